Context: an optimization exercise on an open-source flow, tuned for small area, a short achievable clock period and few clock cycles per item. The choices shown serve that exercise and are no tape-out recipe.
At most, simulation tests tie the RTL to the original design; equivalence was not proved.
Runs are listed by start time; runs that overlapped did not see each other's results, and the first one shown may already differ from the original design.
Some runs may be left out. An edit can pass the tests and still lose a function that they never use.
Function not checked in runs 1 to 3: the RTL went through the layout flow alone.
Power is estimated from default activity; no workload was simulated.

$ cat flow/run.sh
#!/bin/bash
# synth_recipe.tcl (not shown) runs the flow's synth.tcl, then flattens the netlist and writes it again
# the make line also repeats each setting of config.mk as NAME=value (left out here)
make -C /OpenROAD-flow-scripts/flow DESIGN_CONFIG=/design/flow/config.mk WORK_HOME=/design/flow/orfs CLKGATE_MAP_FILE= SYNTH_SCRIPT=/design/flow/synth_recipe.tcl finish
$ cat flow/config.mk
export PLATFORM = sky130hd
export DESIGN_NAME = dmem_ctrl
export DESIGN_NICKNAME = dmem_ctrl
export VERILOG_FILES = /design/flow/design.v
export SDC_FILE = /design/flow/constraint.sdc
export NUM_CORES = 4
export LEC_CHECK = 0
export CAP_MARGIN = 20
export CORE_MARGIN = 2
export CORE_UTILIZATION = 40
export CTS_BUF_LIST = sky130_fd_sc_hd__clkbuf_4 sky130_fd_sc_hd__clkbuf_8
export CTS_CLUSTER_SIZE = 30
export PLACE_DENSITY = 0.5
export SETUP_SLACK_MARGIN = 3.4
export SLEW_MARGIN = 20
$ cat flow/constraint.sdc
create_clock -name core_clock -period 6.0 [get_ports {clk}]
set_input_delay 1.2000 -clock core_clock [delete_from_list [all_inputs] [get_ports {clk}]]
set_output_delay 1.2000 -clock core_clock [all_outputs]
set_load 0.01 [all_outputs]
$ cat flow/design.v
module dmem_ctrl (
  input  logic        clk,
  input  logic        rst_n,
  input  logic        req_valid,
  output logic        req_ready,
  input  logic        req_we,
  input  logic [1:0]  req_size,
  input  logic        req_unsigned,
  input  logic [31:0] req_addr,
  input  logic [31:0] req_wdata,
  output logic        rsp_valid,
  input  logic        rsp_ready,
  output logic [31:0] rsp_rdata,
  output logic        rsp_err
);
  localparam int NW = 100;    
  localparam int NG = 4;      
  logic       accept, take;
  logic       req_ready_q;
  logic [2:0] cnt_q;          
  assign accept = req_valid && req_ready_q;
  assign take   = rsp_valid && rsp_ready;
  logic cur_err;
  assign cur_err = (req_size == 2'b11) ||
                   (req_size == 2'b01 && req_addr[0]) ||
                   (req_size == 2'b10 && req_addr[1:0] != 2'b00) ||
                   (|req_addr[31:9]) ||
                   (req_addr[8] && req_addr[7] && (req_addr[6] || req_addr[5] || req_addr[4]));
  logic [3:0] be_in;
  always_comb begin
    case (req_size)
      2'b00:   be_in = 4'b0001 << req_addr[1:0];
      2'b01:   be_in = req_addr[1] ? 4'b1100 : 4'b0011;
      default: be_in = 4'b1111;
    endcase
  end
  logic        v0_q;           
  logic [3:0]  be0_q;          
  logic [31:0] lsel0_q;        
  logic [3:0]  gsel0_q;        
  logic [31:0] wd0_q;          
  logic        ld0_q;          
  logic        err0_q;
  logic [1:0]  lane0_q, size0_q;
  logic        uns0_q;
  always_ff @(posedge clk or negedge rst_n) begin
    if (!rst_n) begin
      v0_q  <= 1'b0;
      be0_q <= 4'b0;
    end else begin
      v0_q  <= accept;
      be0_q <= (accept && req_we && !cur_err) ? be_in : 4'b0;
    end
  end
  always_ff @(posedge clk) begin
    for (int j = 0; j < 32; j++) lsel0_q[j] <= (req_addr[6:2] == 5'(j));
    for (int g = 0; g < NG; g++) gsel0_q[g] <= (req_addr[8:7] == 2'(g));
    lane0_q <= req_addr[1:0];
    size0_q <= req_size;
    uns0_q  <= req_unsigned;
    ld0_q   <= !req_we && !cur_err;
    err0_q  <= cur_err;
    case (req_size)
      2'b00:   wd0_q <= {4{req_wdata[7:0]}};
      2'b01:   wd0_q <= {2{req_wdata[15:0]}};
      default: wd0_q <= req_wdata;
    endcase
  end
  logic [NW-1:0][31:0] mem;
  logic [NW-1:0]       wsel;
  for (genvar w = 0; w < NW; w++) begin : g_word
    assign wsel[w] = gsel0_q[w / 32] && lsel0_q[w % 32];
    for (genvar b = 0; b < 4; b++) begin : g_byte
      always_ff @(posedge clk)
        if (wsel[w] && be0_q[b]) mem[w][8*b +: 8] <= wd0_q[8*b +: 8];
    end
  end
  logic [NG-1:0][31:0] part;
  always_comb begin
    for (int g = 0; g < NG; g++) begin
      part[g] = 32'd0;
      for (int j = 0; j < 32; j++)
        if (g * 32 + j < NW) part[g] = part[g] | (mem[g * 32 + j] & {32{lsel0_q[j]}});
    end
  end
  logic                v1_q;
  logic [NG-1:0][31:0] part1_q;
  logic [NG-1:0]       gsel1_q;
  logic                ld1_q, err1_q;
  logic [1:0]          lane1_q, size1_q;
  logic                uns1_q;
  always_ff @(posedge clk or negedge rst_n) begin
    if (!rst_n) v1_q <= 1'b0;
    else        v1_q <= v0_q;
  end
  always_ff @(posedge clk) begin
    part1_q <= part;
    for (int g = 0; g < NG; g++) gsel1_q[g] <= gsel0_q[g];
    ld1_q   <= ld0_q;
    err1_q  <= err0_q;
    lane1_q <= lane0_q;
    size1_q <= size0_q;
    uns1_q  <= uns0_q;
  end
  logic [31:0] word2, load2, res_rdata;
  logic [7:0]  sel_b;
  logic [15:0] sel_h;
  always_comb begin
    word2 = 32'd0;
    for (int g = 0; g < NG; g++) word2 = word2 | (part1_q[g] & {32{gsel1_q[g]}});
    sel_b = word2[{lane1_q, 3'b000} +: 8];
    sel_h = lane1_q[1] ? word2[31:16] : word2[15:0];
    case (size1_q)
      2'b00:   load2 = {{24{~uns1_q & sel_b[7]}}, sel_b};
      2'b01:   load2 = {{16{~uns1_q & sel_h[15]}}, sel_h};
      default: load2 = word2;
    endcase
    res_rdata = ld1_q ? load2 : 32'd0;
  end
  logic        hv_q;                
  logic [31:0] hd_q;
  logic        he_q;
  logic [2:0][31:0] sd_q;           
  logic [2:0]       se_q;
  logic [1:0]  wp_q, rp_q;          
  logic [1:0]  sc_q;                
  logic head_free, from_skid, to_head, to_skid;
  assign head_free = !hv_q || rsp_ready;
  assign from_skid = head_free && (sc_q != 2'd0);
  assign to_head   = head_free && (sc_q == 2'd0) && v1_q;
  assign to_skid   = v1_q && !to_head;
  always_ff @(posedge clk or negedge rst_n) begin
    if (!rst_n) begin
      hv_q <= 1'b0;
      wp_q <= 2'd0;
      rp_q <= 2'd0;
      sc_q <= 2'd0;
    end else begin
      if (head_free) hv_q <= from_skid || to_head;
      if (to_skid)   wp_q <= (wp_q == 2'd2) ? 2'd0 : wp_q + 2'd1;
      if (from_skid) rp_q <= (rp_q == 2'd2) ? 2'd0 : rp_q + 2'd1;
      sc_q <= sc_q + {1'b0, to_skid} - {1'b0, from_skid};
    end
  end
  always_ff @(posedge clk) begin
    if (from_skid) begin
      hd_q <= sd_q[rp_q];
      he_q <= se_q[rp_q];
    end else if (to_head) begin
      hd_q <= res_rdata;
      he_q <= err1_q;
    end
    for (int k = 0; k < 3; k++)
      if (to_skid && wp_q == 2'(k)) begin
        sd_q[k] <= res_rdata;
        se_q[k] <= err1_q;
      end
  end
  logic [2:0] cnt_d;
  assign cnt_d = cnt_q + {2'b0, accept} - {2'b0, take};
  always_ff @(posedge clk or negedge rst_n) begin
    if (!rst_n) begin
      cnt_q       <= 3'd0;
      req_ready_q <= 1'b1;
    end else begin
      cnt_q       <= cnt_d;
      req_ready_q <= (cnt_d < 3'd4);
    end
  end
  assign req_ready = req_ready_q;
  assign rsp_valid = hv_q;
  assign rsp_rdata = hd_q;
  assign rsp_err   = he_q;
endmodule
==> results of run 1 <==
-- cell usage after synthesis (5+ instances only) --
cell type	n
a31oi_1	18
nand3_1	204
a221oi_2	7
o21a_1	11
o21ai_0	28
nor2b_1	7
a211oi_1	20
a221oi_1	197
clkbuf_1	306
buf_2	139
mux2_2	17
buf_6	18
buf_1	72
mux2i_1	44
dfxtp_1	214
nor2_1	65
nand2b_1	9
or4_1	95
o31ai_1	7
o211ai_1	14
nor4_1	5
a22oi_1	1252
nor3_1	22
edfxtp_1	3332
a21oi_1	15
nand2_1	126
nand4_1	196
inv_1	13
a22o_1	209
dfrtp_1	16
a21boi_0	5
nand3b_1	6
and3_1	401
-- report_power, final --
part           leakage, nW  switching (mW)  internal (mW)
clock                 6.27            9.95           11.6
combinational         9.69            1.85          0.778
sequential            32.1           0.618           27.8
-- sequential cells by signal, indices dropped and copies added (netlist names), 2 cells and up --
signal and count:
part1_q 128, be0_q 4, lane1_q 2, se_q 3, size0_q 2, lane0_q 2, wd0_q 32, wp_q 2
cnt_q 3, sc_q 2, lsel0_q 32, sd_q 96, rp_q 2, mem 3200, size1_q 2, gsel0_q 4
gsel1_q 4, hd_q 32
-- final cells by class --
type	instances	share of cell area
Antenna cell	12	0.000204
Clock buffer	883	0.0716
Clock inverter	185	0.00887
Inverter	14	0.000382
Multi-Input combinational cell	3023	0.147
Sequential cell	3563	0.714
Tap cell	4305	0.0366
Timing Repair Buffer	274	0.0213
Timing Repair inverter	1	0.0000340
-- through the flow --
stage               setup WS (ns)  instances  hold WS (ns)  utilization  cell area [sq um]
detailed placement           1.70      11100         0.324        0.419             134000
global route                 2.89      12200        0.0478        0.459             147000
finish                       2.93      12300        0.0654        0.459             147000
CTS                          2.79      12200         0.340        0.458             147000
floorplan                    3.17       7135         0.310            -             129000
global placement             1.54      11100         0.320        0.419             134000
-- worst max-delay path by stage --
stage / from / end / slack [ns] / depth (start not counted)
6_report: hd_q[22] / rsp_rdata[22] / 2.93 / 1
5_1_grt: hd_q[22] / rsp_rdata[22] / 2.89 / 1
4_1_cts: hd_q[22] / rsp_rdata[22] / 2.79 / 1
3_5_place_dp: rsp_ready / sc_q[1] / 1.70 / 9
3_3_place_gp: rsp_ready / sc_q[1] / 1.54 / 9
2_1_floorplan: rsp_ready / sd_q[32] / 3.17 / 4
-- repair_timing --
action	4_1_cts	5_1_grt
gates resized for setup	238	50
pin swaps	3	4
endpoints found under the setup margin	894	205
hold buffers	0	0
cloned	6	2
setup buffers	19	7
-- kinds of logic (layout without fill, tap and decap cells) --
| kind of cell | after synthesis | after routing |
|---|---|---|
| buffers and inverters | 552 | 1357 |
| AO/OA/AOI/OAI | 1803 | 1806 |
| flip-flops | 3563 | 3563 |
| AND/OR/NAND/NOR | 1147 | 1147 |
| XOR/XNOR | 4 | 4 |
| adder cells (fa/ha/maj) | 5 | 5 |
| multiplexers | 61 | 61 |
| other | 0 | 12 |
-- layer usage --
| metal | vias to the layer above | routed length (um) |
|---|---|---|
| met3 | 660 | 37700 |
| li1 | 30600 | - |
| met4 | 2 | 13100 |
| met1 | 40500 | 186000 |
| met2 | 4136 | 214000 |
| met5 | - | 13 |
==> results.json, run 1 <==
{
  "outcome": "no timing/DRC/antenna violations",
  "clkLatencyLatePin_ns": 1.17,
  "wl_um": 451000,
  "synth_comb_area_leader": "compound AO/OA/AOI/OAI gates",
  "synth_fa_ha_area_frac": 0.000545,
  "cp.arrival_ns": 1.87,
  "muxShareOfSynthArea": 0.00492,
  "grt_pass1_wl_um": 610000,
  "port_buffers": 106,
  "start_kind": "register",
  "multi_input_area_sq_um": 21700,
  "critical_path.top_delay_family": "flip-flops",
  "rows": 208,
  "reg2reg_depth": 5,
  "cts_buffers": 594,
  "syn_area_per_cell_sq_um": 18.0,
  "cp.required_ns": 4.80,
  "final_common_cell": "edfxtp_1",
  "area_growth_pct": 14.6,
  "crit_chain": "buf_2",
  "num_vias": 75900,
  "coreArea_sq_um": 320000,
  "regArea_sq_um": 105000,
  "synth-compound-area-share": 0.109,
  "finalSetupViolations": 0,
  "syn_nets": 7212,
  "syn_inst": 7135,
  "start_util": 0.401,
  "hold_viol_final": 0,
  "first_iter_violations": 10700,
  "worst_pin_slew_ns": 1.14,
  "finalClockSkew_ns": 0.0871,
  "overflow": 0,
  "netlist_area_sq_um": 128000,
  "regToRegSetupSlack_ns": 3.31,
  "fp.dieArea_sq_um": 326000,
  "slowest_delay_ns": 0.54,
  "slew_viol_final": 0,
  "min_period_ns": 3.07,
  "rr_endpoint": "part1_q[35]",
  "power.leakage_nw": 48.0,
  "dieHeight_um": 571,
  "cts_tree": "built",
  "grt_util_met2": 0.431,
  "peakVddDrop_mv": 0.220,
  "die_w_um": 571,
  "yosysSeqAreaShare": 0.816,
  "cts_sinks": 3563,
  "place_congestion": 0.834,
  "synth_top_area_cell": "edfxtp_1",
  "p_per_area_nw_per_um2": 357,
  "cp_num_buf_inv": 1,
  "drc": 0,
  "synth_cell_types": 57,
  "nNetsFinal": 7548,
  "yosys.area.top_type_share": 0.779,
  "synthTopCellsByArea": "edfxtp_1 (78%), a22oi_1 (7.3%), dfxtp_1 (3.3%)",
  "critPathKind": "register to primary output",
  "top_usage_layer": "met2",
  "grt_max_degree": 101,
  "min_path_type": "primary input to asynchronous set/reset pin",
  "grtUsageMet3": 0.0428,
  "yosys_warnings": 1,
  "post-route-period-util": 0.511,
  "drtAntennaViolNets": 0,
  "layout_common_cells": "edfxtp_1 (3332), a22oi_1 (1245), clkbuf_8 (624)",
  "synthXorXnorAreaFrac": 0.000273,
  "antenna_found_initial": 29,
  "root_buffer": "clkbuf_8",
  "rsz0062_at_grt": "true",
  "viasPerCell": 6.19,
  "max_freq_mhz": 326,
  "drive_gt1_frac": 0.177,
  "ys_seq_elements": 3563,
  "grtUsageMet1": 0.377,
  "dp_hpwl_um": 248000,
  "r2r-start": "lsel0_q[16]",
  "drtPass1Iterations": 8,
  "synth_simple_gate_area_share": 0.0510,
  "slew_headroom": 0.240,
  "worstPathMaxFanout": 1,
  "fillerInstances": 27400,
  "path_clk_slew_ns": 0.06,
  "synth-edff-count": 3332,
  "h-tree-depth": 6,
  "finalPower_mw": 52.6,
  "grt_usage": 0.268,
  "pin_count": 107,
  "postSynth.asyncResetShare": 0.00477,
  "clk_path_buf_depth": 4,
  "critPathSlowestCell": "edfxtp_1",
  "cp-end-kind": "primary output",
  "synth_flop_cell": "edfxtp_1",
  "wl_per_cell_um": 36.8,
  "cap_violations": 0,
  "grt_pass1_vias": 74300,
  "finalSetupTns_ns": 0
}
==> inputs of run 2 (changes only) <==
--- a/flow/design.v
+++ b/flow/design.v
@@ -35,22 +35,15 @@
     endcase
   end
   logic        v0_q;           
-  logic [3:0]  be0_q;          
   logic [31:0] lsel0_q;        
   logic [3:0]  gsel0_q;        
-  logic [31:0] wd0_q;          
   logic        ld0_q;          
   logic        err0_q;
   logic [1:0]  lane0_q, size0_q;
   logic        uns0_q;
   always_ff @(posedge clk or negedge rst_n) begin
-    if (!rst_n) begin
-      v0_q  <= 1'b0;
-      be0_q <= 4'b0;
-    end else begin
-      v0_q  <= accept;
-      be0_q <= (accept && req_we && !cur_err) ? be_in : 4'b0;
-    end
+    if (!rst_n) v0_q <= 1'b0;
+    else        v0_q <= accept;
   end
   always_ff @(posedge clk) begin
     for (int j = 0; j < 32; j++) lsel0_q[j] <= (req_addr[6:2] == 5'(j));
@@ -60,19 +53,26 @@
     uns0_q  <= req_unsigned;
     ld0_q   <= !req_we && !cur_err;
     err0_q  <= cur_err;
-    case (req_size)
-      2'b00:   wd0_q <= {4{req_wdata[7:0]}};
-      2'b01:   wd0_q <= {2{req_wdata[15:0]}};
-      default: wd0_q <= req_wdata;
-    endcase
   end
   logic [NW-1:0][31:0] mem;
-  logic [NW-1:0]       wsel;
+  logic [3:0]          wbe;
+  logic [31:0]         wd;
+  logic [31:0]         wl;
+  logic [3:0]          wg;
+  assign wbe = (rst_n && accept && req_we && !cur_err) ? be_in : 4'b0;
+  always_comb begin
+    case (req_size)
+      2'b00:   wd = {4{req_wdata[7:0]}};
+      2'b01:   wd = {2{req_wdata[15:0]}};
+      default: wd = req_wdata;
+    endcase
+    for (int j = 0; j < 32; j++) wl[j] = (req_addr[6:2] == 5'(j));
+    for (int g = 0; g < NG; g++) wg[g] = (req_addr[8:7] == 2'(g));
+  end
   for (genvar w = 0; w < NW; w++) begin : g_word
-    assign wsel[w] = gsel0_q[w / 32] && lsel0_q[w % 32];
     for (genvar b = 0; b < 4; b++) begin : g_byte
       always_ff @(posedge clk)
-        if (wsel[w] && be0_q[b]) mem[w][8*b +: 8] <= wd0_q[8*b +: 8];
+        if (wg[w / 32] && wl[w % 32] && wbe[b]) mem[w][8*b +: 8] <= wd[8*b +: 8];
     end
   end
   logic [NG-1:0][31:0] part;
@@ -117,43 +117,46 @@
     endcase
     res_rdata = ld1_q ? load2 : 32'd0;
   end
-  logic        hv_q;                
-  logic [31:0] hd_q;
-  logic        he_q;
-  logic [2:0][31:0] sd_q;           
-  logic [2:0]       se_q;
-  logic [1:0]  wp_q, rp_q;          
-  logic [1:0]  sc_q;                
-  logic head_free, from_skid, to_head, to_skid;
-  assign head_free = !hv_q || rsp_ready;
-  assign from_skid = head_free && (sc_q != 2'd0);
-  assign to_head   = head_free && (sc_q == 2'd0) && v1_q;
-  assign to_skid   = v1_q && !to_head;
+  logic             hv_q;           
+  logic [31:0]      hd_q;           
+  logic             he_q;           
+  logic [3:0][31:0] qd_q;
+  logic [3:0]       qe_q;
+  logic [1:0]       wp_q, rp_q;
+  logic [2:0]       qc_q;
+  logic       push, pop, show_new;
+  logic [1:0] rp_n;
+  logic [2:0] qc_d;
+  assign push     = v1_q;
+  assign pop      = take;
+  assign qc_d     = qc_q + {2'b0, push} - {2'b0, pop};
+  assign rp_n     = rp_q + {1'b0, pop};
+  assign show_new = (qc_q == 3'd0) || (qc_q == 3'd1 && pop);
   always_ff @(posedge clk or negedge rst_n) begin
     if (!rst_n) begin
       hv_q <= 1'b0;
       wp_q <= 2'd0;
       rp_q <= 2'd0;
-      sc_q <= 2'd0;
+      qc_q <= 3'd0;
     end else begin
-      if (head_free) hv_q <= from_skid || to_head;
-      if (to_skid)   wp_q <= (wp_q == 2'd2) ? 2'd0 : wp_q + 2'd1;
-      if (from_skid) rp_q <= (rp_q == 2'd2) ? 2'd0 : rp_q + 2'd1;
-      sc_q <= sc_q + {1'b0, to_skid} - {1'b0, from_skid};
+      hv_q <= (qc_d != 3'd0);
+      if (push) wp_q <= wp_q + 2'd1;
+      rp_q <= rp_n;
+      qc_q <= qc_d;
     end
   end
   always_ff @(posedge clk) begin
-    if (from_skid) begin
-      hd_q <= sd_q[rp_q];
-      he_q <= se_q[rp_q];
-    end else if (to_head) begin
+    if (show_new) begin
       hd_q <= res_rdata;
       he_q <= err1_q;
+    end else begin
+      hd_q <= qd_q[rp_n];
+      he_q <= qe_q[rp_n];
     end
-    for (int k = 0; k < 3; k++)
-      if (to_skid && wp_q == 2'(k)) begin
-        sd_q[k] <= res_rdata;
-        se_q[k] <= err1_q;
+    for (int k = 0; k < 4; k++)
+      if (push && wp_q == 2'(k)) begin
+        qd_q[k] <= res_rdata;
+        qe_q[k] <= err1_q;
       end
   end
   logic [2:0] cnt_d;
--- a/flow/config.mk
+++ b/flow/config.mk
@@ -8,8 +8,8 @@
 export CAP_MARGIN = 20
 export CORE_MARGIN = 2
 export CORE_UTILIZATION = 40
-export CTS_BUF_LIST = sky130_fd_sc_hd__clkbuf_4 sky130_fd_sc_hd__clkbuf_8
-export CTS_CLUSTER_SIZE = 30
+export CTS_CLUSTER_DIAMETER = 60
+export CTS_CLUSTER_SIZE = 40
 export PLACE_DENSITY = 0.5
-export SETUP_SLACK_MARGIN = 3.4
+export SETUP_SLACK_MARGIN = 3.3
 export SLEW_MARGIN = 20
==> results.json, run 2 <==
{
  "outcome": "no timing/DRC/antenna violations",
  "cp.required_ns": 6.62,
  "grt_pass1_wl_um": 670000,
  "netlist_area_sq_um": 128000,
  "slowest_delay_ns": 0.49,
  "largest_reg_flops": 3200,
  "path_clk_slew_ns": 0.07,
  "area_growth_pct": 17.8,
  "slew_headroom": 0.210,
  "cpMostUsedCell": "buf_12",
  "synth_comb_area_leader": "compound AO/OA/AOI/OAI gates",
  "synthTopCellsByArea": "edfxtp_1 (78%), a22oi_1 (7.4%), dfxtp_1 (3.4%)",
  "yosys_warnings": 1,
  "synth_fa_ha_area_frac": 0.00119,
  "num_vias": 78200,
  "cp_num_buf_inv": 7,
  "viasPerCell": 6.55,
  "nNetsFinal": 7627,
  "drive_gt1_frac": 0.207,
  "slew_viol_final": 0,
  "worstPathMaxFanout": 8,
  "finalSetupTns_ns": 0,
  "start_kind": "primary input",
  "utilization": 0.473,
  "dp_hpwl_um": 310000,
  "synth_cell_types": 56,
  "synth-edff-count": 3332,
  "rows": 207,
  "overflow": 0,
  "muxShareOfSynthArea": 0.00856,
  "synth_top_area_cell": "edfxtp_1",
  "layout_common_cells": "edfxtp_1 (3332), a22oi_1 (1253), nor2_4 (319)",
  "pin_count": 107,
  "synth_common_cells": "edfxtp_1 (3332), a22oi_1 (1268), nor2_1 (463), clkbuf_1 (307), nand2_1 (233)",
  "finalSetupViolations": 0,
  "grt_pass1_vias": 72600,
  "cp.arrival_ns": 3.59,
  "synth_most_common_cell": "edfxtp_1",
  "wl_met1_um": 192000,
  "p_per_area_nw_per_um2": 326,
  "die_w_um": 569,
  "cts_sinks": 3561,
  "hold_viol_final": 0,
  "fillerInstances": 26700,
  "critPathKind": "primary input to register",
  "h-tree-depth": 4,
  "synthXorXnorAreaFrac": 0.000411,
  "wl_um": 511000,
  "syn_inst": 7143,
  "met3_length_um": 67700,
  "cts_tree": "built",
  "synth_simple_gate_area_share": 0.0472,
  "hold_slack_ns": 0.329,
  "drc": 0,
  "critical_path.top_delay_family": "buffers and inverters",
  "peakVddDrop_mv": 0.260,
  "critPathSlowestCell": "or3_4",
  "port_buffers": 106,
  "top_register": "mem",
  "yosys.area.top_type_share": 0.783,
  "postSynth.asyncResetShare": 0.00393,
  "syn_nets": 7226,
  "crit_chain": "buf_4 -> or3_4 -> a2111oi_4 -> buf_4 -> buf_12 -> o21ai_4 -> buf_6 -> buf_12 -> buf_12 -> buf_16 -> nor2_4",
  "synth_flop_cell": "edfxtp_1",
  "cap_violations": 0,
  "post-route-period-util": 0.495,
  "drtPass1Iterations": 6,
  "syn_area_per_cell_sq_um": 17.9,
  "ys_seq_elements": 3561,
  "largest_registers": "mem (3200), part1_q (128), qd_q (128)",
  "min_period_ns": 2.97,
  "min_path_type": "register to register",
  "grt_max_degree": 101,
  "grt_usage": 0.306,
  "cp-end-kind": "register",
  "start_util": 0.402,
  "routed.top_layer": "met5",
  "power.leakage_nw": 46.5,
  "synth-compound-area-share": 0.107,
  "finalClockSkew_ns": 0.0605,
  "fp.dieArea_sq_um": 324000,
  "clkLatencyLatePin_ns": 0.98,
  "first_iter_violations": 14600,
  "clk_path_buf_depth": 4,
  "max_freq_mhz": 337,
  "dieHeight_um": 569,
  "cts_buffers": 231,
  "met2_length_um": 224000,
  "final_common_cell": "edfxtp_1",
  "rsz0062_at_grt": "true",
  "worst_pin_slew_ns": 1.19,
  "coreArea_sq_um": 318000,
  "yosysSeqAreaShare": 0.819,
  "wl_per_cell_um": 42.8,
  "place_congestion": 0.948,
  "drtAntennaViolNets": 0,
  "antenna_found_initial": 36,
  "root_buffer": "clkbuf_16"
}
-- run 2: cell count changes in the layout (fill, tap and decap cells not counted), moves of 46 or more --
cell       before  now
and3_1        338    2
and3_2         63    0
buf_12         47  101
buf_4          89  253
buf_6          28   89
buf_8           1   55
clkbuf_16       2  251
clkbuf_4      259    0
clkbuf_8      624    6
clkinv_1       95   13
nand2_2         1   47
nor2_1         64  119
nor2_4          1  319
-- run 2: metal layers --
metal / track usage / up-vias
li1: - / 30200
met1: 0.415 / 40900
met2: 0.453 / 6082
met3: 0.0923 / 989
met4: 0.140 / 12
met5: 0 / -
-- run 2: where the power goes --
| group | switching (mW) | internal, mW |
|---|---|---|
| clock | 9.64 | 8.50 |
| combinational | 2.19 | 0.946 |
| sequential | 0.253 | 27.6 |
| total | 12.1 | 37.1 |
-- run 2: layout make-up --
type	instances	area (sq um)	share of cell area
tap	4180	5230	0.0347
multi-input combinational	3106	24400	0.162
timing repair buffer	628	7520	0.0500
inverter	16	60.1	0.000399
clock buffer	259	6090	0.0405
antenna	14	35.0	0.000233
sequential	3561	105000	0.697
clock inverter	175	2340	0.0155
-- run 2: logic make-up (layout without fill, tap and decap cells) --
| group | Yosys count | after routing |
|---|---|---|
| XOR/XNOR | 6 | 7 |
| flip-flops | 3561 | 3561 |
| AO/OA/AOI/OAI | 1760 | 1760 |
| other | 0 | 14 |
| multiplexers | 65 | 65 |
| adder cells (fa/ha/maj) | 11 | 11 |
| AND/OR/NAND/NOR | 1263 | 1263 |
| buffers and inverters | 477 | 1078 |
-- run 2: final timing paths --
path | from | end | slack [ns] | cells after the start
min in group asynchronous | rst_n | wp_q[1] | 0.46 | 3
worst max register to register | req_ready_q | mem[2045] | 3.11 | 11
worst min-delay path | uns0_q | uns1_q | 0.33 | 0
worst min register to register | uns0_q | uns1_q | 0.33 | 0
max in group asynchronous | rst_n | req_ready_q | 5.30 | 3
worst max-delay path | req_addr[5] | mem[2045] | 3.03 | 11
-- run 2: timing repair --
item,CTS,global route
gates resized for setup,1103,282
pin swaps,93,191
gates cloned,21,18
setup endpoints to repair,4470,3220
setup buffers,63,58
hold buffers,0,0
-- run 2: through the flow --
stage	power, mW	area [sq um]	setup slack (ns)	instances
2_1_floorplan	29.7	128000	2.65	7143
3_3_place_gp	31.5	135000	0.893	11300
3_5_place_dp	31.5	135000	0.791	11300
4_1_cts	49.2	148000	3.09	11800
5_1_grt	50.3	150000	2.99	11900
6_report	49.1	151000	3.03	11900
-- run 2: worst register-to-register path: cells and delay by family (launching register included) --
kind	cells	cell delay, ns
AOI/OAI and AO/OA	2	0.44
buffers and inverters	6	0.95
DFF	1	0.55
and+or+nand+nor	3	0.64
==> inputs of run 3 (changes only) <==
--- a/flow/config.mk
+++ b/flow/config.mk
@@ -8,8 +8,7 @@
 export CAP_MARGIN = 20
 export CORE_MARGIN = 2
 export CORE_UTILIZATION = 40
-export CTS_CLUSTER_DIAMETER = 60
-export CTS_CLUSTER_SIZE = 40
+export CTS_CLUSTER_SIZE = 20
 export PLACE_DENSITY = 0.5
 export SETUP_SLACK_MARGIN = 3.3
 export SLEW_MARGIN = 20
==> results.json, run 3 <==
{
  "pin_count": 107,
  "cp-end-kind": "register",
  "path_clk_slew_ns": 0.06,
  "syn_nets": 7226,
  "r2r-start": "lsel0_q[3]",
  "critPathKind": "primary input to register",
  "timing.final.ws_setup_ns": 3.00,
  "netlist_area_sq_um": 128000,
  "antenna_found_initial": 40,
  "outcome": "no timing/DRC/antenna violations",
  "top_register": "mem",
  "num_vias": 79400,
  "worstPathMaxFanout": 8,
  "holdCritStartpoint": "gsel0_q[3]",
  "yosys.area.top_type_share": 0.783,
  "rr_endpoint": "part1_q[30]",
  "synth-edff-count": 3332,
  "grt_util_met2": 0.454,
  "synth_flop_cell": "edfxtp_1",
  "drtAntennaViolNets": 0,
  "finalSetupTns_ns": 0,
  "cap_violations": 0,
  "grt_usage": 0.311,
  "root_buffer": "clkbuf_16",
  "min_period_ns": 3.00,
  "crit_path_end": "mem[2047]",
  "synth_top_area_cell": "edfxtp_1",
  "finalClockSkew_ns": 0.0582,
  "cp.arrival_ns": 3.60,
  "largest_reg_flops": 3200,
  "synth_fa_ha_area_frac": 0.00119,
  "finalSetupViolations": 0,
  "postSynth.asyncResetShare": 0.00393,
  "layout_common_cells": "edfxtp_1 (3332), a22oi_1 (1252), nor2_4 (399)",
  "placed_cells": 11300,
  "cts_buffers": 369,
  "area_growth_pct": 22.3,
  "top_usage_layer": "met2",
  "grt_pass1_wl_um": 680000,
  "place_ws_ns": 0.791,
  "power.leakage_nw": 49.1,
  "grt_max_degree": 101,
  "cts_tree": "built",
  "min_path_type": "register to register",
  "synth-compound-area-share": 0.107,
  "p_per_area_nw_per_um2": 348,
  "start_kind": "primary input",
  "crit_path_start": "req_addr[5]",
  "hold_slack_ns": 0.276,
  "post-route-period-util": 0.499,
  "synthTopCellsByArea": "edfxtp_1 (78%), a22oi_1 (7.4%), dfxtp_1 (3.4%)",
  "place_congestion": 0.948,
  "nNetsFinal": 7801,
  "slew_viol_final": 0,
  "syn_area_per_cell_sq_um": 17.9,
  "slew_headroom": 0.222,
  "final_common_cell": "edfxtp_1",
  "regToRegSetupSlack_ns": 3.07,
  "synth_comb_area_leader": "compound AO/OA/AOI/OAI gates",
  "synth_common_cells": "edfxtp_1 (3332), a22oi_1 (1268), nor2_1 (463), clkbuf_1 (307), nand2_1 (233)",
  "yosys_warnings": 1,
  "drtPass1Iterations": 6,
  "rsz0062_at_grt": "true",
  "dpl_cell_area_sq_um": 135000,
  "synth_cell_types": 56,
  "utilization": 0.491,
  "grtUsageMet3": 0.0965,
  "cts_sinks": 3561,
  "clkLatencyLatePin_ns": 0.99,
  "wl_um": 517000,
  "hold_viol_final": 0,
  "coreArea_sq_um": 318000,
  "drc": 0,
  "dp_hpwl_um": 310000,
  "start_util": 0.402,
  "rows": 207,
  "muxShareOfSynthArea": 0.00856,
  "peakVddDrop_mv": 0.242,
  "design_area_sq_um": 156000,
  "fillerInstances": 26200,
  "grtUsageMet1": 0.421,
  "h-tree-depth": 5,
  "wl_per_cell_um": 42.3,
  "worst_pin_slew_ns": 1.17,
  "yosysSeqAreaShare": 0.819,
  "ys_seq_elements": 3561,
  "die_w_um": 569,
  "cts_hold_buf": 0,
  "max_freq_mhz": 334,
  "synth_most_common_cell": "edfxtp_1",
  "first_iter_violations": 13900,
  "viasPerCell": 6.49,
  "cp.required_ns": 6.61,
  "drive_gt1_frac": 0.228,
  "synth_simple_gate_area_share": 0.0472,
  "overflow": 0,
  "instances_no_fill": 12200,
  "synthXorXnorAreaFrac": 0.000411,
  "reg2reg_depth": 5,
  "clk_path_buf_depth": 4,
  "largest_registers": "mem (3200), part1_q (128), qd_q (128)",
  "fp.dieArea_sq_um": 324000,
  "grt_pass1_vias": 74700,
  "finalPower_mw": 54.4,
  "port_buffers": 106,
  "dieHeight_um": 569,
  "syn_inst": 7143
}
[run 3: changes by cell type in the layout (fill, tap and decap cells not counted), moves of 24 or more]
cell	delta
inv_6	-27
buf_4	-56
clkbuf_1	+67
clkbuf_16	+137
nor2_4	+80
clkinv_2	+50
buf_8	+43
clkinv_8	-24
nor2_1	-68
buf_12	+27
clkinv_1	+61
[run 3: what timing repair did]
item | in CTS | in global routing
pin swaps | 183 | 188
gates resized for setup | 1297 | 391
cloned | 39 | 11
setup endpoints to repair | 4528 | 3700
setup buffers | 92 | 54
[run 3: logic make-up after synthesis]
group	count (synthesis)
XOR/XNOR	6
buffers and inverters	477
AND/OR/NAND/NOR	1263
flip-flops	3561
multiplexers	65
AO/OA/AOI/OAI	1760
adder cells (fa/ha/maj)	11
[run 3: worst max-delay path: stages]
cell       delay (ns)
buf_2            0.21
or3_4            0.48
a2111oi_4        0.42
buf_6            0.22
buf_12           0.14
buf_12           0.11
o21ai_4          0.14
buf_6            0.23
buf_16           0.16
nor2_4           0.27
[run 3: worst min-delay path by stage]
stage,end,cells past startpoint
2_1_floorplan,err1_q,0
3_3_place_gp,gsel1_q[1],0
3_5_place_dp,size1_q[1],0
4_1_cts,gsel1_q[3],0
5_1_grt,gsel1_q[3],0
6_report,gsel1_q[3],0
[run 3: power breakdown]
| part | internal (mW) | total, mW | switching (mW) |
|---|---|---|---|
| registers | 27.7 | 27.9 | 0.262 |
| clock network | 13.4 | 23.4 | 9.96 |
| logic | 0.945 | 3.14 | 2.19 |
| total | 42.0 | 54.4 | 12.4 |
[run 3: final cells by class]
| type | instances | area, sq um | area share |
|---|---|---|---|
| flip-flops and latches | 3561 | 105000 | 0.671 |
| inverters | 16 | 60.1 | 0.000384 |
| repair buffers | 662 | 8750 | 0.0560 |
| clock inverters | 206 | 2210 | 0.0142 |
| multi-input cells | 3108 | 25100 | 0.160 |
| well taps | 4180 | 5230 | 0.0335 |
| clock buffers | 482 | 10100 | 0.0644 |
| diodes | 12 | 30.0 | 0.000192 |
[run 3: layer usage]
layer / up-vias / part of all wire
met5: - / 0.00046
met4: 17 / 0.061
met1: 41400 / 0.37
li1: 30700 / -
met2: 6145 / 0.43
met3: 1159 / 0.13
==> inputs of run 4 (changes only) <==
--- a/flow/design.v
+++ b/flow/design.v
@@ -14,7 +14,6 @@
   output logic        rsp_err
 );
   localparam int NW = 100;    
-  localparam int NG = 4;      
   logic       accept, take;
   logic       req_ready_q;
   logic [2:0] cnt_q;          
@@ -35,85 +34,78 @@
     endcase
   end
   logic        v0_q;           
-  logic [31:0] lsel0_q;        
-  logic [3:0]  gsel0_q;        
+  logic [3:0]  be0_q;          
+  logic [31:0] wd0_q;          
+  logic [15:0] lo0_q;          
+  logic [6:0]  hi0_q;          
   logic        ld0_q;          
   logic        err0_q;
   logic [1:0]  lane0_q, size0_q;
   logic        uns0_q;
   always_ff @(posedge clk or negedge rst_n) begin
-    if (!rst_n) v0_q <= 1'b0;
-    else        v0_q <= accept;
+    if (!rst_n) begin
+      v0_q  <= 1'b0;
+      be0_q <= 4'b0;
+    end else begin
+      v0_q  <= accept;
+      be0_q <= (accept && req_we && !cur_err) ? be_in : 4'b0;
+    end
   end
   always_ff @(posedge clk) begin
-    for (int j = 0; j < 32; j++) lsel0_q[j] <= (req_addr[6:2] == 5'(j));
-    for (int g = 0; g < NG; g++) gsel0_q[g] <= (req_addr[8:7] == 2'(g));
+    for (int j = 0; j < 16; j++) lo0_q[j] <= (req_addr[5:2] == 4'(j));
+    for (int h = 0; h < 7; h++)  hi0_q[h] <= (req_addr[8:6] == 3'(h));
     lane0_q <= req_addr[1:0];
     size0_q <= req_size;
     uns0_q  <= req_unsigned;
     ld0_q   <= !req_we && !cur_err;
     err0_q  <= cur_err;
+    case (req_size)
+      2'b00:   wd0_q <= {4{req_wdata[7:0]}};
+      2'b01:   wd0_q <= {2{req_wdata[15:0]}};
+      default: wd0_q <= req_wdata;
+    endcase
   end
   logic [NW-1:0][31:0] mem;
-  logic [3:0]          wbe;
-  logic [31:0]         wd;
-  logic [31:0]         wl;
-  logic [3:0]          wg;
-  assign wbe = (rst_n && accept && req_we && !cur_err) ? be_in : 4'b0;
-  always_comb begin
-    case (req_size)
-      2'b00:   wd = {4{req_wdata[7:0]}};
-      2'b01:   wd = {2{req_wdata[15:0]}};
-      default: wd = req_wdata;
-    endcase
-    for (int j = 0; j < 32; j++) wl[j] = (req_addr[6:2] == 5'(j));
-    for (int g = 0; g < NG; g++) wg[g] = (req_addr[8:7] == 2'(g));
-  end
+  logic [NW-1:0]       rsel;
+  logic [31:0]         word;
   for (genvar w = 0; w < NW; w++) begin : g_word
+    assign rsel[w] = hi0_q[w / 16] && lo0_q[w % 16];
     for (genvar b = 0; b < 4; b++) begin : g_byte
       always_ff @(posedge clk)
-        if (wg[w / 32] && wl[w % 32] && wbe[b]) mem[w][8*b +: 8] <= wd[8*b +: 8];
+        if (rsel[w] && be0_q[b]) mem[w][8*b +: 8] <= wd0_q[8*b +: 8];
     end
   end
-  logic [NG-1:0][31:0] part;
   always_comb begin
-    for (int g = 0; g < NG; g++) begin
-      part[g] = 32'd0;
-      for (int j = 0; j < 32; j++)
-        if (g * 32 + j < NW) part[g] = part[g] | (mem[g * 32 + j] & {32{lsel0_q[j]}});
-    end
+    word = 32'd0;
+    for (int w = 0; w < NW; w++) word = word | (mem[w] & {32{rsel[w]}});
   end
-  logic                v1_q;
-  logic [NG-1:0][31:0] part1_q;
-  logic [NG-1:0]       gsel1_q;
-  logic                ld1_q, err1_q;
-  logic [1:0]          lane1_q, size1_q;
-  logic                uns1_q;
+  logic        v1_q;
+  logic [31:0] word1_q;
+  logic        ld1_q, err1_q;
+  logic [1:0]  lane1_q, size1_q;
+  logic        uns1_q;
   always_ff @(posedge clk or negedge rst_n) begin
     if (!rst_n) v1_q <= 1'b0;
     else        v1_q <= v0_q;
   end
   always_ff @(posedge clk) begin
-    part1_q <= part;
-    for (int g = 0; g < NG; g++) gsel1_q[g] <= gsel0_q[g];
+    word1_q <= word;
     ld1_q   <= ld0_q;
     err1_q  <= err0_q;
     lane1_q <= lane0_q;
     size1_q <= size0_q;
     uns1_q  <= uns0_q;
   end
-  logic [31:0] word2, load2, res_rdata;
+  logic [31:0] load2, res_rdata;
   logic [7:0]  sel_b;
   logic [15:0] sel_h;
   always_comb begin
-    word2 = 32'd0;
-    for (int g = 0; g < NG; g++) word2 = word2 | (part1_q[g] & {32{gsel1_q[g]}});
-    sel_b = word2[{lane1_q, 3'b000} +: 8];
-    sel_h = lane1_q[1] ? word2[31:16] : word2[15:0];
+    sel_b = word1_q[{lane1_q, 3'b000} +: 8];
+    sel_h = lane1_q[1] ? word1_q[31:16] : word1_q[15:0];
     case (size1_q)
       2'b00:   load2 = {{24{~uns1_q & sel_b[7]}}, sel_b};
       2'b01:   load2 = {{16{~uns1_q & sel_h[15]}}, sel_h};
-      default: load2 = word2;
+      default: load2 = word1_q;
     endcase
     res_rdata = ld1_q ? load2 : 32'd0;
   end
--- a/flow/config.mk
+++ b/flow/config.mk
@@ -8,7 +8,6 @@
 export CAP_MARGIN = 20
 export CORE_MARGIN = 2
 export CORE_UTILIZATION = 40
-export CTS_CLUSTER_SIZE = 20
 export PLACE_DENSITY = 0.5
 export SETUP_SLACK_MARGIN = 3.3
 export SLEW_MARGIN = 20
==> results.json, run 4 <==
{
  "fp.dieArea_sq_um": 327000,
  "drtAntennaViolNets": 0,
  "place_congestion": 0.943,
  "post-route-period-util": 0.493,
  "cp.arrival_ns": 3.83,
  "cts_buffers": 362,
  "hold_viol_final": 0,
  "p_per_area_nw_per_um2": 353,
  "ys_seq_elements": 3484,
  "synth_flop_cell": "edfxtp_1",
  "cts_tree": "built",
  "drc": 0,
  "start_kind": "register",
  "peakVddDrop_mv": 0.415,
  "p_int_mw": 40.7,
  "largest_reg_flops": 3200,
  "antenna_found_initial": 59,
  "p_sw_frac": 0.235,
  "cts_sinks": 3484,
  "min_period_ns": 2.96,
  "drtPass1Iterations": 8,
  "area_growth_pct": 16.8,
  "synth_cell_types": 68,
  "worst_pin_slew_ns": 1.30,
  "wl_per_cell_um": 47.4,
  "syn_nets": 7481,
  "fillerInstances": 27200,
  "instances_no_fill": 12300,
  "rows": 208,
  "synth_most_common_cell": "edfxtp_1",
  "finalSetupTns_ns": 0,
  "min_path_type": "primary input to asynchronous set/reset pin",
  "worstPathMaxFanout": 8,
  "root_buffer": "clkbuf_16",
  "die_w_um": 572,
  "syn_inst": 7398,
  "grt_max_degree": 101,
  "grt_pass1_wl_um": 750000,
  "clkPwrFrac": 0.417,
  "cp.required_ns": 6.87,
  "utilization": 0.469,
  "rsz0062_at_grt": "true",
  "netSwitchingPower_mw": 12.5,
  "yosys_warnings": 1,
  "grt_usage": 0.344,
  "yosysSeqAreaShare": 0.800,
  "cap_violations": 0,
  "viasPerCell": 6.95,
  "port_buffers": 106,
  "largest_registers": "mem (3200), qd_q (128)",
  "layout_common_cells": "edfxtp_1 (3332), a22oi_1 (1072), and3_1 (383)",
  "synthTopCellsByArea": "edfxtp_1 (78%), a22oi_1 (6.3%), and3_1 (2.2%)",
  "multi_input_area_sq_um": 24200,
  "finalClockSkew_ns": 0.0525,
  "clkLatencyLatePin_ns": 0.96,
  "clk_path_buf_depth": 4,
  "power.leakage_nw": 47.4,
  "netlist_area_sq_um": 129000,
  "dpl_cell_area_sq_um": 135000,
  "critPathKind": "register to register",
  "dp_hpwl_um": 341000,
  "finalSetupViolations": 0,
  "dieHeight_um": 572,
  "postSynth.asyncResetShare": 0.00517,
  "grt_pass1_vias": 78400,
  "slew_viol_final": 0,
  "pwr-share-comb": 0.063,
  "regArea_sq_um": 103000,
  "path_clk_slew_ns": 0.06,
  "slew_headroom": 0.135,
  "pin_count": 107,
  "coreArea_sq_um": 321000,
  "syn_area_per_cell_sq_um": 17.4,
  "seqPwrFrac": 0.520,
  "outcome": "no timing/DRC/antenna violations",
  "cp-end-kind": "register",
  "synth_common_cells": "edfxtp_1 (3332), a22oi_1 (1083), and3_1 (456), clkbuf_1 (413), a21oi_1 (193)",
  "nNetsFinal": 7732,
  "wl_um": 583000,
  "max_freq_mhz": 338,
  "h-tree-depth": 5,
  "overflow": 0,
  "final_common_cell": "edfxtp_1",
  "placed_cells": 11400,
  "synth-edff-count": 3332,
  "num_vias": 85500,
  "top_register": "mem",
  "first_iter_violations": 17500,
  "start_util": 0.402,
  "design_area_sq_um": 151000,
  "drive_gt1_frac": 0.164,
  "synth_top_area_cell": "edfxtp_1",
  "yosys.area.top_type_share": 0.776
}
## run 4: cell count changes in the layout (fill, tap and decap cells not counted), sizes merged, moves of 112 or more
cell,before,now
and3,2,456
nor2,463,103
buf,608,401
a22oi,1268,1083
o22ai,0,181
a21oi,19,193
a221oi,198,53
a222oi,0,143
nand2,233,110
nand4,196,75
nand3,213,101
## run 4: area by class of cell
type / count / share of cell area
antenna: 44 / 0.000731
clock buffer: 481 / 0.0641
clock inverter: 176 / 0.0109
inverter: 39 / 0.00154
multi-input combinational: 3258 / 0.161
sequential: 3484 / 0.687
tap: 4305 / 0.0358
timing repair buffer: 504 / 0.0399
## run 4: worst paths after layout
kind / startpoint / to / slack, ns / cells past startpoint
max reg2reg: word1_q[15] / hd_q[12] / 3.04 / 5
max in group asynchronous: rst_n / be0_q[1] / 5.34 / 1
min: rst_n / be0_q[3] / 0.23 / 1
min in group core_clock: size0_q[1] / size1_q[1] / 0.32 / 0
min reg2reg: size0_q[1] / size1_q[1] / 0.32 / 0
max: word1_q[15] / hd_q[12] / 3.04 / 5
## run 4: worst max-delay path: stages (launching register included)
cell	delay (ns)
dfxtp_1	0.95
mux2_2	0.36
nor2_1	0.05
o41a_1	0.46
a21oi_1	0.72
mux2_2	0.29
## run 4: kinds of logic (layout without fill, tap and decap cells)
group	Yosys count	count (layout)	synth area share
flops	3484	3484	0.800
compound gates	2060	2060	0.120
simple gates	1105	1105	0.0492
buf+inv	657	1200	0.0198
mux	75	75	0.00934
fa+ha+maj	11	11	0.00118
xor+xnor	6	7	0.000408
other cells	0	44	0
## run 4: metrics by stage
step	setup WS (ns)	hold WS (ns)	total power [mW]
2_1_floorplan	3.20	0.310	29.6
3_3_place_gp	1.95	0.315	31.2
3_5_place_dp	1.97	0.313	31.2
4_1_cts	3.10	0.221	52.9
5_1_grt	3.07	0.273	54.1
6_report	3.04	0.226	53.2
## run 4: metal layers
layer  global-route usage  up-vias  share of wire  wire length [um]
li1                     -    31600              -                 -
met5                    0        -        0.00029               169
met2                0.507     7736           0.43            253000
met4                0.188       24          0.063             36800
met3                0.101     1425           0.14             82900
met1                0.459    44700           0.36            210000
## run 4: what timing repair did
action,CTS,global route
gates cloned,23,12
pin swaps,32,36
gates resized for setup,427,106
hold buffers,0,0
setup endpoints to repair,1067,233
setup buffers,79,60
## run 4: power groups by stage
stage / Clock [mW] / Combinational (mW) / Sequential [mW]
2_1_floorplan: 0 / 1.47 / 28.1
3_3_place_gp: 0 / 2.98 / 28.2
3_5_place_dp: 0 / 3.01 / 28.2
4_1_cts: 22.1 / 3.15 / 27.7
5_1_grt: 23.0 / 3.45 / 27.7
6_report: 22.2 / 3.33 / 27.7
Testbench counts for the RTL of run 4, summed over its fixed seeds: cycles 24,024, items 24,000.
==> inputs of run 5 (changes only) <==
--- a/flow/config.mk
+++ b/flow/config.mk
@@ -9,5 +9,4 @@
 export CORE_MARGIN = 2
 export CORE_UTILIZATION = 40
 export PLACE_DENSITY = 0.5
-export SETUP_SLACK_MARGIN = 3.3
 export SLEW_MARGIN = 20
==> results.json, run 5 <==
{
  "antenna_found_initial": 39,
  "regToRegSetupSlack_ns": 2.26,
  "port_buffers": 106,
  "rsz0062_at_grt": "false",
  "clkLatencyLatePin_ns": 0.97,
  "crit_path_end": "word1_q[30]",
  "critPathSlowestCell": "nor4_1",
  "finalSetupTns_ns": 0,
  "seqPwrFrac": 0.521,
  "path_clk_slew_ns": 0.06,
  "synth_top_area_cell": "edfxtp_1",
  "largest_registers": "mem (3200), qd_q (128)",
  "h-tree-depth": 5,
  "rows": 208,
  "cts_tree": "built",
  "ys_seq_elements": 3484,
  "slew_viol_final": 0,
  "grt_pass1_wl_um": 715000,
  "num_vias": 81900,
  "root_buffer": "clkbuf_16",
  "top_register": "mem",
  "cap_violations": 0,
  "finalSetupViolations": 0,
  "cts_buffers": 362,
  "synth_cell_types": 68,
  "die_w_um": 572,
  "fp.dieArea_sq_um": 327000,
  "grt_usage": 0.325,
  "postCtsSetupRepairBufs": 0,
  "slew_headroom": 0.101,
  "pin_count": 107,
  "worstPathMaxFanout": 49,
  "p_sw_frac": 0.232,
  "pwr-share-comb": 0.057,
  "rr_endpoint": "word1_q[30]",
  "final_common_cell": "edfxtp_1",
  "peakVddDrop_mv": 0.324,
  "drc": 0,
  "drtAntennaViolNets": 0,
  "cts_hold_buf": 0,
  "timing.final.ws_setup_ns": 2.26,
  "synth_flop_cell": "edfxtp_1",
  "finalClockSkew_ns": 0.0661,
  "first_iter_violations": 15500,
  "drtPass1Iterations": 7,
  "yosys_warnings": 1,
  "p_int_mw": 40.8,
  "start_util": 0.402,
  "place_ws_ns": 1.88,
  "utilization": 0.458,
  "slowest_delay_ns": 0.97,
  "area_growth_pct": 13.9,
  "max_freq_mhz": 267,
  "cp.required_ns": 6.77,
  "synth_common_cells": "edfxtp_1 (3332), a22oi_1 (1083), and3_1 (456), clkbuf_1 (413), a21oi_1 (193)",
  "crit_path_start": "hi0_q[1]",
  "grt_max_degree": 101,
  "min_path_type": "primary input to asynchronous set/reset pin",
  "synthTopCellsByArea": "edfxtp_1 (78%), a22oi_1 (6.3%), and3_1 (2.2%)",
  "place_congestion": 0.943,
  "critPathKind": "register to register",
  "dp_hpwl_um": 333000,
  "fillerInstances": 27400,
  "viasPerCell": 6.78,
  "drive_gt1_frac": 0.111,
  "yosys.area.top_type_share": 0.776,
  "reg2reg_depth": 6,
  "outcome": "no timing/DRC/antenna violations",
  "layout_common_cells": "edfxtp_1 (3332), a22oi_1 (1083), and3_1 (452)",
  "wl_per_cell_um": 44.9,
  "synth-edff-count": 3332,
  "nNetsFinal": 7530,
  "netSwitchingPower_mw": 12.3,
  "start_kind": "register",
  "clkPwrFrac": 0.423,
  "min_period_ns": 3.74,
  "synth_most_common_cell": "edfxtp_1",
  "syn_area_per_cell_sq_um": 17.4,
  "power.leakage_nw": 45.7,
  "cp-end-kind": "register",
  "cp.arrival_ns": 4.51,
  "post-route-period-util": 0.623,
  "r2r-start": "hi0_q[1]",
  "hold_viol_final": 0,
  "syn_inst": 7398,
  "dieHeight_um": 572,
  "postSynth.asyncResetShare": 0.00517,
  "coreArea_sq_um": 321000,
  "overflow": 0,
  "crit_chain": "buf_4 -> and3_1 -> a2111oi_1 -> nand3_1 -> nor4_1 -> nand4_1",
  "largest_reg_flops": 3200,
  "grt_pass1_vias": 76100,
  "clk_path_buf_depth": 4,
  "yosysSeqAreaShare": 0.800,
  "p_per_area_nw_per_um2": 362,
  "cts_sinks": 3484,
  "cts_resized": 0,
  "netlist_area_sq_um": 129000,
  "wl_um": 543000,
  "worst_pin_slew_ns": 1.35,
  "syn_nets": 7481
}
run 5: cell counts after synthesis:
No cell type changed its count.
run 5: worst min-delay path by stage:
stage	from	to	slack (ns)
6_report	rst_n	be0_q[3]	0.24
2_1_floorplan	err0_q	err1_q	0.31
4_1_cts	rst_n	be0_q[3]	0.23
5_1_grt	rst_n	be0_q[3]	0.27
3_3_place_gp	size0_q[0]	size1_q[0]	0.31
3_5_place_dp	size0_q[1]	size1_q[1]	0.31
run 5: cell type report:
type	instances	area, sq um	share of cell area
flip-flops and latches	3484	103000	0.704
multi-input cells	3257	23300	0.159
clock buffers	467	9640	0.0656
well taps	4305	5390	0.0367
repair buffers	303	3020	0.0205
clock inverters	200	1930	0.0132
inverters	39	158	0.00107
diodes	23	57.6	0.000392
run 5: power by group through the flow:
| stage | clock network, mW | logic, mW | registers [mW] |
|---|---|---|---|
| 3_3_place_gp | 0 | 2.97 | 28.1 |
| 6_report | 22.4 | 3.00 | 27.7 |
| 3_5_place_dp | 0 | 2.98 | 28.2 |
| 4_1_cts | 22.4 | 2.99 | 27.6 |
| 5_1_grt | 23.4 | 3.15 | 27.7 |
| 2_1_floorplan | 0 | 1.39 | 28.1 |
run 5: cells by family after synthesis:
group / synth area share
xor+xnor: 0.000408
compound gates: 0.120
fa+ha+maj: 0.00118
simple gates: 0.0492
flops: 0.800
buf+inv: 0.0198
mux: 0.00934
run 5: worst max-delay path: cells and delay by family, from the launching register on:
| kind | cells | cell delay, ns |
|---|---|---|
| flip-flops | 1 | 0.52 |
| AND/OR/NAND/NOR | 4 | 1.63 |
| buffers and inverters | 1 | 0.43 |
| AO/OA/AOI/OAI | 1 | 0.80 |
run 5: metal layers:
layer,up-vias,GRT usage,wire length (um)
met5,-,0,178
met4,28,0.149,29000
met3,1172,0.0835,68500
met2,6639,0.490,240000
met1,43000,0.443,205000
li1,31100,-,-
run 5: stage by stage:
step	hold WS [ns]	area, sq um	instances	total power [mW]
final	0.236	147000	12100	53.1
after global routing	0.268	147000	12100	54.2
after CTS	0.229	147000	12100	53.1
after detailed placement	0.313	135000	11400	31.1
after global placement	0.314	135000	11400	31.1
after floorplan	0.310	129000	7398	29.5
==> inputs of run 6 (changes only) <==
--- a/flow/design.v
+++ b/flow/design.v
@@ -36,8 +36,7 @@
   logic        v0_q;           
   logic [3:0]  be0_q;          
   logic [31:0] wd0_q;          
-  logic [15:0] lo0_q;          
-  logic [6:0]  hi0_q;          
+  logic [NW-1:0] sel0_q;       
   logic        ld0_q;          
   logic        err0_q;
   logic [1:0]  lane0_q, size0_q;
@@ -52,8 +51,7 @@
     end
   end
   always_ff @(posedge clk) begin
-    for (int j = 0; j < 16; j++) lo0_q[j] <= (req_addr[5:2] == 4'(j));
-    for (int h = 0; h < 7; h++)  hi0_q[h] <= (req_addr[8:6] == 3'(h));
+    for (int w = 0; w < NW; w++) sel0_q[w] <= (req_addr[8:2] == 7'(w));
     lane0_q <= req_addr[1:0];
     size0_q <= req_size;
     uns0_q  <= req_unsigned;
@@ -66,48 +64,80 @@
     endcase
   end
   logic [NW-1:0][31:0] mem;
-  logic [NW-1:0]       rsel;
   logic [31:0]         word;
   for (genvar w = 0; w < NW; w++) begin : g_word
-    assign rsel[w] = hi0_q[w / 16] && lo0_q[w % 16];
     for (genvar b = 0; b < 4; b++) begin : g_byte
       always_ff @(posedge clk)
-        if (rsel[w] && be0_q[b]) mem[w][8*b +: 8] <= wd0_q[8*b +: 8];
+        if (sel0_q[w] && be0_q[b]) mem[w][8*b +: 8] <= wd0_q[8*b +: 8];
     end
   end
   always_comb begin
     word = 32'd0;
-    for (int w = 0; w < NW; w++) word = word | (mem[w] & {32{rsel[w]}});
+    for (int w = 0; w < NW; w++) word = word | (mem[w] & {32{sel0_q[w]}});
+  end
+  logic [3:0] b0sel, sgsel;
+  logic [1:0] b1sel;
+  logic       hisel, ext1, ext2;
+  always_comb begin
+    b0sel = 4'b0;
+    b1sel = 2'b0;
+    sgsel = 4'b0;
+    hisel = 1'b0;
+    ext1  = 1'b0;
+    ext2  = 1'b0;
+    if (ld0_q) begin
+      case (size0_q)
+        2'b00: begin
+          b0sel = 4'b0001 << lane0_q;
+          sgsel = uns0_q ? 4'b0 : (4'b0001 << lane0_q);
+          ext1  = 1'b1;
+          ext2  = 1'b1;
+        end
+        2'b01: begin
+          b0sel = lane0_q[1] ? 4'b0100 : 4'b0001;
+          b1sel = lane0_q[1] ? 2'b10 : 2'b01;
+          sgsel = uns0_q ? 4'b0 : (lane0_q[1] ? 4'b1000 : 4'b0010);
+          ext2  = 1'b1;
+        end
+        default: begin
+          b0sel = 4'b0001;
+          b1sel = 2'b01;
+          hisel = 1'b1;
+        end
+      endcase
+    end
   end
   logic        v1_q;
   logic [31:0] word1_q;
-  logic        ld1_q, err1_q;
-  logic [1:0]  lane1_q, size1_q;
-  logic        uns1_q;
+  logic        err1_q;
+  logic [3:0]  b0sel1_q, sgsel1_q;
+  logic [1:0]  b1sel1_q;
+  logic        hisel1_q, ext11_q, ext21_q;
   always_ff @(posedge clk or negedge rst_n) begin
     if (!rst_n) v1_q <= 1'b0;
     else        v1_q <= v0_q;
   end
   always_ff @(posedge clk) begin
-    word1_q <= word;
-    ld1_q   <= ld0_q;
-    err1_q  <= err0_q;
-    lane1_q <= lane0_q;
-    size1_q <= size0_q;
-    uns1_q  <= uns0_q;
+    word1_q  <= word;
+    err1_q   <= err0_q;
+    b0sel1_q <= b0sel;
+    b1sel1_q <= b1sel;
+    sgsel1_q <= sgsel;
+    hisel1_q <= hisel;
+    ext11_q  <= ext1;
+    ext21_q  <= ext2;
   end
-  logic [31:0] load2, res_rdata;
-  logic [7:0]  sel_b;
-  logic [15:0] sel_h;
+  logic [31:0] res_rdata;
+  logic        sgn;
   always_comb begin
-    sel_b = word1_q[{lane1_q, 3'b000} +: 8];
-    sel_h = lane1_q[1] ? word1_q[31:16] : word1_q[15:0];
-    case (size1_q)
-      2'b00:   load2 = {{24{~uns1_q & sel_b[7]}}, sel_b};
-      2'b01:   load2 = {{16{~uns1_q & sel_h[15]}}, sel_h};
-      default: load2 = word1_q;
-    endcase
-    res_rdata = ld1_q ? load2 : 32'd0;
+    sgn = |(sgsel1_q & {word1_q[31], word1_q[23], word1_q[15], word1_q[7]});
+    res_rdata[7:0] = 8'd0;
+    for (int k = 0; k < 4; k++)
+      res_rdata[7:0] = res_rdata[7:0] | (word1_q[8*k +: 8] & {8{b0sel1_q[k]}});
+    res_rdata[15:8]  = (word1_q[15:8] & {8{b1sel1_q[0]}}) |
+                       (word1_q[31:24] & {8{b1sel1_q[1]}}) |
+                       {8{ext11_q & sgn}};
+    res_rdata[31:16] = (word1_q[31:16] & {16{hisel1_q}}) | {16{ext21_q & sgn}};
   end
   logic             hv_q;           
   logic [31:0]      hd_q;           
--- a/flow/config.mk
+++ b/flow/config.mk
@@ -9,4 +9,5 @@
 export CORE_MARGIN = 2
 export CORE_UTILIZATION = 40
 export PLACE_DENSITY = 0.5
+export SETUP_SLACK_MARGIN = 3.3
 export SLEW_MARGIN = 20
==> results.json, run 6 <==
{
  "outcome": "no timing/DRC/antenna violations",
  "p_per_area_nw_per_um2": 362,
  "min_path_type": "primary input to asynchronous set/reset pin",
  "grt_pass1_wl_um": 718000,
  "p_sw_frac": 0.219,
  "synth_cell_types": 44,
  "netSwitchingPower_mw": 11.7,
  "cts_hold_buf": 0,
  "clk_path_buf_depth": 4,
  "place_congestion": 0.920,
  "largest_reg_flops": 3200,
  "yosys_warnings": 1,
  "worst_pin_slew_ns": 1.27,
  "final_common_cell": "edfxtp_1",
  "h-tree-depth": 5,
  "finalClockSkew_ns": 0.0559,
  "synth_top_area_cell": "edfxtp_1",
  "syn_nets": 6971,
  "cp.arrival_ns": 3.61,
  "drtAntennaViolNets": 0,
  "clkPwrFrac": 0.430,
  "seqPwrFrac": 0.528,
  "yosys.area.top_type_share": 0.781,
  "cp.required_ns": 6.73,
  "hold_slack_ns": 0.283,
  "grt_pass1_vias": 73200,
  "synth_most_common_cell": "edfxtp_1",
  "grt_usage": 0.336,
  "ys_seq_elements": 3568,
  "area_growth_pct": 15.0,
  "peakVddDrop_mv": 0.386,
  "dp_hpwl_um": 346000,
  "cts_tree": "built",
  "port_buffers": 106,
  "start_kind": "register",
  "drtPass1Iterations": 6,
  "synthTopCellsByArea": "edfxtp_1 (78%), a22oi_1 (4.9%), dfxtp_1 (3.4%)",
  "reg2reg_depth": 6,
  "wl_um": 556000,
  "antenna_found_initial": 48,
  "finalPower_mw": 53.4,
  "netlist_area_sq_um": 128000,
  "post-route-period-util": 0.481,
  "pin_count": 107,
  "synth_flop_cell": "edfxtp_1",
  "finalSetupTns_ns": 0,
  "dieHeight_um": 570,
  "rows": 207,
  "worstPathMaxFanout": 18,
  "critPathKind": "register to register",
  "p_int_mw": 41.7,
  "start_util": 0.403,
  "max_freq_mhz": 347,
  "design_area_sq_um": 147000,
  "root_buffer": "clkbuf_16",
  "clkLatencyLatePin_ns": 0.93,
  "drive_gt1_frac": 0.156,
  "cp-end-kind": "register",
  "syn_inst": 6888,
  "cts_sinks": 3568,
  "dpl_cell_area_sq_um": 135000,
  "postSynth.asyncResetShare": 0.00504,
  "first_iter_violations": 14500,
  "cap_violations": 0,
  "syn_area_per_cell_sq_um": 18.6,
  "die_w_um": 570,
  "min_period_ns": 2.89,
  "num_vias": 79200,
  "pwr-share-comb": 0.042,
  "nNetsFinal": 7214,
  "coreArea_sq_um": 318000,
  "rsz0062_at_grt": "true",
  "fp.dieArea_sq_um": 325000,
  "drc": 0,
  "cts_buffers": 368,
  "power.leakage_nw": 46.4,
  "grt_max_degree": 101,
  "viasPerCell": 6.80,
  "hold_viol_final": 0,
  "synth_common_cells": "edfxtp_1 (3332), a22oi_1 (842), and2_1 (408), a22o_1 (388), a221oi_1 (362)",
  "finalSetupViolations": 0,
  "top_register": "mem",
  "slew_viol_final": 0,
  "path_clk_slew_ns": 0.06,
  "wl_per_cell_um": 47.8,
  "layout_common_cells": "edfxtp_1 (3332), a22oi_1 (839), a22o_1 (388)",
  "yosysSeqAreaShare": 0.818,
  "slew_headroom": 0.156,
  "overflow": 0,
  "synth-edff-count": 3332,
  "largest_registers": "mem (3200), qd_q (128), sel0_q (100)"
}
-- run 6: changes by cell type after synthesis, sizes merged, moves of 42 or more --
cell	change
and2	+332
o22ai	-181
a22o	+290
and3	-454
nand2	-47
a31oi	-42
a21oi	-189
a221oi	+335
a222oi	-143
clkbuf	-109
a22oi	-241
dfxtp	+84
a32oi	-103
nand4	+170
-- run 6: path summary, 6_finish.rpt --
check	from	to	slack, ns
max	sel0_q[32]	word1_q[4]	3.11
min in group core_clock	v0_q	v1_q	0.36
min reg2reg	v0_q	v1_q	0.36
max in group asynchronous	rst_n	be0_q[3]	5.33
max reg2reg	sel0_q[32]	word1_q[4]	3.11
min	rst_n	be0_q[2]	0.28
-- run 6: power groups by stage --
stage / combinational [mW] / sequential (mW) / clock (mW)
after floorplan: 1.11 / 28.6 / 0
after global placement: 2.22 / 28.7 / 0
after detailed placement: 2.22 / 28.7 / 0
after CTS: 2.22 / 28.2 / 22.9
after global routing: 2.41 / 28.2 / 23.9
final: 2.26 / 28.2 / 23.0
-- run 6: cell type report --
type | instances | area (sq um)
sequential | 3568 | 105000
inverter | 14 | 52.6
clock inverter | 194 | 1830
clock buffer | 469 | 9940
tap | 4180 | 5230
fill | 26700 | 171000
antenna | 32 | 80.1
timing repair buffer | 352 | 3300
multi-input combinational | 2827 | 21800
-- run 6: stage by stage --
step	util	setup WS [ns]	instances
2_1_floorplan	-	3.20	6888
3_3_place_gp	0.423	1.76	10900
3_5_place_dp	0.423	1.80	10900
4_1_cts	0.461	3.10	11600
5_1_grt	0.463	3.24	11600
6_report	0.463	3.11	11600
-- run 6: timing repair --
item,CTS,global route
setup endpoints to repair,395,97
setup buffers,1,11
pin swaps,6,5
resized for setup,188,57
-- run 6: metal layers --
metal	part of all wire	wire [um]	GRT usage
met1	0.37	206000	0.446
met2	0.45	248000	0.511
met3	0.12	67300	0.0855
met4	0.064	35600	0.176
met5	0.00028	155	0
-- run 6: cell families after synthesis --
group | count (synthesis) | share of synthesized area
AO/OA/AOI/OAI | 1648 | 0.105
XOR/XNOR | 6 | 0.000410
adder cells (fa/ha/maj) | 11 | 0.00119
buffers and inverters | 493 | 0.0166
flip-flops | 3568 | 0.818
multiplexers | 90 | 0.0107
AND/OR/NAND/NOR | 1072 | 0.0473
-- run 6: critical path, cell delays in order, from the launching register on --
cell and delay, ns:
dfxtp_2 0.48, buf_4 0.38, a22o_1 0.27, a221oi_1 0.44, nand4_1 0.31, nor4_4 0.51
nand3_2 0.27
Testbench counts for the RTL of run 6, summed over its fixed seeds: cycles 24,024, items 24,000.
==> inputs of run 7 (changes only) <==
--- a/flow/design.v
+++ b/flow/design.v
@@ -64,7 +64,7 @@
     endcase
   end
   logic [NW-1:0][31:0] mem;
-  logic [31:0]         word;
+  logic [1:0][31:0]    part;           
   for (genvar w = 0; w < NW; w++) begin : g_word
     for (genvar b = 0; b < 4; b++) begin : g_byte
       always_ff @(posedge clk)
@@ -72,8 +72,8 @@
     end
   end
   always_comb begin
-    word = 32'd0;
-    for (int w = 0; w < NW; w++) word = word | (mem[w] & {32{sel0_q[w]}});
+    part = '0;
+    for (int w = 0; w < NW; w++) part[w / 50] = part[w / 50] | (mem[w] & {32{sel0_q[w]}});
   end
   logic [3:0] b0sel, sgsel;
   logic [1:0] b1sel;
@@ -108,7 +108,8 @@
     end
   end
   logic        v1_q;
-  logic [31:0] word1_q;
+  logic [1:0][31:0] part1_q;
+  logic [1:0]  half1_q;        
   logic        err1_q;
   logic [3:0]  b0sel1_q, sgsel1_q;
   logic [1:0]  b1sel1_q;
@@ -118,7 +119,8 @@
     else        v1_q <= v0_q;
   end
   always_ff @(posedge clk) begin
-    word1_q  <= word;
+    part1_q  <= part;
+    half1_q  <= {|sel0_q[99:50], |sel0_q[49:0]};
     err1_q   <= err0_q;
     b0sel1_q <= b0sel;
     b1sel1_q <= b1sel;
@@ -128,16 +130,18 @@
     ext21_q  <= ext2;
   end
   logic [31:0] res_rdata;
+  logic [31:0] word2;
   logic        sgn;
   always_comb begin
-    sgn = |(sgsel1_q & {word1_q[31], word1_q[23], word1_q[15], word1_q[7]});
+    word2 = (part1_q[0] & {32{half1_q[0]}}) | (part1_q[1] & {32{half1_q[1]}});
+    sgn = |(sgsel1_q & {word2[31], word2[23], word2[15], word2[7]});
     res_rdata[7:0] = 8'd0;
     for (int k = 0; k < 4; k++)
-      res_rdata[7:0] = res_rdata[7:0] | (word1_q[8*k +: 8] & {8{b0sel1_q[k]}});
-    res_rdata[15:8]  = (word1_q[15:8] & {8{b1sel1_q[0]}}) |
-                       (word1_q[31:24] & {8{b1sel1_q[1]}}) |
+      res_rdata[7:0] = res_rdata[7:0] | (word2[8*k +: 8] & {8{b0sel1_q[k]}});
+    res_rdata[15:8]  = (word2[15:8] & {8{b1sel1_q[0]}}) |
+                       (word2[31:24] & {8{b1sel1_q[1]}}) |
                        {8{ext11_q & sgn}};
-    res_rdata[31:16] = (word1_q[31:16] & {16{hisel1_q}}) | {16{ext21_q & sgn}};
+    res_rdata[31:16] = (word2[31:16] & {16{hisel1_q}}) | {16{ext21_q & sgn}};
   end
   logic             hv_q;           
   logic [31:0]      hd_q;           
@@ -186,7 +190,7 @@
   always_ff @(posedge clk or negedge rst_n) begin
     if (!rst_n) begin
       cnt_q       <= 3'd0;
-      req_ready_q <= 1'b1;
+      req_ready_q <= 1'b0;    
     end else begin
       cnt_q       <= cnt_d;
       req_ready_q <= (cnt_d < 3'd4);
--- a/flow/config.mk
+++ b/flow/config.mk
@@ -9,5 +9,5 @@
 export CORE_MARGIN = 2
 export CORE_UTILIZATION = 40
 export PLACE_DENSITY = 0.5
-export SETUP_SLACK_MARGIN = 3.3
+export SETUP_SLACK_MARGIN = 3.25
 export SLEW_MARGIN = 20
==> results.json, run 7 <==
{
  "cts_hold_buf": 0,
  "drive_gt1_frac": 0.156,
  "grt_max_degree": 101,
  "finalSetupTns_ns": 0,
  "cp-end-kind": "register",
  "grt_usage": 0.291,
  "drtPass1Iterations": 6,
  "multi_input_area_sq_um": 22400,
  "largest_registers": "mem (3200), qd_q (128), sel0_q (100)",
  "dieHeight_um": 575,
  "finalClockSkew_ns": 0.0420,
  "cap_violations": 0,
  "start_util": 0.402,
  "place_congestion": 0.876,
  "hold_viol_final": 0,
  "syn_inst": 6905,
  "synth-edff-count": 3332,
  "wl_um": 492000,
  "die_w_um": 575,
  "synth_common_cells": "edfxtp_1 (3332), a22o_1 (674), a221oi_1 (542), and2_1 (407), a22oi_1 (344)",
  "cts_buffers": 368,
  "cts_sinks": 3602,
  "rows": 209,
  "layout_common_cells": "edfxtp_1 (3332), a22o_1 (674), a221oi_1 (530)",
  "power.leakage_nw": 47.1,
  "top_register": "mem",
  "max_freq_mhz": 348,
  "area_growth_pct": 13.8,
  "finalSetupViolations": 0,
  "postSynth.asyncResetShare": 0.00500,
  "ys_seq_elements": 3602,
  "cp.required_ns": 6.76,
  "num_vias": 75300,
  "min_period_ns": 2.87,
  "path_clk_slew_ns": 0.06,
  "regArea_sq_um": 106000,
  "wl_per_cell_um": 41.9,
  "port_buffers": 106,
  "root_buffer": "clkbuf_16",
  "netlist_area_sq_um": 130000,
  "largest_reg_flops": 3200,
  "design_area_sq_um": 148000,
  "syn_nets": 6988,
  "p_per_area_nw_per_um2": 361,
  "drtAntennaViolNets": 0,
  "peakVddDrop_mv": 0.239,
  "cp.arrival_ns": 3.63,
  "synth_cell_types": 45,
  "min_path_type": "register to register",
  "yosys.area.top_type_share": 0.768,
  "slew_viol_final": 0,
  "synth_flop_cell": "edfxtp_1",
  "synth_most_common_cell": "edfxtp_1",
  "h-tree-depth": 5,
  "coreArea_sq_um": 324000,
  "start_kind": "register",
  "antenna_found_initial": 40,
  "fp.dieArea_sq_um": 330000,
  "overflow": 0,
  "finalPower_mw": 53.5,
  "grt_pass1_wl_um": 655000,
  "worst_pin_slew_ns": 1.17,
  "final_common_cell": "edfxtp_1",
  "worstPathMaxFanout": 24,
  "rsz0062_at_grt": "false",
  "pin_count": 107,
  "first_iter_violations": 10900,
  "syn_area_per_cell_sq_um": 18.9,
  "slew_headroom": 0.222,
  "hold_depth": 0,
  "cts_tree": "built",
  "yosys_warnings": 1,
  "post-route-period-util": 0.479,
  "reg2reg_depth": 5,
  "grt_pass1_vias": 72100,
  "outcome": "no timing/DRC/antenna violations",
  "dpl_cell_area_sq_um": 136000,
  "nNetsFinal": 7179,
  "synthTopCellsByArea": "edfxtp_1 (77%), a22o_1 (4.5%), dfxtp_1 (3.9%)",
  "synth_top_area_cell": "edfxtp_1",
  "yosysSeqAreaShare": 0.810,
  "dp_hpwl_um": 304000,
  "fillerInstances": 27800,
  "clk_path_buf_depth": 4,
  "drc": 0,
  "critPathKind": "register to register",
  "viasPerCell": 6.42,
  "clkLatencyLatePin_ns": 0.90
}
run 7: changes by cell type in the layout (fill, tap and decap cells not counted), sizes merged, moves of 20 or more:
cell    previous run  this run
nor2             111       141
dfxtp            218       252
nand4            245       198
a221oi           388       640
nand3            120        73
a22o             388       674
mux2              49        25
a22oi            842       344
buf              257       212
or4                0        66
nor3              64         5
a31oi              0        24
clkinv           131       151
run 7: worst paths after layout:
kind                              end       from  slack [ns]
max in group asynchronous    be0_q[1]      rst_n        4.50
min in group asynchronous    cnt_q[2]      rst_n        0.84
hold reg to reg                err1_q     err0_q        0.35
setup reg to reg           part1_q[1]  sel0_q[2]        3.13
setup / recovery           part1_q[1]  sel0_q[2]        3.13
hold / removal                 err1_q     err0_q        0.35
run 7: critical path, cell delays in order (launching register included):
cell      delay (ns)
dfxtp_2         0.55
buf_4           0.46
a22o_1          0.28
a221oi_1        0.38
nand4_1         0.45
or4_1           0.59
run 7: cells by family after synthesis:
family                   Yosys count  synth area share
flip-flops                      3602             0.810
AND/OR/NAND/NOR                 1012            0.0444
adder cells (fa/ha/maj)           11           0.00117
XOR/XNOR                           6          0.000403
AO/OA/AOI/OAI                   1704             0.115
buffers and inverters            504            0.0205
multiplexers                      66           0.00848
run 7: layer usage:
layer  wire length [um]  global-route usage  part of all wire  vias to the layer above
met5                 69                   0           0.00014                        -
li1                   -                   -                 -                    29400
met2             239000               0.486              0.49                     4268
met3              39000              0.0414             0.079                      867
met1             191000               0.385              0.39                    40800
met4              22400               0.116             0.046                       10
run 7: power breakdown:
part	switching (mW)	internal [mW]	total [mW]
clock	9.76	12.9	22.7
sequential	0.501	28.0	28.5
combinational	1.42	0.899	2.32
run 7: cell type report:
| class | count | share of cell area |
|---|---|---|
| diodes | 17 | 0.000287 |
| clock buffers | 471 | 0.0678 |
| clock inverters | 201 | 0.0112 |
| inverters | 13 | 0.000329 |
| multi-input cells | 2799 | 0.151 |
| flip-flops and latches | 3602 | 0.714 |
| well taps | 4325 | 0.0365 |
| repair buffers | 312 | 0.0194 |
run 7: repair_timing:
item / in CTS / in global routing
setup buffers: 0 / 2
setup endpoints to repair: 638 / 38
pin swaps: 4 / 3
resized for setup: 184 / 13
run 7: stage by stage:
stage                     instances  hold slack (ns)  utilization  worst slack, ns
after floorplan                6905            0.310            -             3.20
after global placement        11000            0.344        0.420             1.92
after detailed placement      11000            0.328        0.420             1.91
after CTS                     11700            0.352        0.457             3.14
after global routing          11700            0.363        0.457             3.25
final                         11700            0.351        0.457             3.13
Testbench counts for the RTL of run 7, summed over its fixed seeds: cycles 24,024, items 24,000.
==> inputs of run 8 (changes only) <==
--- a/flow/config.mk
+++ b/flow/config.mk
@@ -9,5 +9,5 @@
 export CORE_MARGIN = 2
 export CORE_UTILIZATION = 40
 export PLACE_DENSITY = 0.5
-export SETUP_SLACK_MARGIN = 3.25
+export SETUP_SLACK_MARGIN = 3.45
 export SLEW_MARGIN = 20
==> results.json, run 8 <==
{
  "slew_headroom": 0.228,
  "synth_most_common_cell": "edfxtp_1",
  "worst_pin_slew_ns": 1.16,
  "path_clk_slew_ns": 0.06,
  "clk_path_buf_depth": 4,
  "dieHeight_um": 575,
  "rr_endpoint": "part1_q[26]",
  "finalSetupTns_ns": 0,
  "slew_viol_final": 0,
  "port_buffers": 106,
  "pin_count": 107,
  "worstPathMaxFanout": 23,
  "wl_um": 495000,
  "drtAntennaViolNets": 0,
  "post-route-period-util": 0.443,
  "critPathSlowestCell": "or4_1",
  "max_freq_mhz": 376,
  "holdCritStartpoint": "err0_q",
  "min_to": "err1_q",
  "drive_gt1_frac": 0.171,
  "min_path_type": "register to register",
  "synth_cell_types": 45,
  "wl_met1_um": 194000,
  "p_per_area_nw_per_um2": 363,
  "top_register": "mem",
  "finalClockSkew_ns": 0.0601,
  "syn_inst": 6905,
  "ys_seq_elements": 3602,
  "synthTopCellsByArea": "edfxtp_1 (77%), a22o_1 (4.5%), dfxtp_1 (3.9%)",
  "met2_length_um": 236000,
  "place_congestion": 0.888,
  "cts_buffers": 370,
  "rsz0062_at_grt": "true",
  "fp.dieArea_sq_um": 330000,
  "yosys_warnings": 1,
  "netlist_area_sq_um": 130000,
  "drc": 0,
  "cp.arrival_ns": 3.41,
  "drtPass1Iterations": 7,
  "area_growth_pct": 14.4,
  "cts_tree": "built",
  "clkLatencyLatePin_ns": 0.93,
  "synth_top_area_cell": "edfxtp_1",
  "slowest_delay_ns": 0.57,
  "min_period_ns": 2.66,
  "met3_length_um": 43300,
  "finalSetupViolations": 0,
  "grt_max_degree": 101,
  "grt_usage": 0.294,
  "cap_violations": 0,
  "overflow": 0,
  "routed.top_layer": "met5",
  "rows": 209,
  "synth_common_cells": "edfxtp_1 (3332), a22o_1 (674), a221oi_1 (542), and2_1 (407), a22oi_1 (344)",
  "postSynth.asyncResetShare": 0.00500,
  "placed_cells": 11000,
  "cp.required_ns": 6.75,
  "coreArea_sq_um": 324000,
  "start_util": 0.402,
  "final_common_cell": "edfxtp_1",
  "wl_per_cell_um": 42.2,
  "h-tree-depth": 5,
  "dp_hpwl_um": 303000,
  "hold_depth": 0,
  "num_vias": 76100,
  "first_iter_violations": 12000,
  "critPathKind": "register to register",
  "antenna_found_initial": 33,
  "yosys.area.top_type_share": 0.768,
  "nNetsFinal": 7183,
  "syn_area_per_cell_sq_um": 18.9,
  "outcome": "no timing/DRC/antenna violations",
  "syn_nets": 6988,
  "r2r-start": "sel0_q[31]",
  "instances_no_fill": 11700,
  "grt_pass1_wl_um": 660000,
  "cts_sinks": 3602,
  "peakVddDrop_mv": 0.296,
  "largest_registers": "mem (3200), qd_q (128), sel0_q (100)",
  "hold_viol_final": 0,
  "synth-edff-count": 3332,
  "start_kind": "register",
  "regToRegSetupSlack_ns": 3.34,
  "die_w_um": 575,
  "yosysSeqAreaShare": 0.810,
  "reg2reg_depth": 5,
  "layout_common_cells": "edfxtp_1 (3332), a22o_1 (674), a221oi_1 (500)",
  "power.leakage_nw": 47.5,
  "fillerInstances": 27600,
  "largest_reg_flops": 3200,
  "crit_chain": "buf_6 -> a22o_1 -> a221oi_1 -> nand4_1 -> or4_1",
  "synth_flop_cell": "edfxtp_1",
  "grt_pass1_vias": 72600,
  "root_buffer": "clkbuf_16",
  "cp-end-kind": "register",
  "viasPerCell": 6.48
}
-- run 8: routing by layer --
layer  vias up  global-route usage
li1      29400                   -
met1     41000               0.399
met2      4752               0.481
met3       852              0.0408
met4         8               0.112
met5         -                   0
-- run 8: how the worst max path moves through the flow --
| stage | start | to | cells after the start |
|---|---|---|---|
| floorplan | rsp_ready | hv_q | 9 |
| global placement | rsp_ready | hd_q[21] | 7 |
| detailed placement | rsp_ready | hd_q[14] | 7 |
| CTS | hd_q[6] | rsp_rdata[6] | 1 |
| global route | req_ready_q | req_ready | 1 |
| finish | sel0_q[31] | part1_q[26] | 5 |
-- run 8: cell families after synthesis --
group                    count (synthesis)  share of synthesized area
multiplexers                            66                    0.00848
AO/OA/AOI/OAI                         1704                      0.115
XOR/XNOR                                 6                   0.000403
adder cells (fa/ha/maj)                 11                    0.00117
AND/OR/NAND/NOR                       1012                     0.0444
flip-flops                            3602                      0.810
buffers and inverters                  504                     0.0205
-- run 8: stage by stage --
stage / cell area [sq um] / total power, mW / hold WS [ns] / util / setup WS (ns)
finish: 149000 / 54.1 / 0.327 / 0.460 / 3.34
global route: 149000 / 55.3 / 0.338 / 0.460 / 3.34
CTS: 149000 / 54.1 / 0.327 / 0.459 / 3.18
detailed placement: 136000 / 31.4 / 0.312 / 0.420 / 1.90
global placement: 136000 / 31.3 / 0.315 / 0.420 / 1.87
floorplan: 130000 / 30.1 / 0.310 / - / 3.20
-- run 8: layout make-up --
| type | count | area, sq um | area share |
|---|---|---|---|
| Inverter | 13 | 48.8 | 0.000327 |
| Clock buffer | 487 | 10200 | 0.0683 |
| Tap cell | 4325 | 5410 | 0.0363 |
| Multi-Input combinational cell | 2799 | 22600 | 0.152 |
| Sequential cell | 3602 | 106000 | 0.710 |
| Timing Repair Buffer | 314 | 3130 | 0.0210 |
| Clock inverter | 191 | 1740 | 0.0117 |
| Antenna cell | 9 | 22.5 | 0.000151 |
-- run 8: what timing repair did --
action	in CTS	in global routing
setup buffers	7	0
hold buffers	0	0
pin swaps	15	10
setup endpoints to repair	1572	64
hold endpoints to repair	0	0
resized for setup	403	49
-- run 8: worst max-delay path, delay by kind of cell (launching register included) --
kind,cells,cell delay (ns)
simple gates,2,0.82
flops,1,0.56
buf+inv,1,0.35
compound gates,2,0.69
-- run 8: power breakdown --
group / internal (mW) / switching, mW
registers: 28.0 / 0.527
logic: 1.02 / 1.50
clock network: 13.2 / 9.83
total: 42.2 / 11.9
==> inputs of run 9 (changes only) <==
--- a/flow/config.mk
+++ b/flow/config.mk
@@ -8,6 +8,8 @@
 export CAP_MARGIN = 20
 export CORE_MARGIN = 2
 export CORE_UTILIZATION = 40
+export CTS_CLUSTER_DIAMETER = 60
+export CTS_CLUSTER_SIZE = 30
 export PLACE_DENSITY = 0.5
-export SETUP_SLACK_MARGIN = 3.45
+export SETUP_SLACK_MARGIN = 3.25
 export SLEW_MARGIN = 20
==> results.json, run 9 <==
{
  "outcome": "no timing/DRC/antenna violations",
  "p_per_area_nw_per_um2": 332,
  "netlist_area_sq_um": 130000,
  "syn_inst": 6905,
  "synth_flop_cell": "edfxtp_1",
  "reg2reg_depth": 5,
  "clkLatencyLatePin_ns": 0.94,
  "synthTopCellsByArea": "edfxtp_1 (77%), a22o_1 (4.5%), dfxtp_1 (3.9%)",
  "r2r-start": "sel0_q[38]",
  "synthXorXnorAreaFrac": 0.000403,
  "ys_seq_elements": 3602,
  "rows": 209,
  "drtAntennaViolNets": 0,
  "slowest_delay_ns": 0.61,
  "synth_common_cells": "edfxtp_1 (3332), a22o_1 (674), a221oi_1 (542), and2_1 (407), a22oi_1 (344)",
  "num_vias": 74300,
  "min_period_ns": 2.83,
  "yosys.area.top_type_share": 0.768,
  "cp-end-kind": "register",
  "coreArea_sq_um": 324000,
  "fillerInstances": 28100,
  "finalClockSkew_ns": 0.0523,
  "cp.required_ns": 6.80,
  "worst_pin_slew_ns": 1.15,
  "start_util": 0.402,
  "clk_path_buf_depth": 4,
  "multi_input_area_sq_um": 22300,
  "finalPower_mw": 47.8,
  "dp_hpwl_um": 304000,
  "synth_top_area_cell": "edfxtp_1",
  "peakVddDrop_mv": 0.312,
  "cp.arrival_ns": 3.63,
  "wl_per_cell_um": 42.7,
  "start_kind": "register",
  "hold_depth": 0,
  "grt_pass1_vias": 70600,
  "place_congestion": 0.876,
  "root_buffer": "clkbuf_16",
  "cts_tree": "built",
  "largest_registers": "mem (3200), qd_q (128), sel0_q (100)",
  "syn_area_per_cell_sq_um": 18.9,
  "port_buffers": 106,
  "nNetsFinal": 7021,
  "min_to": "err1_q",
  "yosysSeqAreaShare": 0.810,
  "synth_cell_types": 45,
  "crit_chain": "buf_4 -> a22o_1 -> a221oi_1 -> nand4_1 -> or4_1",
  "dieHeight_um": 575,
  "critPathKind": "register to register",
  "slew_headroom": 0.235,
  "synth_most_common_cell": "edfxtp_1",
  "cts_buffers": 210,
  "final_common_cell": "edfxtp_1",
  "finalSetupTns_ns": 0,
  "rsz0062_at_grt": "true",
  "grt_max_degree": 101,
  "layout_common_cells": "edfxtp_1 (3332), a22o_1 (674), a221oi_1 (532)",
  "first_iter_violations": 11000,
  "regToRegSetupSlack_ns": 3.17,
  "critPathSlowestCell": "dfxtp_2",
  "antenna_found_initial": 44,
  "largest_reg_flops": 3200,
  "die_w_um": 575,
  "wl_um": 489000,
  "rr_endpoint": "part1_q[11]",
  "syn_nets": 6988,
  "muxShareOfSynthArea": 0.00848,
  "post-route-period-util": 0.471,
  "synth-edff-count": 3332,
  "holdCritStartpoint": "err0_q",
  "cts_sinks": 3602,
  "grt_pass1_wl_um": 649000,
  "max_freq_mhz": 354,
  "place_ws_ns": 1.91,
  "power.leakage_nw": 45.0,
  "slew_viol_final": 0,
  "min_path_type": "register to register",
  "cap_violations": 0,
  "finalSetupViolations": 0,
  "regArea_sq_um": 106000,
  "timing.final.ws_setup_ns": 3.17,
  "drive_gt1_frac": 0.143,
  "grt_usage": 0.289,
  "h-tree-depth": 4,
  "area_growth_pct": 10.5,
  "yosys_warnings": 1,
  "hold_viol_final": 0,
  "path_clk_slew_ns": 0.10,
  "overflow": 0,
  "synth_comb_area_leader": "compound AO/OA/AOI/OAI gates",
  "top_register": "mem",
  "viasPerCell": 6.49,
  "synth_fa_ha_area_frac": 0.00117,
  "pin_count": 107,
  "worstPathMaxFanout": 20,
  "fp.dieArea_sq_um": 330000,
  "drc": 0,
  "drtPass1Iterations": 5,
  "synth_simple_gate_area_share": 0.0444,
  "synth-compound-area-share": 0.115,
  "cts_hold_buf": 0,
  "postSynth.asyncResetShare": 0.00500
}
[run 9: metal layers]
| layer | routed length, um | track usage |
|---|---|---|
| met1 | 189000 | 0.383 |
| met2 | 238000 | 0.486 |
| met3 | 39300 | 0.0397 |
| met4 | 22300 | 0.111 |
| met5 | 64 | 0 |
[run 9: how the worst max path moves through the flow]
stage | endpoint | from | cells past startpoint
after floorplan | hv_q | rsp_ready | 9
after global placement | hd_q[25] | rsp_ready | 7
after detailed placement | hd_q[31] | rsp_ready | 7
after CTS | rsp_rdata[11] | hd_q[11] | 1
after global routing | rsp_rdata[11] | hd_q[11] | 1
final | part1_q[11] | sel0_q[38] | 5
[run 9: stage by stage]
stage | hold WS, ns | cells | utilization | area, sq um
floorplan | 0.310 | 6905 | - | 130000
global placement | 0.344 | 11000 | 0.420 | 136000
detailed placement | 0.328 | 11000 | 0.420 | 136000
CTS | 0.367 | 11400 | 0.444 | 144000
global route | 0.386 | 11400 | 0.444 | 144000
finish | 0.373 | 11400 | 0.444 | 144000
[run 9: layout make-up]
class,instances,share of cell area
antenna,14,0.000243
clock buffer,225,0.0377
clock inverter,154,0.0149
inverter,13,0.000339
multi-input combinational,2799,0.155
sequential,3602,0.735
tap,4325,0.0376
timing repair buffer,312,0.0192
[run 9: critical path: cells and delay by family, from the launching register on]
kind,cells,cell delay [ns]
buffers and inverters,1,0.36
AND/OR/NAND/NOR,2,0.85
AO/OA/AOI/OAI,2,0.83
flip-flops,1,0.61
[run 9: power breakdown]
part | switching (mW) | internal [mW]
Combinational | 1.42 | 0.851
Sequential | 0.499 | 27.9
Clock | 9.60 | 7.54
[run 9: cells by family (layout without fill, tap and decap cells)]
group,count (synthesis),after routing
buffers and inverters,504,704
DFF,3602,3602
and+or+nand+nor,1012,1012
adders and majority gates,11,11
muxes,66,66
xor gates and xnor gates,6,6
other,0,14
AOI/OAI and AO/OA,1704,1704
[run 9: repair_timing]
action | 4_1_cts | 5_1_grt
gates cloned | 0 | 0
pin swaps | 2 | 4
setup buffers | 1 | 1
setup endpoints to repair | 668 | 39
gates resized for setup | 235 | 16
==> inputs of run 10 (changes only) <==
--- a/flow/config.mk
+++ b/flow/config.mk
@@ -11,5 +11,5 @@
 export CTS_CLUSTER_DIAMETER = 60
 export CTS_CLUSTER_SIZE = 30
 export PLACE_DENSITY = 0.5
-export SETUP_SLACK_MARGIN = 3.25
+export SETUP_SLACK_MARGIN = 3.45
 export SLEW_MARGIN = 20
==> results.json, run 10 <==
{
  "outcome": "no timing/DRC/antenna violations",
  "port_buffers": 106,
  "start_util": 0.402,
  "synthTopCellsByArea": "edfxtp_1 (77%), a22o_1 (4.5%), dfxtp_1 (3.9%)",
  "crit_path_start": "req_ready_q",
  "power.leakage_nw": 45.3,
  "pin_count": 107,
  "cts_tree": "built",
  "max_freq_mhz": 377,
  "utilization": 0.447,
  "cp.required_ns": 4.80,
  "dp_hpwl_um": 303000,
  "placed_cells": 11000,
  "crit_cells": 1,
  "worstPathMaxFanout": 2,
  "p_per_area_nw_per_um2": 332,
  "min_period_ns": 2.65,
  "postSynth.asyncResetShare": 0.00500,
  "antenna_found_initial": 29,
  "cts_hold_buf": 0,
  "synth_fa_ha_area_frac": 0.00117,
  "hold_slack_ns": 0.333,
  "start_kind": "register",
  "slew_headroom": 0.225,
  "critPathKind": "register to primary output",
  "critPathSlowestCell": "dfrtp_1",
  "finalSetupViolations": 0,
  "yosys.area.top_type_share": 0.768,
  "holdCritStartpoint": "err0_q",
  "cts_buffers": 211,
  "layout_common_cells": "edfxtp_1 (3332), a22o_1 (674), a221oi_1 (507)",
  "place_congestion": 0.888,
  "wl_um": 491000,
  "drtPass1Iterations": 5,
  "synth_simple_gate_area_share": 0.0444,
  "finalClockSkew_ns": 0.0528,
  "synth_most_common_cell": "edfxtp_1",
  "overflow": 0,
  "design_area_sq_um": 145000,
  "area_growth_pct": 11.2,
  "cap_violations": 0,
  "synth-compound-area-share": 0.115,
  "synth_flop_cell": "edfxtp_1",
  "clk_path_buf_depth": 4,
  "hold_depth": 0,
  "first_iter_violations": 11300,
  "finalSetupTns_ns": 0,
  "muxShareOfSynthArea": 0.00848,
  "grt_pass1_wl_um": 654000,
  "h-tree-depth": 4,
  "synth_cell_types": 45,
  "synth_top_area_cell": "edfxtp_1",
  "critical_path.top_delay_family": "flip-flops",
  "yosys_warnings": 1,
  "clkLatencyLatePin_ns": 0.95,
  "wl_per_cell_um": 42.9,
  "largest_registers": "mem (3200), qd_q (128), sel0_q (100)",
  "die_w_um": 575,
  "synth_common_cells": "edfxtp_1 (3332), a22o_1 (674), a221oi_1 (542), and2_1 (407), a22oi_1 (344)",
  "syn_area_per_cell_sq_um": 18.9,
  "synthXorXnorAreaFrac": 0.000403,
  "num_vias": 74900,
  "reg2reg_depth": 5,
  "top_register": "mem",
  "post-route-period-util": 0.442,
  "cp-end-kind": "primary output",
  "syn_inst": 6905,
  "drtAntennaViolNets": 0,
  "netlist_area_sq_um": 130000,
  "grt_max_degree": 101,
  "final_common_cell": "edfxtp_1",
  "hold_viol_final": 0,
  "min_path_type": "register to register",
  "largest_reg_flops": 3200,
  "rsz0062_at_grt": "true",
  "synth_comb_area_leader": "compound AO/OA/AOI/OAI gates",
  "drive_gt1_frac": 0.155,
  "ys_seq_elements": 3602,
  "path_clk_slew_ns": 0.10,
  "dpl_cell_area_sq_um": 136000,
  "root_buffer": "clkbuf_16",
  "worst_pin_slew_ns": 1.16,
  "syn_nets": 6988,
  "drc": 0,
  "grt_pass1_vias": 71000,
  "nNetsFinal": 7028,
  "synth-edff-count": 3332,
  "cp_num_buf_inv": 1,
  "slew_viol_final": 0,
  "rows": 209,
  "viasPerCell": 6.54,
  "coreArea_sq_um": 324000,
  "slowest_delay_ns": 0.38,
  "instances_no_fill": 11500,
  "cts_sinks": 3602,
  "yosysSeqAreaShare": 0.810,
  "grt_usage": 0.291,
  "peakVddDrop_mv": 0.264,
  "fp.dieArea_sq_um": 330000,
  "r2r-start": "sel0_q[1]",
  "crit_chain": "buf_2",
  "cp.arrival_ns": 1.45,
  "dieHeight_um": 575
}
-- run 10: cells by family (layout without fill, tap and decap cells) --
logic type / count (synthesis) / after routing
flip-flops: 3602 / 3602
AO/OA/AOI/OAI: 1704 / 1704
AND/OR/NAND/NOR: 1012 / 1012
buffers and inverters: 504 / 715
multiplexers: 66 / 66
adder cells (fa/ha/maj): 11 / 11
XOR/XNOR: 6 / 6
other: 0 / 15
-- run 10: metrics by stage --
step / setup WS, ns / power (mW)
after floorplan: 3.20 / 30.1
after global placement: 1.87 / 31.3
after detailed placement: 1.90 / 31.4
after CTS: 3.13 / 48.1
after global routing: 3.30 / 49.2
final: 3.35 / 48.1
-- run 10: where the power goes --
part | internal, mW | leakage (nW) | total, mW | switching (mW)
combinational | 1.05 | 9.31 | 2.54 | 1.49
clock | 7.42 | 3.65 | 17.1 | 9.66
sequential | 27.9 | 32.3 | 28.5 | 0.528
-- run 10: what timing repair did --
action / 4_1_cts / 5_1_grt
pin swaps: 17 / 7
endpoints found under the setup margin: 1571 / 105
gates resized for setup: 424 / 37
setup buffers: 4 / 7
-- run 10: final cells by class --
cell class | count | area, sq um
diodes | 15 | 37.5
clock buffers | 224 | 5440
clock inverters | 160 | 2140
fillers | 27900 | 179000
inverters | 13 | 48.8
multi-input cells | 2799 | 22600
flip-flops and latches | 3602 | 106000
well taps | 4325 | 5410
repair buffers | 318 | 3230
-- run 10: layer usage --
metal	vias to the layer above	GRT usage	wire length (um)
met2	4185	0.476	235000
li1	29000	-	-
met3	769	0.0386	39600
met1	40900	0.397	195000
met4	6	0.113	21600
met5	-	0	46
-- run 10: worst paths after layout --
kind | to | slack [ns]
max in group asynchronous | be0_q[0] | 4.63
worst min-delay path | err1_q | 0.33
worst max register to register | part1_q[24] | 3.35
min in group asynchronous | wp_q[0] | 0.73
worst max-delay path | req_ready | 3.35
worst min register to register | err1_q | 0.33
==> inputs of run 11 (changes only) <==
--- a/flow/design.v
+++ b/flow/design.v
@@ -64,7 +64,7 @@
     endcase
   end
   logic [NW-1:0][31:0] mem;
-  logic [1:0][31:0]    part;           
+  logic [3:0][31:0]    part;           
   for (genvar w = 0; w < NW; w++) begin : g_word
     for (genvar b = 0; b < 4; b++) begin : g_byte
       always_ff @(posedge clk)
@@ -73,7 +73,7 @@
   end
   always_comb begin
     part = '0;
-    for (int w = 0; w < NW; w++) part[w / 50] = part[w / 50] | (mem[w] & {32{sel0_q[w]}});
+    for (int w = 0; w < NW; w++) part[w / 25] = part[w / 25] | (mem[w] & {32{sel0_q[w]}});
   end
   logic [3:0] b0sel, sgsel;
   logic [1:0] b1sel;
@@ -108,8 +108,8 @@
     end
   end
   logic        v1_q;
-  logic [1:0][31:0] part1_q;
-  logic [1:0]  half1_q;        
+  logic [3:0][31:0] part1_q;
+  logic [3:0]  quar1_q;        
   logic        err1_q;
   logic [3:0]  b0sel1_q, sgsel1_q;
   logic [1:0]  b1sel1_q;
@@ -120,7 +120,7 @@
   end
   always_ff @(posedge clk) begin
     part1_q  <= part;
-    half1_q  <= {|sel0_q[99:50], |sel0_q[49:0]};
+    quar1_q  <= {|sel0_q[99:75], |sel0_q[74:50], |sel0_q[49:25], |sel0_q[24:0]};
     err1_q   <= err0_q;
     b0sel1_q <= b0sel;
     b1sel1_q <= b1sel;
@@ -133,7 +133,8 @@
   logic [31:0] word2;
   logic        sgn;
   always_comb begin
-    word2 = (part1_q[0] & {32{half1_q[0]}}) | (part1_q[1] & {32{half1_q[1]}});
+    word2 = (part1_q[0] & {32{quar1_q[0]}}) | (part1_q[1] & {32{quar1_q[1]}}) |
+            (part1_q[2] & {32{quar1_q[2]}}) | (part1_q[3] & {32{quar1_q[3]}});
     sgn = |(sgsel1_q & {word2[31], word2[23], word2[15], word2[7]});
     res_rdata[7:0] = 8'd0;
     for (int k = 0; k < 4; k++)
--- a/flow/config.mk
+++ b/flow/config.mk
@@ -11,5 +11,5 @@
 export CTS_CLUSTER_DIAMETER = 60
 export CTS_CLUSTER_SIZE = 30
 export PLACE_DENSITY = 0.5
-export SETUP_SLACK_MARGIN = 3.45
+export SETUP_SLACK_MARGIN = 3.5
 export SLEW_MARGIN = 20
==> results.json, run 11 <==
{
  "syn_area_per_cell_sq_um": 18.1,
  "area_growth_pct": 11.2,
  "synth_common_cells": "edfxtp_1 (3332), a22oi_1 (956), and2_1 (408), clkbuf_1 (382), dfxtp_1 (318)",
  "power.leakage_nw": 45.0,
  "cts_sinks": 3668,
  "pin_count": 107,
  "grt_pass1_wl_um": 582000,
  "dpl_cell_area_sq_um": 137000,
  "pwr-share-comb": 0.052,
  "synth_top_area_cell": "edfxtp_1",
  "viasPerCell": 6.19,
  "clkLatencyLatePin_ns": 0.95,
  "finalClockSkew_ns": 0.0500,
  "finalSetupTns_ns": 0,
  "wl_um": 425000,
  "nNetsFinal": 7314,
  "finalPower_mw": 49.3,
  "coreArea_sq_um": 325000,
  "critical_path.top_delay_family": "flip-flops",
  "seqPwrFrac": 0.588,
  "path_clk_slew_ns": 0.11,
  "drc": 0,
  "yosys.area.top_type_share": 0.765,
  "cts_hold_buf": 0,
  "p_sw_frac": 0.240,
  "place_ws_ns": 1.88,
  "grt_max_degree": 91,
  "drive_gt1_frac": 0.123,
  "syn_nets": 7305,
  "synth_flop_cell": "edfxtp_1",
  "grt_pass1_vias": 69700,
  "peakVddDrop_mv": 0.284,
  "dp_hpwl_um": 252000,
  "die_w_um": 576,
  "start_kind": "register",
  "cts_tree": "built",
  "hold_slack_ns": 0.339,
  "drtAntennaViolNets": 0,
  "cp.required_ns": 4.80,
  "ys_seq_elements": 3668,
  "worst_pin_slew_ns": 1.17,
  "post-route-period-util": 0.439,
  "drtPass1Iterations": 6,
  "rows": 209,
  "synth_cell_types": 55,
  "cp-end-kind": "primary output",
  "max_freq_mhz": 379,
  "synthTopCellsByArea": "edfxtp_1 (76%), a22oi_1 (5.5%), dfxtp_1 (4.9%)",
  "overflow": 0,
  "clkPwrFrac": 0.360,
  "layout_common_cells": "edfxtp_1 (3332), a22oi_1 (951), and2_1 (393)",
  "finalSetupViolations": 0,
  "critPathKind": "register to primary output",
  "syn_inst": 7222,
  "rsz0062_at_grt": "true",
  "netlist_area_sq_um": 131000,
  "min_period_ns": 2.64,
  "top_register": "mem",
  "largest_reg_flops": 3200,
  "fillerInstances": 28000,
  "place_congestion": 0.839,
  "slew_headroom": 0.218,
  "crit_chain": "buf_2",
  "p_per_area_nw_per_um2": 339,
  "postSynth.asyncResetShare": 0.00491,
  "slowest_delay_ns": 0.39,
  "fp.dieArea_sq_um": 332000,
  "slew_viol_final": 0,
  "p_int_mw": 37.5,
  "first_iter_violations": 10300,
  "dieHeight_um": 576,
  "timing.final.ws_setup_ns": 3.36,
  "design_area_sq_um": 145000,
  "yosysSeqAreaShare": 0.817,
  "h-tree-depth": 4,
  "netSwitchingPower_mw": 11.9,
  "clk_path_buf_depth": 4,
  "min_path_type": "register to register",
  "cts_buffers": 227,
  "port_buffers": 106,
  "start_util": 0.403,
  "outcome": "no timing/DRC/antenna violations",
  "hold_viol_final": 0,
  "yosys_warnings": 1,
  "grt_usage": 0.250,
  "root_buffer": "clkbuf_16",
  "antenna_found_initial": 24,
  "final_common_cell": "edfxtp_1",
  "synth_most_common_cell": "edfxtp_1",
  "num_vias": 72800,
  "wl_per_cell_um": 36.2,
  "worstPathMaxFanout": 2,
  "cp_num_buf_inv": 1,
  "cap_violations": 0,
  "largest_registers": "mem (3200), part1_q (128), qd_q (128)",
  "critPathSlowestCell": "dfrtp_1",
  "cp.arrival_ns": 1.44,
  "synth-edff-count": 3332
}
[run 11: changes by cell type in the layout (fill, tap and decap cells not counted), moves of 82 or more]
cell and change:
a22oi_1 +607, and2_1 +82, a221oi_2 -128, nand3_1 +90, a222oi_1 +128, a221oi_1 -253
nor2_1 +102, a22o_1 -418
[run 11: worst paths after layout]
| kind | start | cells after the start | endpoint | slack, ns |
|---|---|---|---|---|
| min reg2reg | err0_q | 0 | err1_q | 0.34 |
| max reg2reg | be0_q[0] | 2 | mem[448] | 3.51 |
| max | req_ready_q | 1 | req_ready | 3.36 |
| max in group asynchronous | rst_n | 1 | be0_q[3] | 4.55 |
| min | err0_q | 0 | err1_q | 0.34 |
| min in group asynchronous | rst_n | 1 | cnt_q[1] | 0.79 |
[run 11: power by group through the flow]
| stage | clock [mW] | combinational (mW) | sequential (mW) |
|---|---|---|---|
| after global placement | 0 | 2.40 | 29.5 |
| final | 17.8 | 2.54 | 29.0 |
| after detailed placement | 0 | 2.43 | 29.5 |
| after global routing | 18.8 | 2.72 | 29.0 |
| after floorplan | 0 | 1.30 | 29.3 |
| after CTS | 18.0 | 2.54 | 29.0 |
[run 11: logic make-up after synthesis]
| kind of cell | Yosys count | synth area share |
|---|---|---|
| xor gates and xnor gates | 6 | 0.000402 |
| and+or+nand+nor | 1250 | 0.0515 |
| AOI/OAI and AO/OA | 1694 | 0.106 |
| buffers and inverters | 512 | 0.0153 |
| DFF | 3668 | 0.817 |
| adders and majority gates | 11 | 0.00117 |
| muxes | 81 | 0.00844 |
[run 11: timing repair]
item                       4_1_cts  5_1_grt
setup buffers                   12        1
setup endpoints to repair     1771       68
resized for setup              259       11
pin swaps                        4        1
gates cloned                     1        0
[run 11: layout make-up]
cell class,instances,area (sq um),area share
inverter,14,52.6,0.000361
tap,4325,5410,0.0372
sequential,3668,107000,0.737
clock buffer,239,5800,0.0399
timing repair buffer,277,2490,0.0172
antenna,8,20.0,0.000138
multi-input combinational,3043,22100,0.152
clock inverter,178,2260,0.0156
[run 11: layer usage]
metal,vias up,part of all wire,GRT usage
met3,490,0.076,0.0331
met4,2,0.024,0.0561
met5,-,0.000040,0
met1,39100,0.42,0.361
met2,3342,0.48,0.403
li1,29800,-,-
[run 11: metrics by stage]
stage	utilization	instances
2_1_floorplan	-	7222
3_3_place_gp	0.421	11300
3_5_place_dp	0.421	11300
5_1_grt	0.448	11700
6_report	0.448	11800
4_1_cts	0.447	11700
Testbench counts for the RTL of run 11, summed over its fixed seeds: cycles 24,024, items 24,000.
==> inputs of run 12 (changes only) <==
--- a/flow/config.mk
+++ b/flow/config.mk
@@ -7,9 +7,9 @@
 export LEC_CHECK = 0
 export CAP_MARGIN = 20
 export CORE_MARGIN = 2
-export CORE_UTILIZATION = 40
+export CORE_UTILIZATION = 45
 export CTS_CLUSTER_DIAMETER = 60
 export CTS_CLUSTER_SIZE = 30
-export PLACE_DENSITY = 0.5
+export PLACE_DENSITY = 0.55
 export SETUP_SLACK_MARGIN = 3.5
 export SLEW_MARGIN = 20
==> results.json, run 12 <==
{
  "yosys.area.top_type_share": 0.765,
  "synthTopCellsByArea": "edfxtp_1 (76%), a22oi_1 (5.5%), dfxtp_1 (4.9%)",
  "first_iter_violations": 10700,
  "p_per_area_nw_per_um2": 339,
  "viasPerCell": 6.46,
  "syn_nets": 7305,
  "area_growth_pct": 10.7,
  "fp.dieArea_sq_um": 295000,
  "post-route-period-util": 0.443,
  "wl_um": 409000,
  "cp.required_ns": 4.80,
  "clk_path_buf_depth": 4,
  "synth_flop_cell": "edfxtp_1",
  "overflow": 0,
  "critical_path.top_delay_family": "flip-flops",
  "fillerInstances": 23500,
  "outcome": "no timing/DRC/antenna violations",
  "max_freq_mhz": 376,
  "synth_cell_types": 55,
  "min_period_ns": 2.66,
  "utilization": 0.502,
  "grt_pass1_vias": 69600,
  "netlist_area_sq_um": 131000,
  "die_w_um": 543,
  "hold_viol_final": 0,
  "top_register": "mem",
  "largest_reg_flops": 3200,
  "root_buffer": "clkbuf_16",
  "cts_buffers": 217,
  "finalClockSkew_ns": 0.0616,
  "h-tree-depth": 4,
  "drc": 0,
  "synth-edff-count": 3332,
  "grt_max_degree": 93,
  "worst_pin_slew_ns": 1.13,
  "critPathKind": "register to primary output",
  "grt_usage": 0.271,
  "power.leakage_nw": 44.9,
  "wl_per_cell_um": 36.2,
  "antenna_found_initial": 31,
  "coreArea_sq_um": 289000,
  "critPathSlowestCell": "dfrtp_1",
  "slew_viol_final": 0,
  "finalSetupViolations": 0,
  "cp.arrival_ns": 1.46,
  "yosysSeqAreaShare": 0.817,
  "num_vias": 73000,
  "synth_top_area_cell": "edfxtp_1",
  "cap_violations": 0,
  "largest_registers": "mem (3200), part1_q (128), qd_q (128)",
  "cts_hold_buf": 0,
  "synth_most_common_cell": "edfxtp_1",
  "dieHeight_um": 543,
  "pin_count": 107,
  "rows": 197,
  "peakVddDrop_mv": 0.303,
  "worstPathMaxFanout": 2,
  "clkLatencyLatePin_ns": 0.94,
  "layout_common_cells": "edfxtp_1 (3332), a22oi_1 (952), and2_1 (395)",
  "synth_common_cells": "edfxtp_1 (3332), a22oi_1 (956), and2_1 (408), clkbuf_1 (382), dfxtp_1 (318)",
  "drtPass1Iterations": 8,
  "cp-end-kind": "primary output",
  "port_buffers": 106,
  "crit_chain": "buf_2",
  "start_kind": "register",
  "drtAntennaViolNets": 0,
  "cts_sinks": 3668,
  "min_path_type": "register to register",
  "rsz0062_at_grt": "true",
  "grt_pass1_wl_um": 563000,
  "slowest_delay_ns": 0.39,
  "final_common_cell": "edfxtp_1",
  "cts_tree": "built",
  "drive_gt1_frac": 0.121,
  "yosys_warnings": 1,
  "path_clk_slew_ns": 0.10,
  "start_util": 0.453,
  "postSynth.asyncResetShare": 0.00491,
  "cp_num_buf_inv": 1,
  "place_congestion": 0.878,
  "dp_hpwl_um": 239000,
  "nNetsFinal": 7295,
  "finalPower_mw": 49.1,
  "finalSetupTns_ns": 0,
  "ys_seq_elements": 3668,
  "syn_area_per_cell_sq_um": 18.1,
  "slew_headroom": 0.246,
  "syn_inst": 7222
}
[run 12: cell counts after synthesis]
No cell type changed its count.
[run 12: cells by family (layout without fill, tap and decap cells)]
logic type	count (synthesis)	after routing	share of synthesized area
compound gates	1694	1694	0.106
xor+xnor	6	7	0.000402
fa+ha+maj	11	11	0.00117
buf+inv	512	679	0.0153
flops	3668	3668	0.817
mux	81	81	0.00844
other cells	0	22	0
simple gates	1250	1250	0.0515
[run 12: final timing paths]
check	start	end	slack, ns	cells past startpoint
worst max-delay path	hv_q	rsp_valid	3.34	1
worst min-delay path	err0_q	err1_q	0.35	0
worst max register to register	sel0_q[56]	part1_q[88]	3.45	5
worst min register to register	err0_q	err1_q	0.35	0
max in group asynchronous	rst_n	be0_q[3]	4.67	1
min in group asynchronous	rst_n	be0_q[2]	0.73	1
[run 12: final cells by class]
class / instances / area (sq um) / share of cell area
multi-input cells: 3043 / 22100 / 0.153
well taps: 3880 / 4850 / 0.0335
clock buffers: 227 / 5530 / 0.0382
inverters: 14 / 52.6 / 0.000363
clock inverters: 170 / 2540 / 0.0176
flip-flops and latches: 3668 / 107000 / 0.741
repair buffers: 268 / 2420 / 0.0167
diodes: 22 / 55.1 / 0.000380
[run 12: routing by layer]
| metal | up-vias | share of wire | global-route usage |
|---|---|---|---|
| li1 | 29800 | - | - |
| met2 | 3776 | 0.47 | 0.430 |
| met4 | 2 | 0.031 | 0.0781 |
| met5 | - | 0.000032 | 0 |
| met1 | 38900 | 0.41 | 0.393 |
| met3 | 536 | 0.086 | 0.0372 |
[run 12: repair_timing]
action	in CTS	in global routing
setup buffers	7	3
gates resized for setup	248	9
gates cloned	1	0
pin swaps	4	2
endpoints found under the setup margin	1457	153
[run 12: through the flow]
stage / worst slack, ns / instance area, sq um / hold slack [ns] / cells
floorplan: 3.20 / 131000 / 0.310 / 7222
global placement: 1.91 / 136000 / 0.317 / 10900
detailed placement: 1.88 / 136000 / 0.330 / 10900
CTS: 3.18 / 145000 / 0.345 / 11300
global route: 3.29 / 145000 / 0.357 / 11300
finish: 3.34 / 145000 / 0.354 / 11300
[run 12: report_power, final]
part	switching, mW	internal (mW)	total [mW]
clock	9.89	7.73	17.6
sequential	0.570	28.4	29.0
combinational	1.55	0.990	2.54
total	12.0	37.1	49.1
==> inputs of run 13 (changes only) <==
--- a/flow/config.mk
+++ b/flow/config.mk
@@ -7,9 +7,9 @@
 export LEC_CHECK = 0
 export CAP_MARGIN = 20
 export CORE_MARGIN = 2
-export CORE_UTILIZATION = 45
+export CORE_UTILIZATION = 50
 export CTS_CLUSTER_DIAMETER = 60
 export CTS_CLUSTER_SIZE = 30
-export PLACE_DENSITY = 0.55
+export PLACE_DENSITY = 0.6
 export SETUP_SLACK_MARGIN = 3.5
 export SLEW_MARGIN = 20
==> results.json, run 13 <==
{
  "outcome": "no timing/DRC/antenna violations",
  "cp.required_ns": 4.80,
  "yosys.area.top_type_share": 0.765,
  "cp.arrival_ns": 1.42,
  "synth_flop_cell": "edfxtp_1",
  "min_period_ns": 2.62,
  "peakVddDrop_mv": 0.301,
  "regToRegSetupSlack_ns": 3.50,
  "layout_common_cells": "edfxtp_1 (3332), a22oi_1 (954), and2_1 (396)",
  "synth_comb_area_leader": "compound AO/OA/AOI/OAI gates",
  "dp_hpwl_um": 239000,
  "placed_cells": 10500,
  "synth-compound-area-share": 0.106,
  "pwr-share-comb": 0.054,
  "fillerInstances": 19800,
  "coreArea_sq_um": 260000,
  "holdCritStartpoint": "err0_q",
  "antenna_found_initial": 23,
  "top_register": "mem",
  "area_growth_pct": 9.66,
  "rows": 187,
  "drc": 0,
  "grt_usage": 0.296,
  "clkPwrFrac": 0.340,
  "max_freq_mhz": 382,
  "post-route-period-util": 0.436,
  "cts_hold_buf": 0,
  "nNetsFinal": 7276,
  "min_path_type": "register to register",
  "port_buffers": 106,
  "place_congestion": 0.912,
  "hold_viol_final": 0,
  "first_iter_violations": 11900,
  "synth_simple_gate_area_share": 0.0515,
  "final_common_cell": "edfxtp_1",
  "path_clk_slew_ns": 0.10,
  "cp_num_buf_inv": 1,
  "rsz0062_at_grt": "true",
  "min_to": "err1_q",
  "muxShareOfSynthArea": 0.00844,
  "clkLatencyLatePin_ns": 0.91,
  "power.leakage_nw": 44.6,
  "synth-edff-count": 3332,
  "p_per_area_nw_per_um2": 333,
  "finalPower_mw": 47.8,
  "drtPass1Iterations": 6,
  "instances_no_fill": 10900,
  "design_area_sq_um": 143000,
  "synth_cell_types": 55,
  "worstPathMaxFanout": 1,
  "finalSetupViolations": 0,
  "wl_um": 398000,
  "dpl_cell_area_sq_um": 136000,
  "grt_pass1_wl_um": 551000,
  "syn_nets": 7305,
  "reg2reg_depth": 5,
  "critPathSlowestCell": "dfxtp_4",
  "slowest_delay_ns": 0.40,
  "p_int_mw": 36.5,
  "start_util": 0.503,
  "pin_count": 107,
  "hold_depth": 0,
  "worst_pin_slew_ns": 1.06,
  "synthXorXnorAreaFrac": 0.000402,
  "netSwitchingPower_mw": 11.4,
  "timing.final.ws_setup_ns": 3.38,
  "finalClockSkew_ns": 0.0444,
  "drive_gt1_frac": 0.116,
  "syn_inst": 7222,
  "yosysSeqAreaShare": 0.817,
  "ys_seq_elements": 3668,
  "die_w_um": 515,
  "critical_path.top_delay_family": "flip-flops",
  "slew_headroom": 0.292,
  "root_buffer": "clkbuf_16",
  "grt_pass1_vias": 69500,
  "num_vias": 72800,
  "wl_per_cell_um": 36.6,
  "synth_common_cells": "edfxtp_1 (3332), a22oi_1 (956), and2_1 (408), clkbuf_1 (382), dfxtp_1 (318)",
  "netlist_area_sq_um": 131000,
  "cts_sinks": 3668,
  "hold_slack_ns": 0.366,
  "largest_registers": "mem (3200), part1_q (128), qd_q (128)",
  "cp-end-kind": "primary output",
  "start_kind": "register",
  "utilization": 0.552,
  "crit_path_start": "hd_q[1]",
  "yosys_warnings": 1,
  "slew_viol_final": 0,
  "r2r-start": "sel0_q[25]",
  "crit_chain": "buf_6",
  "overflow": 0,
  "h-tree-depth": 4,
  "clk_path_buf_depth": 3,
  "postSynth.asyncResetShare": 0.00491,
  "cts_tree": "built",
  "largest_reg_flops": 3200,
  "synth_most_common_cell": "edfxtp_1",
  "drtAntennaViolNets": 0,
  "place_ws_ns": 1.96,
  "p_sw_frac": 0.238,
  "cap_violations": 0,
  "cts_buffers": 193,
  "synth_fa_ha_area_frac": 0.00117,
  "syn_area_per_cell_sq_um": 18.1,
  "seqPwrFrac": 0.606,
  "fp.dieArea_sq_um": 266000,
  "viasPerCell": 6.70,
  "critPathKind": "register to primary output",
  "rr_endpoint": "part1_q[39]",
  "synth_top_area_cell": "edfxtp_1",
  "finalSetupTns_ns": 0,
  "dieHeight_um": 515,
  "grt_max_degree": 78,
  "synthTopCellsByArea": "edfxtp_1 (76%), a22oi_1 (5.5%), dfxtp_1 (4.9%)"
}
==> run 13: cell counts after synthesis <==
Identical to the previous run, type by type.
==> run 13: what timing repair did <==
item	in CTS	in global routing
gates resized for setup	247	17
endpoints found under the setup margin	1212	147
cloned	1	0
setup buffers	12	0
pin swaps	2	2
endpoints found under the hold margin	0	0
==> run 13: power by group through the flow <==
stage	Clock, mW	Sequential, mW	Combinational (mW)
floorplan	0	29.3	1.30
global placement	0	29.5	2.35
detailed placement	0	29.5	2.41
CTS	16.4	29.0	2.56
global route	17.2	29.0	2.73
finish	16.2	29.0	2.57
==> run 13: routing by layer <==
layer	wire length, um	vias up	GRT usage
li1	-	29700	-
met1	155000	38200	0.420
met2	187000	4257	0.470
met3	41300	592	0.0508
met4	14100	8	0.0946
met5	55	-	0
==> run 13: worst max-delay path by stage <==
stage | endpoint | slack (ns) | cells after the start
floorplan | hv_q | 3.20 | 9
CTS | rsp_valid | 3.33 | 1
finish | rsp_rdata[1] | 3.38 | 1
detailed placement | hd_q[4] | 1.96 | 6
global route | req_ready | 3.33 | 1
global placement | hd_q[4] | 2.02 | 6
==> run 13: cell families after synthesis <==
logic type / after synthesis
flip-flops: 3668
AO/OA/AOI/OAI: 1694
AND/OR/NAND/NOR: 1250
buffers and inverters: 512
multiplexers: 81
adder cells (fa/ha/maj): 11
XOR/XNOR: 6
==> run 13: area by class of cell <==
class	instances	area (sq um)	area share
Sequential cell	3668	107000	0.748
Clock buffer	219	5160	0.0360
Tap cell	3496	4370	0.0305
Clock inverter	144	2030	0.0141
Inverter	14	52.6	0.000366
Timing Repair Buffer	273	2480	0.0173
Antenna cell	14	35.0	0.000244
Multi-Input combinational cell	3043	22100	0.154
==> run 13: worst register-to-register path, cell delays in order, from the launching register on <==
cell	delay, ns
dfxtp_2	0.52
buf_4	0.36
a22oi_1	0.23
nand3_1	0.15
nor2_1	0.28
nand4_1	0.63
==> inputs of run 14 (changes only) <==
--- a/flow/config.mk
+++ b/flow/config.mk
@@ -7,9 +7,9 @@
 export LEC_CHECK = 0
 export CAP_MARGIN = 20
 export CORE_MARGIN = 2
-export CORE_UTILIZATION = 50
+export CORE_UTILIZATION = 55
 export CTS_CLUSTER_DIAMETER = 60
 export CTS_CLUSTER_SIZE = 30
-export PLACE_DENSITY = 0.6
+export PLACE_DENSITY = 0.65
 export SETUP_SLACK_MARGIN = 3.5
 export SLEW_MARGIN = 20
==> results.json, run 14 <==
{
  "outcome": "no timing/DRC/antenna violations",
  "syn_inst": 7222,
  "grt_pass1_wl_um": 534000,
  "final_common_cell": "edfxtp_1",
  "syn_nets": 7305,
  "root_buffer": "clkbuf_16",
  "dieHeight_um": 492,
  "synth_common_cells": "edfxtp_1 (3332), a22oi_1 (956), and2_1 (408), clkbuf_1 (382), dfxtp_1 (318)",
  "finalSetupTns_ns": 0,
  "synth-edff-count": 3332,
  "viasPerCell": 6.93,
  "worst_pin_slew_ns": 1.14,
  "netlist_area_sq_um": 131000,
  "largest_registers": "mem (3200), part1_q (128), qd_q (128)",
  "num_vias": 72800,
  "cap_violations": 0,
  "postSynth.asyncResetShare": 0.00491,
  "hold_viol_final": 0,
  "dp_hpwl_um": 227000,
  "synth_top_area_cell": "edfxtp_1",
  "crit_path_start": "hv_q",
  "drtAntennaViolNets": 0,
  "yosys_warnings": 1,
  "cts_sinks": 3668,
  "pin_count": 107,
  "max_freq_mhz": 377,
  "die_w_um": 492,
  "hold_slack_ns": 0.365,
  "top_register": "mem",
  "peakVddDrop_mv": 0.341,
  "area_growth_pct": 8.93,
  "cts_tree": "built",
  "path_clk_slew_ns": 0.10,
  "grt_usage": 0.312,
  "cp.required_ns": 4.80,
  "antenna_found_initial": 24,
  "largest_reg_flops": 3200,
  "crit_path_end": "rsp_valid",
  "utilization": 0.601,
  "synthTopCellsByArea": "edfxtp_1 (76%), a22oi_1 (5.5%), dfxtp_1 (4.9%)",
  "ys_seq_elements": 3668,
  "drc": 0,
  "min_path_type": "register to register",
  "critical_path.top_delay_family": "flip-flops",
  "nNetsFinal": 7255,
  "clk_path_buf_depth": 3,
  "h-tree-depth": 4,
  "rr_endpoint": "hd_q[5]",
  "rows": 179,
  "cp-end-kind": "primary output",
  "yosys.area.top_type_share": 0.765,
  "p_per_area_nw_per_um2": 331,
  "start_kind": "register",
  "grt_max_degree": 101,
  "syn_area_per_cell_sq_um": 18.1,
  "fp.dieArea_sq_um": 242000,
  "cp.arrival_ns": 1.45,
  "synth_flop_cell": "edfxtp_1",
  "drive_gt1_frac": 0.113,
  "port_buffers": 106,
  "slew_viol_final": 0,
  "post-route-period-util": 0.442,
  "start_util": 0.551,
  "place_congestion": 0.920,
  "grt_pass1_vias": 68900,
  "synth_most_common_cell": "edfxtp_1",
  "power.leakage_nw": 44.3,
  "clkLatencyLatePin_ns": 0.88,
  "rsz0062_at_grt": "true",
  "reg2reg_depth": 5,
  "finalSetupViolations": 0,
  "r2r-start": "quar1_q[1]",
  "synth_cell_types": 55,
  "finalClockSkew_ns": 0.0366,
  "overflow": 0,
  "drtPass1Iterations": 9,
  "cts_buffers": 189,
  "coreArea_sq_um": 237000,
  "wl_per_cell_um": 36.5,
  "crit_cells": 1,
  "worstPathMaxFanout": 2,
  "regToRegSetupSlack_ns": 3.42,
  "yosysSeqAreaShare": 0.817,
  "wl_um": 384000,
  "crit_chain": "buf_6",
  "slowest_delay_ns": 0.43,
  "critPathKind": "register to primary output",
  "cp_num_buf_inv": 1,
  "first_iter_violations": 12100,
  "critPathSlowestCell": "dfrtp_1",
  "min_period_ns": 2.65,
  "slew_headroom": 0.238,
  "layout_common_cells": "edfxtp_1 (3332), a22oi_1 (953), and2_1 (399)"
}
[run 14: power by group]
part	switching [mW]	total [mW]	internal, mW
combinational	1.54	2.51	0.969
clock	9.08	15.7	6.63
sequential	0.536	28.9	28.4
total	11.2	47.1	36.0
[run 14: what timing repair did]
item | in CTS | in global routing
setup buffers | 2 | 3
setup endpoints to repair | 1309 | 335
gates resized for setup | 242 | 15
hold buffers | 0 | 0
pin swaps | 1 | 6
[run 14: worst min-delay path by stage]
stage / cells after the start / startpoint / to / slack (ns)
4_1_cts: 0 / v0_q / v1_q / 0.37
3_5_place_dp: 0 / err0_q / err1_q / 0.35
3_3_place_gp: 0 / v0_q / v1_q / 0.34
6_report: 0 / v0_q / v1_q / 0.37
5_1_grt: 0 / err0_q / err1_q / 0.37
2_1_floorplan: 0 / err0_q / err1_q / 0.31
[run 14: cell families after synthesis]
kind of cell,Yosys count,share of synthesized area
adder cells (fa/ha/maj),11,0.00117
XOR/XNOR,6,0.000402
AO/OA/AOI/OAI,1694,0.106
multiplexers,81,0.00844
flip-flops,3668,0.817
buffers and inverters,512,0.0153
AND/OR/NAND/NOR,1250,0.0515
[run 14: metrics by stage]
stage | worst slack (ns) | power, mW | cell area (sq um) | std cells
final | 3.35 | 47.1 | 142000 | 10500
after global routing | 3.30 | 48.3 | 142000 | 10500
after CTS | 3.29 | 47.2 | 142000 | 10500
after detailed placement | 2.10 | 31.9 | 135000 | 10100
after global placement | 2.11 | 31.8 | 135000 | 10100
after floorplan | 3.20 | 30.6 | 131000 | 7222
[run 14: layout make-up]
cell class | instances | area, sq um
diodes | 8 | 20.0
clock buffers | 205 | 4900
well taps | 3167 | 3960
fillers | 16900 | 94700
clock inverters | 148 | 1980
multi-input cells | 3042 | 22000
inverters | 14 | 52.6
flip-flops and latches | 3668 | 107000
repair buffers | 257 | 2300
[run 14: routing by layer]
metal / vias to the layer above / share of wire / GRT usage
met3: 681 / 0.12 / 0.0567
met2: 4791 / 0.47 / 0.491
met4: 4 / 0.039 / 0.109
li1: 29600 / - / -
met5: - / 0.000076 / 0
met1: 37700 / 0.37 / 0.442
==> inputs of run 15 (changes only) <==
--- a/flow/config.mk
+++ b/flow/config.mk
@@ -7,9 +7,9 @@
 export LEC_CHECK = 0
 export CAP_MARGIN = 20
 export CORE_MARGIN = 2
-export CORE_UTILIZATION = 55
+export CORE_UTILIZATION = 60
 export CTS_CLUSTER_DIAMETER = 60
 export CTS_CLUSTER_SIZE = 30
-export PLACE_DENSITY = 0.65
-export SETUP_SLACK_MARGIN = 3.5
+export PLACE_DENSITY = 0.7
+export SETUP_SLACK_MARGIN = 3.55
 export SLEW_MARGIN = 20
==> results.json, run 15 <==
{
  "largest_reg_flops": 3200,
  "viasPerCell": 7.22,
  "synth_top_area_cell": "edfxtp_1",
  "grt_pass1_vias": 69600,
  "cts_hold_buf": 0,
  "final_common_cell": "edfxtp_1",
  "path_clk_slew_ns": 0.09,
  "start_util": 0.603,
  "clkLatencyLatePin_ns": 0.89,
  "crit_chain": "buf_6",
  "h-tree-depth": 4,
  "rows": 171,
  "first_iter_violations": 12900,
  "top_register": "mem",
  "start_kind": "register",
  "p_per_area_nw_per_um2": 329,
  "syn_area_per_cell_sq_um": 18.1,
  "wl_per_cell_um": 36.7,
  "area_growth_pct": 8.42,
  "coreArea_sq_um": 217000,
  "worst_pin_slew_ns": 1.19,
  "critPathSlowestCell": "dfrtp_1",
  "finalSetupViolations": 0,
  "drc": 0,
  "synth_flop_cell": "edfxtp_1",
  "dpl_cell_area_sq_um": 135000,
  "max_freq_mhz": 385,
  "synth_most_common_cell": "edfxtp_1",
  "cp_num_buf_inv": 1,
  "num_vias": 73500,
  "layout_common_cells": "edfxtp_1 (3332), a22oi_1 (949), and2_1 (402)",
  "cp-end-kind": "primary output",
  "overflow": 0,
  "wl_um": 373000,
  "hold_viol_final": 0,
  "dieHeight_um": 471,
  "cts_tree": "built",
  "dp_hpwl_um": 217000,
  "ys_seq_elements": 3668,
  "slew_viol_final": 0,
  "clk_path_buf_depth": 3,
  "syn_nets": 7305,
  "cp.required_ns": 4.80,
  "synth-edff-count": 3332,
  "synth_cell_types": 55,
  "instances_no_fill": 10200,
  "synth_common_cells": "edfxtp_1 (3332), a22oi_1 (956), and2_1 (408), clkbuf_1 (382), dfxtp_1 (318)",
  "finalClockSkew_ns": 0.0376,
  "grt_pass1_wl_um": 523000,
  "utilization": 0.654,
  "drive_gt1_frac": 0.111,
  "cts_buffers": 181,
  "slew_headroom": 0.209,
  "finalSetupTns_ns": 0,
  "slowest_delay_ns": 0.41,
  "min_path_type": "register to register",
  "antenna_found_initial": 28,
  "design_area_sq_um": 142000,
  "post-route-period-util": 0.433,
  "grt_max_degree": 92,
  "syn_inst": 7222,
  "place_congestion": 0.926,
  "worstPathMaxFanout": 2,
  "peakVddDrop_mv": 0.386,
  "rsz0062_at_grt": "true",
  "cap_violations": 0,
  "power.leakage_nw": 44.2,
  "cp.arrival_ns": 1.40,
  "root_buffer": "clkbuf_16",
  "yosys_warnings": 1,
  "cts_sinks": 3668,
  "critical_path.top_delay_family": "flip-flops",
  "grt_usage": 0.333,
  "largest_registers": "mem (3200), part1_q (128), qd_q (128)",
  "yosysSeqAreaShare": 0.817,
  "outcome": "no timing/DRC/antenna violations",
  "regToRegSetupSlack_ns": 3.51,
  "drtAntennaViolNets": 0,
  "synthTopCellsByArea": "edfxtp_1 (76%), a22oi_1 (5.5%), dfxtp_1 (4.9%)",
  "nNetsFinal": 7255,
  "port_buffers": 106,
  "placed_cells": 9835,
  "yosys.area.top_type_share": 0.765,
  "pin_count": 107,
  "critPathKind": "register to primary output",
  "die_w_um": 471,
  "fp.dieArea_sq_um": 222000,
  "postSynth.asyncResetShare": 0.00491,
  "netlist_area_sq_um": 131000,
  "min_period_ns": 2.60,
  "drtPass1Iterations": 10
}
-- run 15: repair_timing --
item | CTS | global route
setup buffers | 5 | 2
setup endpoints to repair | 1003 | 179
pin swaps | 4 | 3
resized for setup | 242 | 12
hold endpoints to repair | 0 | 0
gates cloned | 1 | 0
-- run 15: through the flow --
step	power (mW)	setup WS (ns)	hold slack (ns)
after global routing	47.7	3.34	0.361
after detailed placement	31.8	1.89	0.340
after global placement	31.7	1.90	0.336
after floorplan	30.6	3.20	0.310
final	46.7	3.40	0.357
after CTS	46.6	3.33	0.361
-- run 15: path summary, 6_finish.rpt --
kind                             from           to  depth (start not counted)
hold reg to reg                  v0_q         v1_q                          0
min in group asynchronous       rst_n      rp_q[1]                          1
hold / removal                   v0_q         v1_q                          0
max in group asynchronous       rst_n     be0_q[3]                          1
setup reg to reg           sel0_q[49]  part1_q[51]                          5
setup / recovery                 hv_q    rsp_valid                          1
-- run 15: cells by family (layout without fill, tap and decap cells) --
| group | count (synthesis) | in the layout | synth area share |
|---|---|---|---|
| DFF | 3668 | 3668 | 0.817 |
| AOI/OAI and AO/OA | 1694 | 1694 | 0.106 |
| and+or+nand+nor | 1250 | 1250 | 0.0515 |
| buffers and inverters | 512 | 609 | 0.0153 |
| muxes | 81 | 81 | 0.00844 |
| adders and majority gates | 11 | 11 | 0.00117 |
| xor gates and xnor gates | 6 | 7 | 0.000402 |
| other | 0 | 7 | 0 |
-- run 15: area by class of cell --
class	instances	area, sq um
antenna	7	17.5
inverter	14	52.6
clock inverter	121	1710
fill	14400	75100
sequential	3668	107000
clock buffer	210	4790
timing repair buffer	264	2350
tap	2854	3570
multi-input combinational	3043	22100
-- run 15: routing by layer --
metal / global-route usage / share of wire / vias to the layer above
met3: 0.0677 / 0.13 / 782
met1: 0.474 / 0.36 / 37500
met5: 0 / 0.00011 / -
met2: 0.517 / 0.47 / 5651
met4: 0.118 / 0.042 / 8
li1: - / - / 29600
-- run 15: power by group --
group | internal (mW) | switching, mW | total, mW
sequential | 28.4 | 0.522 | 28.9
combinational | 1.00 | 1.50 | 2.50
clock | 6.53 | 8.73 | 15.3
==> inputs of run 16 (changes only) <==
--- a/flow/config.mk
+++ b/flow/config.mk
@@ -7,9 +7,9 @@
 export LEC_CHECK = 0
 export CAP_MARGIN = 20
 export CORE_MARGIN = 2
-export CORE_UTILIZATION = 60
+export CORE_UTILIZATION = 65
 export CTS_CLUSTER_DIAMETER = 60
 export CTS_CLUSTER_SIZE = 30
-export PLACE_DENSITY = 0.7
-export SETUP_SLACK_MARGIN = 3.55
+export PLACE_DENSITY = 0.75
+export SETUP_SLACK_MARGIN = 3.6
 export SLEW_MARGIN = 20
==> results.json, run 16 <==
{
  "layout_common_cells": "edfxtp_1 (3332), a22oi_1 (953), and2_1 (400)",
  "p_per_area_nw_per_um2": 330,
  "viasPerCell": 7.42,
  "synth_common_cells": "edfxtp_1 (3332), a22oi_1 (956), and2_1 (408), clkbuf_1 (382), dfxtp_1 (318)",
  "hold_viol_final": 0,
  "synthTopCellsByArea": "edfxtp_1 (76%), a22oi_1 (5.5%), dfxtp_1 (4.9%)",
  "ys_seq_elements": 3668,
  "critPathKind": "register to primary output",
  "cp_num_buf_inv": 1,
  "yosysSeqAreaShare": 0.817,
  "rows": 164,
  "post-route-period-util": 0.439,
  "start_kind": "register",
  "wl_um": 371000,
  "drc": 0,
  "slew_headroom": 0.231,
  "crit_path_end": "rsp_valid",
  "syn_inst": 7222,
  "regToRegSetupSlack_ns": 3.53,
  "peakVddDrop_mv": 0.341,
  "max_freq_mhz": 380,
  "grt_pass1_wl_um": 522000,
  "postSynth.asyncResetShare": 0.00491,
  "synth_flop_cell": "edfxtp_1",
  "cts_buffers": 180,
  "grt_usage": 0.361,
  "slew_viol_final": 0,
  "worstPathMaxFanout": 2,
  "reg2reg_depth": 5,
  "pin_count": 107,
  "placed_cells": 9636,
  "critical_path.top_delay_family": "flip-flops",
  "drive_gt1_frac": 0.110,
  "yosys.area.top_type_share": 0.765,
  "drtPass1Iterations": 9,
  "overflow": 0,
  "dieHeight_um": 453,
  "clkLatencyLatePin_ns": 0.91,
  "crit_chain": "buf_6",
  "cts_tree": "built",
  "area_growth_pct": 8.28,
  "netlist_area_sq_um": 131000,
  "grt_pass1_vias": 70900,
  "start_util": 0.654,
  "finalSetupViolations": 0,
  "path_clk_slew_ns": 0.10,
  "critPathSlowestCell": "dfrtp_1",
  "outcome": "no timing/DRC/antenna violations",
  "cts_sinks": 3668,
  "netSwitchingPower_mw": 10.8,
  "r2r-start": "sel0_q[34]",
  "cp.arrival_ns": 1.43,
  "min_path_type": "register to register",
  "wl_per_cell_um": 37.1,
  "rsz0062_at_grt": "true",
  "root_buffer": "clkbuf_16",
  "pwr-share-comb": 0.055,
  "finalClockSkew_ns": 0.0482,
  "place_congestion": 0.930,
  "dp_hpwl_um": 218000,
  "rr_endpoint": "part1_q[41]",
  "p_int_mw": 35.9,
  "synth_top_area_cell": "edfxtp_1",
  "fp.dieArea_sq_um": 205000,
  "antenna_found_initial": 27,
  "cp-end-kind": "primary output",
  "largest_registers": "mem (3200), part1_q (128), qd_q (128)",
  "synth_most_common_cell": "edfxtp_1",
  "power.leakage_nw": 44.2,
  "syn_area_per_cell_sq_um": 18.1,
  "syn_nets": 7305,
  "finalSetupTns_ns": 0,
  "crit_cells": 1,
  "slowest_delay_ns": 0.41,
  "worst_pin_slew_ns": 1.15,
  "crit_path_start": "hv_q",
  "synth-edff-count": 3332,
  "h-tree-depth": 4,
  "yosys_warnings": 1,
  "first_iter_violations": 13700,
  "final_common_cell": "edfxtp_1",
  "top_register": "mem",
  "seqPwrFrac": 0.618,
  "nNetsFinal": 7253,
  "grt_max_degree": 101,
  "instances_no_fill": 9998,
  "p_sw_frac": 0.231,
  "num_vias": 74200,
  "cap_violations": 0,
  "cp.required_ns": 4.80,
  "synth_cell_types": 55,
  "min_period_ns": 2.63,
  "port_buffers": 106,
  "clkPwrFrac": 0.327,
  "drtAntennaViolNets": 0,
  "clk_path_buf_depth": 3,
  "die_w_um": 453,
  "cts_hold_buf": 0,
  "largest_reg_flops": 3200,
  "coreArea_sq_um": 200000
}
## run 16: how the worst min path moves through the flow
stage,slack [ns],to,cells after the start,from
floorplan,0.31,err1_q,0,err0_q
global placement,0.32,err1_q,0,err0_q
detailed placement,0.32,err1_q,0,err0_q
CTS,0.35,err1_q,0,err0_q
global route,0.35,err1_q,0,err0_q
finish,0.35,err1_q,0,err0_q
## run 16: power by group through the flow
stage	Sequential [mW]	Combinational [mW]	Clock [mW]
final	28.9	2.56	15.3
after global routing	28.9	2.70	16.1
after CTS	28.9	2.52	15.3
after detailed placement	29.4	2.41	0
after global placement	29.4	2.35	0
after floorplan	29.3	1.30	0
## run 16: cell type report
cell class	count	area, sq um
clock inverter	128	1790
sequential	3668	107000
antenna	18	45.0
timing repair buffer	263	2340
fill	11900	58200
tap	2656	3320
multi-input combinational	3043	22100
inverter	14	52.6
clock buffer	208	4800
## run 16: timing repair
item	4_1_cts	5_1_grt
endpoints found under the hold margin	0	0
endpoints found under the setup margin	1877	145
pin swaps	7	1
gates cloned	1	0
setup buffers	7	0
resized for setup	238	18
## run 16: per-stage QoR
step / power, mW / cell area (sq um) / setup slack (ns) / utilization / hold slack (ns)
after floorplan: 30.6 / 131000 / 3.20 / - / 0.310
after CTS: 46.7 / 142000 / 3.32 / 0.708 / 0.346
final: 46.8 / 142000 / 3.37 / 0.709 / 0.347
after global placement: 31.7 / 135000 / 1.98 / 0.674 / 0.317
after detailed placement: 31.8 / 135000 / 1.95 / 0.674 / 0.322
after global routing: 47.7 / 142000 / 3.34 / 0.708 / 0.350
## run 16: layer usage
layer / vias to the layer above / track usage / part of all wire
met1: 37500 / 0.503 / 0.34
met4: 8 / 0.169 / 0.053
met3: 982 / 0.0825 / 0.14
met2: 6102 / 0.550 / 0.46
li1: 29600 / - / -
met5: - / 0 / 0.00015
## run 16: cells by family (layout without fill, tap and decap cells)
group | after synthesis | in the layout | synth area share
adders and majority gates | 11 | 11 | 0.00117
muxes | 81 | 81 | 0.00844
other | 0 | 18 | 0
DFF | 3668 | 3668 | 0.817
and+or+nand+nor | 1250 | 1250 | 0.0515
xor gates and xnor gates | 6 | 7 | 0.000402
buffers and inverters | 512 | 613 | 0.0153
AOI/OAI and AO/OA | 1694 | 1694 | 0.106

-- separate check: timing with driven ports --
Ports are ideal in the flow. The routed layouts listed here were re-timed in OpenROAD. Step 1: set_driving_cell puts a clkbuf_16 on clk and a buf_2 on each other input, an assumption about the parent block. Step 2 also shifts input and output timing later by t, the mid clock arrival at the registers, as if the neighbouring blocks saw the same clock. a / b / c = no drivers / after step 1 / after step 2; a / b = the first two.
run | shift t [ns] | setup WS [ns] | hold slack, ns | worst slew at a driven data input, ns
run 1 | 1.225 | 2.932 / 2.836 / 2.422 | 0.065 / -0.011 / 0.339 | 0.05
run 2 | 1.059 | 3.029 / 3.105 / 2.051 | 0.329 / 0.319 / 0.329 | 0.19
run 3 | 1.063 | 3.005 / 3.074 / 2.023 | 0.276 / 0.276 / 0.276 | 0.19
run 4 | 1.043 | 3.040 / 3.040 / 2.459 | 0.226 / 0.147 / 0.323 | 0.12
run 5 | 1.054 | 2.259 / 2.259 / 1.925 | 0.236 / 0.144 / 0.321 | 0.12
run 6 | 1.005 | 3.114 / 3.114 / 2.313 | 0.283 / 0.208 / 0.361 | 0.05
run 7 | 0.982 | 3.128 / 3.128 / 2.516 | 0.351 / 0.351 / 0.351 | 0.26
run 8 | 0.996 | 3.342 / 3.294 / 2.640 | 0.327 / 0.327 / 0.327 | 0.22
run 9 | 1.020 | 3.173 / 3.173 / 2.458 | 0.373 / 0.373 / 0.373 | 0.29
run 10 | 1.022 | 3.346 / 3.247 / 2.651 | 0.333 / 0.333 / 0.333 | 0.22
run 11 | 1.012 | 3.365 / 3.267 / 2.602 | 0.339 / 0.339 / 0.339 | 0.22
run 12 | 1.002 | 3.343 / 3.250 / 2.518 | 0.354 / 0.354 / 0.354 | 0.20
run 13 | 0.984 | 3.385 / 3.284 / 2.630 | 0.366 / 0.366 / 0.366 | 0.26
run 14 | 0.964 | 3.350 / 3.254 / 2.601 | 0.365 / 0.365 / 0.365 | 0.19
run 15 | 0.960 | 3.401 / 3.311 / 2.538 | 0.357 / 0.357 / 0.357 | 0.14
run 16 | 0.972 | 3.368 / 3.279 / 2.748 | 0.347 / 0.347 / 0.347 | 0.21
After both steps every run listed still meets setup and hold. For run 3, which loses most, drivers alone change the setup slack by +0.069 ns; drivers and shift together by -0.982 ns.
